This design comes from an exercise in tuning for small area, a short achievable clock period and few clock cycles per item on the open sky130 flow, not from production work. Where RTL was checked, it was by simulation tests only, not by an equivalence proof against the original. Runs are listed by start time; runs that overlapped did not see each other's results, and the first one shown may already differ from the original design. The series may have gaps, and a smaller design here may also do less where the tests do not look. Only the layout flow was run in runs 2 to 4 and 8 to 11; the RTL was not checked for function there. Power is estimated from default activity; no workload was simulated.

$ cat flow/run.sh
#!/bin/bash
# synth_recipe.tcl (not shown) runs the flow's synth.tcl, then flattens the netlist and writes it again
# the make line also repeats each setting of config.mk as NAME=value (left out here)
make -C /OpenROAD-flow-scripts/flow DESIGN_CONFIG=/design/flow/config.mk WORK_HOME=/design/flow/orfs CLKGATE_MAP_FILE= SYNTH_SCRIPT=/design/flow/synth_recipe.tcl finish
$ cat flow/config.mk
export PLATFORM = sky130hd
export DESIGN_NAME = serial_packet_framer_deframer_core
export DESIGN_NICKNAME = serial_packet_framer_deframer_core
export VERILOG_FILES = /design/flow/design.v
export SDC_FILE = /design/flow/constraint.sdc
export NUM_CORES = 4
export LEC_CHECK = 0
export CAP_MARGIN = 20
export CORE_MARGIN = 2
export CORE_UTILIZATION = 40
export SLEW_MARGIN = 20
$ cat flow/constraint.sdc
create_clock -name core_clock -period 5.0 [get_ports {clock}]
set_input_delay 1.0000 -clock core_clock [delete_from_list [all_inputs] [get_ports {clock}]]
set_output_delay 1.0000 -clock core_clock [all_outputs]
set_load 0.01 [all_outputs]
$ cat flow/design.v
package sfd_pkg;
   localparam logic [2:0] ACT_RX_BYTE  = 3'd0;
   localparam logic [2:0] ACT_LINE_IDLE = 3'd1;
   localparam logic [2:0] ACT_LOAD     = 3'd2;
   localparam logic [2:0] ACT_TX_START = 3'd3;
   localparam logic [2:0] ACT_TX_READY = 3'd4;
   localparam logic [1:0] KIND_NONE     = 2'd0;
   localparam logic [1:0] KIND_LINE     = 2'd1;
   localparam logic [1:0] KIND_PAYLOAD  = 2'd2;
   localparam logic [1:0] KIND_COMPLETE = 2'd3;
   localparam logic [7:0] MARK_PING  = 8'hA8;
   localparam logic [7:0] MARK_START = 8'hAE;
   localparam logic [7:0] MARK_END   = 8'hAB;
   typedef enum logic [3:0] {
      RX_HUNT  = 4'b0001,
      RX_LEN   = 4'b0010,
      RX_DATA  = 4'b0100,
      RX_CHECK = 4'b1000
   } rx_phase_type;
   typedef enum logic [2:0] {
      TX_LEN  = 3'b001,
      TX_DATA = 3'b010,
      TX_END  = 3'b100
   } tx_phase_type;
   typedef struct packed {
      logic [1:0] kind;
      logic [7:0] out_byte;
      logic [7:0] position;
      logic [7:0] packet_length;
      logic       tx_busy;
   } rsp_type;
endpackage
module sfd_ram #(
   parameter int WIDTH = 8,
   parameter int DEPTH = 8
) (
   input  logic             clock,
   input  logic             wr_en,
   input  logic [WIDTH-1:0] wr_data,
   output logic [WIDTH-1:0] tap
);
   logic [WIDTH-1:0] slot_ff [DEPTH];
   always_ff @(posedge clock) begin
      slot_ff[0] <= wr_en ? wr_data : slot_ff[DEPTH-1];
      for (int i = 1; i < DEPTH; i++) begin
         slot_ff[i] <= slot_ff[i-1];
      end
   end
   assign tap = slot_ff[DEPTH-1];
endmodule
import sfd_pkg::*;
module serial_packet_framer_deframer_core #(
   parameter int TX_BUFFER_DEPTH = 256
) (
   input  logic       clock,
   input  logic       reset,
   input  logic       req_valid,
   output logic       req_ready,
   input  logic [2:0] req_action,
   input  logic [7:0] req_byte_value,
   input  logic [7:0] req_load_index,
   input  logic [7:0] req_tx_length,
   output logic       rsp_valid,
   input  logic       rsp_ready,
   output logic [1:0] rsp_kind,
   output logic [7:0] rsp_out_byte,
   output logic [7:0] rsp_position,
   output logic [7:0] rsp_packet_length,
   output logic       rsp_tx_busy
);
   localparam int SL   = 8;                        
   localparam int NSEG = TX_BUFFER_DEPTH / SL;     
   localparam int NPQ  = 8;                        
   localparam logic [1:0] RXP_HUNT  = 2'd0;
   localparam logic [1:0] RXP_LEN   = 2'd1;
   localparam logic [1:0] RXP_DATA  = 2'd2;
   localparam logic [1:0] RXP_CHECK = 2'd3;
   localparam logic [1:0] TXP_LEN  = 2'd0;
   localparam logic [1:0] TXP_DATA = 2'd1;
   localparam logic [1:0] TXP_END  = 2'd2;
   logic [2:0]   phase_ff;                         
   logic [1:0]   rx_phase_ff, rx_phase_in;
   logic [7:0]   rx_count_ff, rx_count_in;
   logic [7:0]   rx_position_ff, rx_position_in;
   logic         tx_active_ff, tx_active_in;
   logic [1:0]   tx_phase_ff, tx_phase_in;
   logic [7:0]   tx_count_ff, tx_count_in;
   logic [7:0]   tx_position_ff, tx_position_in;
   logic [8:0]   fetch_ff, fetch_in;               
   logic [3:0]   wcnt_ff, wcnt_in;                 
   logic [7:0]   head_ff [SL];
   logic [7:0]   win_ff  [SL];
   logic [NPQ-1:0] pq_valid_ff, pq_valid_in;
   logic [7:0]   pq_idx_ff  [NPQ];
   logic [7:0]   pq_data_ff [NPQ];
   logic         req_ready_ff;
   logic         out_valid_ff;
   logic         skid_valid_ff;
   sfd_pkg::rsp_type out_ff, skid_ff, rsp_in;
   logic         accept;
   logic         act_rx, act_idle, act_load, act_start, act_ready;
   assign accept    = req_valid && req_ready_ff && !reset;
   assign act_rx    = accept && (req_action == ACT_RX_BYTE);
   assign act_idle  = accept && (req_action == ACT_LINE_IDLE);
   assign act_load  = accept && (req_action == ACT_LOAD);
   assign act_start = accept && (req_action == ACT_TX_START);
   assign act_ready = accept && (req_action == ACT_TX_READY);
   logic         pos_in_head;
   logic         consume, consume_win;
   logic [7:0]   rd_byte;
   assign pos_in_head = (tx_position_ff[7:3] == 5'd0);
   assign consume     = act_ready && tx_active_ff && (tx_phase_ff == TXP_DATA);
   assign consume_win = consume && !pos_in_head;
   assign rd_byte     = pos_in_head ? head_ff[tx_position_ff[2:0]]
                                    : win_ff[tx_position_ff[2:0]];
   localparam int NBUS = 4;
   localparam int BW   = $clog2(NBUS);
   logic [7:0]   tap [NSEG];
   logic [NBUS-1:0] bus_en;
   logic [4-BW:0]   bus_seg  [NBUS];
   logic [7:0]      bus_data [NBUS];
   assign tap[0] = 8'd0;
   for (genvar g = 1; g < NSEG; g++) begin : g_seg
      sfd_ram #(
         .WIDTH (8),
         .DEPTH (SL)
      ) u_seg (
         .clock   (clock),
         .wr_en   (bus_en[g % NBUS] && (bus_seg[g % NBUS] == (5-BW)'(g / NBUS))),
         .wr_data (bus_data[g % NBUS]),
         .tap     (tap[g])
      );
   end
   logic [NPQ-1:0] pq_sel, pq_match, pq_hit_f, pq_alloc;
   always_comb begin
      logic [NBUS-1:0] found;
      logic            elig;
      found = '0;
      for (int b = 0; b < NBUS; b++) begin
         bus_data[b] = 8'd0;
         bus_seg[b]  = '0;
      end
      for (int q = 0; q < NPQ; q++) begin
         pq_sel[q] = 1'b0;
         for (int b = 0; b < NBUS; b++) begin
            elig = pq_valid_ff[q] && (pq_idx_ff[q][2:0] == phase_ff)
                   && (pq_idx_ff[q][3+BW-1:3] == BW'(b)) && !found[b];
            found[b]    = found[b] || elig;
            pq_sel[q]   = pq_sel[q] || elig;
            bus_data[b] = bus_data[b] | ({8{elig}} & pq_data_ff[q]);
            bus_seg[b]  = bus_seg[b]  | ({(5-BW){elig}} & pq_idx_ff[q][7:3+BW]);
         end
         pq_match[q] = pq_valid_ff[q] && (pq_idx_ff[q] == req_load_index);
         pq_hit_f[q] = pq_valid_ff[q] && (pq_idx_ff[q] == fetch_ff[7:0]);
      end
      bus_en = found;
   end
   logic         ring_load;
   assign ring_load = act_load && (req_load_index[7:3] != 5'd0);
   logic [NPQ-1:0] pq_free;
   logic [7:0]     pq_idx_in [NPQ];
   logic           pq_room_next;
   always_comb begin
      logic taken;
      taken        = 1'b0;
      pq_room_next = 1'b0;
      for (int q = 0; q < NPQ; q++) begin
         pq_free[q]  = !pq_valid_ff[q] || pq_sel[q];
         pq_alloc[q] = ring_load && !(|pq_match) && pq_free[q] && !taken;
         taken       = taken || pq_free[q];
         pq_valid_in[q] = (pq_valid_ff[q] && !pq_sel[q])
                          || (ring_load && pq_match[q]) || pq_alloc[q];
         pq_idx_in[q]   = pq_alloc[q] ? req_load_index : pq_idx_ff[q];
         pq_room_next   = pq_room_next || !pq_valid_in[q]
                          || (pq_idx_in[q][2:0] == phase_ff + 3'd1);
      end
   end
   logic         fetch_go;
   logic [7:0]   fetch_data;
   logic [7:0]   wbase;
   logic [8:0]   win_off;
   logic [3:0]   win_lim;
   logic         load_in_win;
   assign fetch_go = (phase_ff == fetch_ff[2:0]) && !fetch_ff[8]
                     && (!wcnt_ff[3] || consume_win);
   always_comb begin
      logic [7:0] fwd;
      fwd = 8'd0;
      for (int q = 0; q < NPQ; q++) begin
         fwd = fwd | ({8{pq_hit_f[q]}} & pq_data_ff[q]);
      end
      fetch_data = (|pq_hit_f) ? fwd : tap[fetch_ff[7:3]];
   end
   assign wbase       = pos_in_head ? 8'd8 : tx_position_ff;
   assign win_off     = {1'b0, req_load_index} - {1'b0, wbase};
   assign win_lim     = wcnt_ff + {3'd0, fetch_go};
   assign load_in_win = ring_load && !win_off[8] && (win_off[7:0] < {4'd0, win_lim});
   always_comb begin
      rx_phase_in    = rx_phase_ff;
      rx_count_in    = rx_count_ff;
      rx_position_in = rx_position_ff;
      tx_active_in   = tx_active_ff;
      tx_phase_in    = tx_phase_ff;
      tx_count_in    = tx_count_ff;
      tx_position_in = tx_position_ff;
      rsp_in         = '0;
      if (act_rx) begin
         unique case (rx_phase_ff)
            RXP_HUNT: begin
               if (req_byte_value == MARK_PING) begin
                  rsp_in.kind     = KIND_LINE;
                  rsp_in.out_byte = MARK_PING;
               end else if (req_byte_value == MARK_START) begin
                  rx_phase_in = RXP_LEN;
               end
            end
            RXP_LEN: begin
               rx_count_in    = req_byte_value;
               rx_position_in = 8'd0;
               rx_phase_in    = (req_byte_value == 8'd0) ? RXP_CHECK : RXP_DATA;
            end
            RXP_DATA: begin
               rsp_in.kind     = KIND_PAYLOAD;
               rsp_in.out_byte = req_byte_value;
               rsp_in.position = rx_position_ff;
               rx_position_in  = rx_position_ff + 8'd1;
               if (rx_position_in == rx_count_ff) begin
                  rx_phase_in = RXP_CHECK;
               end
            end
            default: begin
               rsp_in.kind          = KIND_COMPLETE;
               rsp_in.packet_length = rx_count_ff;
               rx_phase_in          = RXP_HUNT;
            end
         endcase
      end
      if (act_idle) begin
         rx_phase_in = RXP_HUNT;
      end
      if (act_start) begin
         tx_active_in    = 1'b1;
         tx_phase_in     = TXP_LEN;
         tx_count_in     = req_tx_length;
         tx_position_in  = 8'd0;
         rsp_in.kind     = KIND_LINE;
         rsp_in.out_byte = MARK_START;
      end
      if (act_ready && tx_active_ff) begin
         rsp_in.kind = KIND_LINE;
         unique case (tx_phase_ff)
            TXP_LEN: begin
               rsp_in.out_byte = tx_count_ff;
               tx_phase_in     = (tx_count_ff != 8'd0) ? TXP_DATA : TXP_END;
            end
            TXP_DATA: begin
               rsp_in.out_byte = rd_byte;
               tx_position_in  = tx_position_ff + 8'd1;
               if (tx_position_in == tx_count_ff) begin
                  tx_phase_in = TXP_END;
               end
            end
            default: begin
               rsp_in.out_byte = MARK_END;
               tx_active_in    = 1'b0;
            end
         endcase
      end
      rsp_in.tx_busy = tx_active_in;
   end
   always_comb begin
      fetch_in = fetch_ff + {8'd0, fetch_go};
      wcnt_in  = wcnt_ff + {3'd0, fetch_go} - {3'd0, consume_win};
      if (act_start || reset) begin
         fetch_in = 9'd8;
         wcnt_in  = 4'd0;
      end
   end
   logic out_take, out_valid_in, skid_valid_in;
   assign out_take = !out_valid_ff || rsp_ready;
   always_comb begin
      out_valid_in  = out_valid_ff;
      skid_valid_in = skid_valid_ff;
      if (out_take) begin
         out_valid_in  = skid_valid_ff || accept;
         skid_valid_in = 1'b0;
      end else if (accept) begin
         skid_valid_in = 1'b1;
      end
      if (reset) begin
         out_valid_in  = 1'b0;
         skid_valid_in = 1'b0;
      end
   end
   always_ff @(posedge clock) begin
      if (out_take) begin
         out_ff <= skid_valid_ff ? skid_ff : rsp_in;
      end
      if (!out_take && accept) begin
         skid_ff <= rsp_in;
      end
   end
   always_ff @(posedge clock) begin
      phase_ff <= phase_ff + 3'd1;
      fetch_ff <= fetch_in;
      wcnt_ff  <= wcnt_in;
      out_valid_ff  <= out_valid_in;
      skid_valid_ff <= skid_valid_in;
      req_ready_ff  <= !skid_valid_in && pq_room_next;
      if (reset) begin
         rx_phase_ff    <= RXP_HUNT;
         rx_count_ff    <= 8'd0;
         rx_position_ff <= 8'd0;
         tx_active_ff   <= 1'b0;
         tx_phase_ff    <= TXP_LEN;
         tx_count_ff    <= 8'd0;
         tx_position_ff <= 8'd0;
      end else begin
         rx_phase_ff    <= rx_phase_in;
         rx_count_ff    <= rx_count_in;
         rx_position_ff <= rx_position_in;
         tx_active_ff   <= tx_active_in;
         tx_phase_ff    <= tx_phase_in;
         tx_count_ff    <= tx_count_in;
         tx_position_ff <= tx_position_in;
      end
   end
   always_ff @(posedge clock) begin
      pq_valid_ff <= pq_valid_in;
      for (int q = 0; q < NPQ; q++) begin
         if ((ring_load && pq_match[q]) || pq_alloc[q]) begin
            pq_data_ff[q] <= req_byte_value;
         end
         pq_idx_ff[q] <= pq_idx_in[q];
      end
   end
   always_ff @(posedge clock) begin
      for (int i = 0; i < SL; i++) begin
         if (act_load && (req_load_index == 8'(i))) begin
            head_ff[i] <= req_byte_value;
         end
         if (load_in_win && (req_load_index[2:0] == 3'(i))) begin
            win_ff[i] <= req_byte_value;
         end else if (fetch_go && (fetch_ff[2:0] == 3'(i))) begin
            win_ff[i] <= fetch_data;
         end
      end
   end
   assign req_ready         = req_ready_ff;
   assign rsp_valid         = out_valid_ff;
   assign rsp_kind          = out_ff.kind;
   assign rsp_out_byte      = out_ff.out_byte;
   assign rsp_position      = out_ff.position;
   assign rsp_packet_length = out_ff.packet_length;
   assign rsp_tx_busy       = out_ff.tx_busy;
endmodule
==> impl_metrics.ini, run 1 <==
[clock_tree]
cts_setup_buffers = 0
cts_buffers = 212
clock_latency_ns = 0.88
ctsResizeCount = 0
cts_hold_buf = 0
cts_tree = done
clk_pin_slew_ns = 0.06
root_buffer = clkbuf_16
clk_path_buf_depth = 3
clkSinkCount = 2358
htree_levels = 4

[route]
finalWirelength_um = 164000
via_count = 36452
drcViolationCount = 0
drtPass1Iterations = 6
drt_iter0_drc = 3703
ant_nets = 0
wire_per_inst_um = 22.4
vias_per_cell = 5.00

[setup_path]
end_kind = flop
slowest_stage = clkdlybuf4s50_1
worstPathCellList = clkdlybuf4s50_1 -> nand3b_4 -> nor4_4 -> nor2b_4 -> nand2_1 -> o21ai_0 -> nor4b_4 -> ha_1 -> ha_1 -> inv_1 -> ha_1 -> a21o_1 -> a21oi_1 -> nor2b_1 -> nor4_2 -> buf_4 -> nand2_1 -> or3_1 -> buf_12 -> nor2_1 -> a21oi_1
worstRegToRegCells = 12
required_ns = 5.52
slowest_delay_ns = 0.54
critPathMaxFanout = 16
cp_common_cell = ha_1
start_kind = input port
crit_cells = 21
path_buf_inv = 4
critical_path_class = input port to flop
critPathArrivalTime_ns = 5.05
cpLargestDelayFamily = simple AND/OR/NAND/NOR gates

[placed_design]
place_area_sq_mm = 0.0703
gp_congestion = 0.917
dp.cells = 6899
io_buffers = 59
dp_hpwl_um = 113000

[timing]
tightest_slew_ns = 1.17
min_period_over_period = 0.905
setup_violations = 0
hold_violations = 0
fmax_ghz = 0.221
rsz0062_at_grt = no
holdWs_ns = 0.268
finalMaxSlewViolations = 0
fin_worst_skew_ns = 0.0937
period_minus_slack_ns = 4.52
slew_headroom = 0.215

[cells_and_area]
fin_nets = 5000
design_area_sq_mm = 0.0777
final-seq-area_sq_mm = 0.0501
synthToLayoutAreaGrowth_pct = 18.2
final_cell_count_no_fill = 7297
multi_input_area_sq_mm = 0.0148
n_fill_cell = 14143
final_layout_size_suffix_gt1_frac = 0.181

[die]
core_sq_mm = 0.163
start_util = 0.403
num_rows = 148
die_height_um = 409
fp.dieW_um = 409
die-area_sq_mm = 0.167
io_pins = 60

[global_routing]
use_met2 = 0.299
grt_pass1_wl_um = 237000
grt_util_met3 = 0.0404
grt_max_degree = 33
grt_use_total = 0.192
grt_antenna_before_repair = 6
grt_pass1_vias = 34936
grt_busiest_layer = met2
gr-usage-met1 = 0.268
grt.overflow.total = 0

[run]
drv_cap = 0

[worst_hold_path]
hp-class = flop to flop
min_path_cells = 0

[yosys]
syn_nets = 4675
ys_ff_latch = 2358
synthFlopType = dfxtp_1
synth_area_per_cell_sq_um = 14.2
yosysUniqueCellTypes = 93
ys_warn_count = 19
syn_area_sq_mm = 0.0657
synth-seq-area-share = 0.762
synth-edff-count = 286
syn-instance-count = 4613
synthArstFlopShare = 0

[pwr]
power_density_mw_per_mm2 = 473
finalPower_mw = 36.7
p_leak_nw = 29.8
vdd.ir_drop.worst_v = 0.000402

[status]
outcome = no timing/DRC/antenna violations
-- cells in the mapped netlist (14+ instances only) --
cell type | instances | share of area
dfxtp_1 | 2072 | 0.63
edfxtp_1 | 286 | 0.13
mux2_2 | 232 | 0.040
nor2_1 | 213 | 0.012
nand2_1 | 212 | 0.012
clkbuf_1 | 152 | 0.0087
a21oi_1 | 135 | 0.010
xnor2_1 | 124 | 0.017
a22oi_1 | 123 | 0.014
a221oi_1 | 112 | 0.015
o21ai_0 | 111 | 0.0085
nand3_1 | 101 | 0.0077
xor2_1 | 74 | 0.0099
a22o_1 | 64 | 0.0085
nand4_1 | 48 | 0.0046
buf_2 | 36 | 0.0027
and3_1 | 34 | 0.0032
nor4_1 | 32 | 0.0030
o211ai_1 | 31 | 0.0035
ha_1 | 30 | 0.0057
nor3_1 | 28 | 0.0021
inv_1 | 27 | 0.0015
nand2b_1 | 25 | 0.0024
a222oi_1 | 23 | 0.0035
or3_1 | 17 | 0.0016
a221o_1 | 16 | 0.0024
mux2_1 | 16 | 0.0027
nand3b_1 | 14 | 0.0016
nor2b_1 | 14 | 0.0013
-- worst register-to-register path, cell delays in order, from the launching register on --
cell and delay, ns:
dfxtp_1 0.69, xor2_1 0.44, nor4_2 0.15, nor4b_2 0.44, nand3b_1 0.31, nor3_2 0.92
nor4bb_1 0.13, buf_4 0.21, nor4b_4 0.29, mux2_2 0.39, xnor2_1 0.14, nand4b_1 0.13
a31oi_1 0.16
-- per-stage QoR --
| step | setup WS, ns | util | setup TNS [ns] |
|---|---|---|---|
| finish | 0.475 | 0.477 | 0 |
| global route | 0.146 | 0.477 | 0 |
| CTS | 0.493 | 0.476 | 0 |
| detailed placement | -0.351 | 0.432 | -27.46 |
| global placement | -0.308 | 0.432 | -21.53 |
| floorplan | 0.0407 | - | 0 |
-- cell usage in the layout, fill, tap and decap left out, types with 64 or more instances in the layout --
cell and count:
dfxtp_1 2072, edfxtp_1 286, buf_4 236, mux2_2 232
clkbuf_16 214, nand2_1 212, nor2_1 209, a21oi_1 135
xnor2_1 124, a22oi_1 123, a221oi_1 112, o21ai_0 108
nand3_1 101, xor2_1 74, a22o_1 64
-- routing by layer --
metal / vias up / part of all wire
met2: 1324 / 0.45
li1: 16908 / -
met4: 0 / 0.029
met5: - / 0
met1: 17923 / 0.46
met3: 297 / 0.068
-- sequential cells by signal, summed over array words and instances, names as in the netlist, 4 cells and up --
signal               count
fetch_ff                 9
g_seg.u_seg.slot_ff   1984
head_ff                 64
out_ff                  27
pq_data_ff              64
pq_idx_ff               64
pq_valid_ff              8
rx_count_ff              8
rx_position_ff           8
skid_ff                 27
tx_count_ff              8
tx_position_ff           8
wcnt_ff                  4
win_ff                  64
-- worst paths after layout --
path              slack, ns                             to                          start
hold reg to reg        0.27  g_seg[20].u_seg.slot_ff[2][4]  g_seg[20].u_seg.slot_ff[1][4]
setup / recovery       0.48                   win_ff[4][0]                      req_valid
setup reg to reg       0.53                   req_ready_ff                    phase_ff[1]
hold / removal         0.27  g_seg[20].u_seg.slot_ff[2][4]  g_seg[20].u_seg.slot_ff[1][4]
-- power breakdown --
group          internal [mW]  switching [mW]  leakage (nW)  total [mW]
logic                  0.374           0.587          6.91       0.961
registers               19.3          0.0877          19.4        19.4
clock network           9.24            7.12          3.52        16.4
-- layout make-up --
class	count	area share
Sequential cell	2358	0.645
Multi-Input combinational cell	2026	0.190
Clock buffer	293	0.0784
Tap cell	2175	0.0350
Timing Repair Buffer	311	0.0345
Clock inverter	102	0.0155
Inverter	29	0.00140
Antenna cell	3	0.0000967
-- kinds of logic after synthesis --
kind of cell               synth area share
AOI/OAI and AO/OA                    0.0748
muxes                                0.0432
adders and majority gates           0.00602
xor gates and xnor gates             0.0294
and+or+nand+nor                      0.0700
DFF                                   0.762
buffers and inverters                0.0142
Testbench counts, summed over its fixed seeds: cycles 32,008, items 32,000.
==> inputs of run 2 (changes only) <==
--- a/flow/design.v
+++ b/flow/design.v
@@ -88,4 +88,2 @@
    logic [7:0]   tx_position_ff, tx_position_in;
-   logic [8:0]   fetch_ff, fetch_in;               
-   logic [3:0]   wcnt_ff, wcnt_in;                 
    logic [7:0]   head_ff [SL];
@@ -95,9 +93,11 @@
    logic [7:0]   pq_data_ff [NPQ];
-   logic         req_ready_ff;
+   logic         pq_room_ff;
    logic         out_valid_ff;
-   logic         skid_valid_ff;
-   sfd_pkg::rsp_type out_ff, skid_ff, rsp_in;
+   sfd_pkg::rsp_type out_ff, rsp_in;
+   logic         out_take;
    logic         accept;
    logic         act_rx, act_idle, act_load, act_start, act_ready;
-   assign accept    = req_valid && req_ready_ff && !reset;
+   assign out_take  = !out_valid_ff || rsp_ready;
+   assign req_ready = pq_room_ff && out_take;
+   assign accept    = req_valid && req_ready && !reset;
    assign act_rx    = accept && (req_action == ACT_RX_BYTE);
@@ -108,91 +108,6 @@
    logic         pos_in_head;
-   logic         consume, consume_win;
    logic [7:0]   rd_byte;
    assign pos_in_head = (tx_position_ff[7:3] == 5'd0);
-   assign consume     = act_ready && tx_active_ff && (tx_phase_ff == TXP_DATA);
-   assign consume_win = consume && !pos_in_head;
    assign rd_byte     = pos_in_head ? head_ff[tx_position_ff[2:0]]
                                     : win_ff[tx_position_ff[2:0]];
-   localparam int NBUS = 4;
-   localparam int BW   = $clog2(NBUS);
-   logic [7:0]   tap [NSEG];
-   logic [NBUS-1:0] bus_en;
-   logic [4-BW:0]   bus_seg  [NBUS];
-   logic [7:0]      bus_data [NBUS];
-   assign tap[0] = 8'd0;
-   for (genvar g = 1; g < NSEG; g++) begin : g_seg
-      sfd_ram #(
-         .WIDTH (8),
-         .DEPTH (SL)
-      ) u_seg (
-         .clock   (clock),
-         .wr_en   (bus_en[g % NBUS] && (bus_seg[g % NBUS] == (5-BW)'(g / NBUS))),
-         .wr_data (bus_data[g % NBUS]),
-         .tap     (tap[g])
-      );
-   end
-   logic [NPQ-1:0] pq_sel, pq_match, pq_hit_f, pq_alloc;
-   always_comb begin
-      logic [NBUS-1:0] found;
-      logic            elig;
-      found = '0;
-      for (int b = 0; b < NBUS; b++) begin
-         bus_data[b] = 8'd0;
-         bus_seg[b]  = '0;
-      end
-      for (int q = 0; q < NPQ; q++) begin
-         pq_sel[q] = 1'b0;
-         for (int b = 0; b < NBUS; b++) begin
-            elig = pq_valid_ff[q] && (pq_idx_ff[q][2:0] == phase_ff)
-                   && (pq_idx_ff[q][3+BW-1:3] == BW'(b)) && !found[b];
-            found[b]    = found[b] || elig;
-            pq_sel[q]   = pq_sel[q] || elig;
-            bus_data[b] = bus_data[b] | ({8{elig}} & pq_data_ff[q]);
-            bus_seg[b]  = bus_seg[b]  | ({(5-BW){elig}} & pq_idx_ff[q][7:3+BW]);
-         end
-         pq_match[q] = pq_valid_ff[q] && (pq_idx_ff[q] == req_load_index);
-         pq_hit_f[q] = pq_valid_ff[q] && (pq_idx_ff[q] == fetch_ff[7:0]);
-      end
-      bus_en = found;
-   end
-   logic         ring_load;
-   assign ring_load = act_load && (req_load_index[7:3] != 5'd0);
-   logic [NPQ-1:0] pq_free;
-   logic [7:0]     pq_idx_in [NPQ];
-   logic           pq_room_next;
-   always_comb begin
-      logic taken;
-      taken        = 1'b0;
-      pq_room_next = 1'b0;
-      for (int q = 0; q < NPQ; q++) begin
-         pq_free[q]  = !pq_valid_ff[q] || pq_sel[q];
-         pq_alloc[q] = ring_load && !(|pq_match) && pq_free[q] && !taken;
-         taken       = taken || pq_free[q];
-         pq_valid_in[q] = (pq_valid_ff[q] && !pq_sel[q])
-                          || (ring_load && pq_match[q]) || pq_alloc[q];
-         pq_idx_in[q]   = pq_alloc[q] ? req_load_index : pq_idx_ff[q];
-         pq_room_next   = pq_room_next || !pq_valid_in[q]
-                          || (pq_idx_in[q][2:0] == phase_ff + 3'd1);
-      end
-   end
-   logic         fetch_go;
-   logic [7:0]   fetch_data;
-   logic [7:0]   wbase;
-   logic [8:0]   win_off;
-   logic [3:0]   win_lim;
-   logic         load_in_win;
-   assign fetch_go = (phase_ff == fetch_ff[2:0]) && !fetch_ff[8]
-                     && (!wcnt_ff[3] || consume_win);
-   always_comb begin
-      logic [7:0] fwd;
-      fwd = 8'd0;
-      for (int q = 0; q < NPQ; q++) begin
-         fwd = fwd | ({8{pq_hit_f[q]}} & pq_data_ff[q]);
-      end
-      fetch_data = (|pq_hit_f) ? fwd : tap[fetch_ff[7:3]];
-   end
-   assign wbase       = pos_in_head ? 8'd8 : tx_position_ff;
-   assign win_off     = {1'b0, req_load_index} - {1'b0, wbase};
-   assign win_lim     = wcnt_ff + {3'd0, fetch_go};
-   assign load_in_win = ring_load && !win_off[8] && (win_off[7:0] < {4'd0, win_lim});
    always_comb begin
@@ -270,58 +185,101 @@
    end
+   logic [7:0]   tap [NSEG];
+   logic         ring_wr_en;
+   logic [4:0]   ring_wr_seg;
+   logic [7:0]   ring_wr_data;
+   assign tap[0] = 8'd0;
+   for (genvar g = 1; g < NSEG; g++) begin : g_seg
+      sfd_ram #(
+         .WIDTH (8),
+         .DEPTH (SL)
+      ) u_seg (
+         .clock   (clock),
+         .wr_en   (ring_wr_en && (ring_wr_seg == 5'(g))),
+         .wr_data (ring_wr_data),
+         .tap     (tap[g])
+      );
+   end
+   logic [4:0]   ref_seg_ff, ref_seg_in;
+   logic         ref_own_ff, ref_own_in;           
+   logic [7:0]   ref_data;
+   logic [7:0]   nbase_in;
+   logic [2:0]   phase_inc;
+   assign phase_inc  = phase_ff + 3'd1;
+   assign nbase_in   = (tx_position_in[7:3] == 5'd0) ? 8'd8 : tx_position_in + 8'd1;
+   assign ref_seg_in = nbase_in[7:3] + {4'd0, (phase_inc < nbase_in[2:0])};
+   assign ref_own_in = (tx_position_in[7:3] != 5'd0) && (phase_inc == tx_position_in[2:0]);
+   logic         consume;
+   assign consume = act_ready && tx_active_ff && (tx_phase_ff == TXP_DATA);
+   logic [NPQ-1:0] pq_elig, pq_sel, pq_match, pq_hit;
    always_comb begin
-      fetch_in = fetch_ff + {8'd0, fetch_go};
-      wcnt_in  = wcnt_ff + {3'd0, fetch_go} - {3'd0, consume_win};
-      if (act_start || reset) begin
-         fetch_in = 9'd8;
-         wcnt_in  = 4'd0;
+      logic       found;
+      logic [7:0] fwd;
+      found        = 1'b0;
+      fwd          = 8'd0;
+      ring_wr_data = 8'd0;
+      ring_wr_seg  = 5'd0;
+      for (int q = 0; q < NPQ; q++) begin
+         pq_elig[q]   = pq_valid_ff[q] && (pq_idx_ff[q][2:0] == phase_ff);
+         pq_sel[q]    = pq_elig[q] && !found;
+         found        = found || pq_elig[q];
+         ring_wr_data = ring_wr_data | ({8{pq_sel[q]}} & pq_data_ff[q]);
+         ring_wr_seg  = ring_wr_seg  | ({5{pq_sel[q]}} & pq_idx_ff[q][7:3]);
+         pq_match[q]  = pq_valid_ff[q] && (pq_idx_ff[q] == req_load_index);
+         pq_hit[q]    = pq_elig[q] && (pq_idx_ff[q][7:3] == ref_seg_ff);
+         fwd          = fwd | ({8{pq_hit[q]}} & pq_data_ff[q]);
       end
+      ring_wr_en = found;
+      ref_data   = (|pq_hit) ? fwd : tap[ref_seg_ff];
    end
-   logic out_take, out_valid_in, skid_valid_in;
-   assign out_take = !out_valid_ff || rsp_ready;
+   logic         ring_load;
+   assign ring_load = act_load && (req_load_index[7:3] != 5'd0);
+   logic [NPQ-1:0] pq_alloc;
+   logic [7:0]     pq_idx_in [NPQ];
+   logic           pq_room_next;
    always_comb begin
-      out_valid_in  = out_valid_ff;
-      skid_valid_in = skid_valid_ff;
-      if (out_take) begin
-         out_valid_in  = skid_valid_ff || accept;
-         skid_valid_in = 1'b0;
-      end else if (accept) begin
-         skid_valid_in = 1'b1;
-      end
-      if (reset) begin
-         out_valid_in  = 1'b0;
-         skid_valid_in = 1'b0;
+      logic taken;
+      taken        = 1'b0;
+      pq_room_next = 1'b0;
+      for (int q = 0; q < NPQ; q++) begin
+         pq_alloc[q] = ring_load && !(|pq_match)
+                       && (!pq_valid_ff[q] || pq_sel[q]) && !taken;
+         taken       = taken || !pq_valid_ff[q] || pq_sel[q];
+         pq_valid_in[q] = (pq_valid_ff[q] && !pq_sel[q])
+                          || (ring_load && pq_match[q]) || pq_alloc[q];
+         pq_idx_in[q]   = pq_alloc[q] ? req_load_index : pq_idx_ff[q];
+         pq_room_next   = pq_room_next || !pq_valid_in[q]
+                          || (pq_idx_in[q][2:0] == phase_ff + 3'd1);
       end
    end
+   logic [7:0]   wbase;
+   logic [7:0]   win_off;
+   logic         load_in_win;
+   assign wbase       = pos_in_head ? 8'd8 : tx_position_ff;
+   assign win_off     = req_load_index - wbase;
+   assign load_in_win = ring_load && (req_load_index >= wbase) && (win_off[7:3] == 5'd0);
    always_ff @(posedge clock) begin
-      if (out_take) begin
-         out_ff <= skid_valid_ff ? skid_ff : rsp_in;
+      phase_ff   <= phase_inc;
+      ref_seg_ff <= ref_seg_in;
+      ref_own_ff <= ref_own_in;
+      pq_room_ff <= pq_room_next;
+      if (reset) begin
+         out_valid_ff <= 1'b0;
+      end else if (out_take) begin
+         out_valid_ff <= accept;
       end
-      if (!out_take && accept) begin
-         skid_ff <= rsp_in;
+      if (out_take) begin
+         out_ff <= rsp_in;
       end
-   end
-   always_ff @(posedge clock) begin
-      phase_ff <= phase_ff + 3'd1;
-      fetch_ff <= fetch_in;
-      wcnt_ff  <= wcnt_in;
-      out_valid_ff  <= out_valid_in;
-      skid_valid_ff <= skid_valid_in;
-      req_ready_ff  <= !skid_valid_in && pq_room_next;
       if (reset) begin
-         rx_phase_ff    <= RXP_HUNT;
-         rx_count_ff    <= 8'd0;
-         rx_position_ff <= 8'd0;
-         tx_active_ff   <= 1'b0;
-         tx_phase_ff    <= TXP_LEN;
-         tx_count_ff    <= 8'd0;
-         tx_position_ff <= 8'd0;
+         rx_phase_ff  <= RXP_HUNT;
+         tx_active_ff <= 1'b0;
       end else begin
-         rx_phase_ff    <= rx_phase_in;
-         rx_count_ff    <= rx_count_in;
-         rx_position_ff <= rx_position_in;
-         tx_active_ff   <= tx_active_in;
-         tx_phase_ff    <= tx_phase_in;
-         tx_count_ff    <= tx_count_in;
-         tx_position_ff <= tx_position_in;
+         rx_phase_ff  <= rx_phase_in;
+         tx_active_ff <= tx_active_in;
       end
+      rx_count_ff    <= rx_count_in;
+      rx_position_ff <= rx_position_in;
+      tx_phase_ff    <= tx_phase_in;
+      tx_count_ff    <= tx_count_in;
+      tx_position_ff <= tx_position_in;
    end
@@ -343,4 +301,4 @@
             win_ff[i] <= req_byte_value;
-         end else if (fetch_go && (fetch_ff[2:0] == 3'(i))) begin
-            win_ff[i] <= fetch_data;
+         end else if ((phase_ff == 3'(i)) && (!ref_own_ff || consume)) begin
+            win_ff[i] <= ref_data;
          end
@@ -348,3 +306,2 @@
    end
-   assign req_ready         = req_ready_ff;
    assign rsp_valid         = out_valid_ff;
--- a/flow/config.mk
+++ b/flow/config.mk
@@ -7,5 +7,7 @@
 export LEC_CHECK = 0
+export ABC_CLOCK_PERIOD_IN_PS = 2500
 export CAP_MARGIN = 20
 export CORE_MARGIN = 2
-export CORE_UTILIZATION = 40
+export CORE_UTILIZATION = 55
+export SETUP_SLACK_MARGIN = 2.5
 export SLEW_MARGIN = 20
==> run 2 against run 1 <==
Synthesized area fell by 6.5%; final area up 1.5%; first-iteration DRC count decreased by 28%; critical path type is now flop to flop; hold slack improved by 0.035 ns; die area shrank 32%; non-clock buffer count increased by 191; clock skew decreased by 0.068 ns; global-route usage increased by 6.1 points; register-to-register slack better by 0.84 ns; sequential power is 2% lower; worst setup slack better by 0.90 ns.
==> impl_metrics.ini, run 2 <==
[status]
outcome = no timing/DRC/antenna violations

[placed_design]
place_ws_ns = 0.106
dp_hpwl_um = 90500
gp_congestion = 0.856
io_buffers = 59
dp.cells = 5601

[cells_and_area]
synthToLayoutAreaGrowth_pct = 28.4
final_util = 0.712
final-seq-area_sq_mm = 0.0494
n_fill_cell = 7198
largest_reg_flops = 1984
multi_input_area_sq_mm = 0.0151
final_cell_count_no_fill = 6234
layout_common_cells = dfxtp_1, edfxtp_1, mux2_4
final_common_cell = dfxtp_1
final_layout_size_suffix_gt1_frac = 0.313
largest-register = g_seg.u_seg.slot_ff
fin_nets = 4643

[setup_path]
critPathMaxFanout = 8
critPathArrivalTime_ns = 4.32
end_kind = flop
start_kind = flop
critical_path_class = flop to flop
required_ns = 5.69

[timing]
fin_worst_skew_ns = 0.0259
slew_headroom = 0.401
finalMaxSlewViolations = 0
period_minus_slack_ns = 3.63
holdWs_ns = 0.303
rsz0062_at_grt = yes
min_period_over_period = 0.726
setup_violations = 0
fin_setup_tns_ns = 0
fmax_ghz = 0.276
hold_violations = 0
tightest_slew_ns = 0.899
fin_ws_ns = 1.37

[route]
wire_per_inst_um = 23.8
via_count = 32811
drt_iter0_drc = 2681
ant_nets = 0
drtPass1Iterations = 10
drcViolationCount = 0
vias_per_cell = 5.26
finalWirelength_um = 148000

[pwr]
vdd.ir_drop.worst_v = 0.000390
power_density_mw_per_mm2 = 452
sw_frac_of_total = 0.204
switchingPower_mw = 7.26
p_int_mw = 28.3
combPwrFrac = 0.024
clockPowerShare = 0.443
p_leak_nw = 31.0
p_seq_frac = 0.533

[yosys]
post-synth-top-count-cell = dfxtp_1
ys_ff_latch = 2323
synthArstFlopShare = 0
synth-edff-count = 283
syn_nets = 4050
yosysUniqueCellTypes = 65
ys_warn_count = 15
synth_top_area_frac = 0.665
synthFlopType = dfxtp_1
syn-instance-count = 3989
synth-seq-area-share = 0.804
synth_common_cells = dfxtp_1, edfxtp_1, mux2_2
synth.area.top_cells = dfxtp_1, edfxtp_1, mux2_2, xnor2_1, a221oi_1
syn_area_sq_mm = 0.0614
synth_area_per_cell_sq_um = 15.4
yosys.area.top_type = dfxtp_1

[run]
drv_cap = 0

[global_routing]
grt_max_degree = 32
grt_antenna_before_repair = 4
grt_use_total = 0.254
grt.overflow.total = 0
grt_pass1_wl_um = 213000
grt_pass1_vias = 32062

[die]
core_sq_mm = 0.111
io_pins = 60
die-area_sq_mm = 0.114
start_util = 0.555
fp.dieW_um = 338
die_height_um = 338
num_rows = 122

[worst_hold_path]
hp-class = flop to flop

[clock_tree]
clock_latency_ns = 0.80
clk_path_buf_depth = 3
root_buffer = clkbuf_16
cts_buffers = 205
clkSinkCount = 2323
htree_levels = 4
cts_tree = done
clk_pin_slew_ns = 0.07
[run 2: power groups by stage]
| stage | logic, mW | clock network [mW] | registers, mW |
|---|---|---|---|
| after detailed placement | 0.531 | 0 | 19.4 |
| after global routing | 0.865 | 16.8 | 19.0 |
| after floorplan | 0.264 | 0 | 19.4 |
| after CTS | 0.768 | 16.0 | 19.0 |
| final | 0.836 | 15.8 | 19.0 |
| after global placement | 0.528 | 0 | 19.4 |
[run 2: repair_timing]
item                                    4_1_cts  5_1_grt
pin swaps                                   157      116
setup buffers                               183       66
endpoints found under the hold margin         0        0
hold buffers                                  0        0
gates resized for setup                     781      206
endpoints found under the setup margin      620      597
gates cloned                                 12        1
[run 2: per-stage QoR]
| stage | area (sq um) | power, mW |
|---|---|---|
| 3_5_place_dp | 65700 | 19.9 |
| 4_1_cts | 77400 | 35.7 |
| 3_3_place_gp | 65700 | 19.9 |
| 2_1_floorplan | 62500 | 19.6 |
| 6_report | 78800 | 35.6 |
| 5_1_grt | 78800 | 36.6 |
[run 2: worst max-delay path: stages, from the launching register on]
cell     delay (ns)
dfxtp_4        0.42
ha_4           0.20
nand3_1        0.10
xnor2_1        0.40
o21ai_2        0.11
or3_4          0.39
or3_4          0.41
nand2_4        0.08
ha_4           0.19
a21o_1         0.18
a21oi_2        0.12
ha_2           0.21
ha_4           0.14
inv_2          0.04
nor2_2         0.07
nand3_1        0.07
o21ai_1        0.14
a31oi_1        0.06
xnor2_1        0.20
[run 2: cell families after synthesis]
| logic type | synth area share |
|---|---|
| buffers and inverters | 0.00997 |
| AND/OR/NAND/NOR | 0.0461 |
| flip-flops | 0.804 |
| AO/OA/AOI/OAI | 0.0484 |
| XOR/XNOR | 0.0262 |
| adder cells (fa/ha/maj) | 0.00611 |
| multiplexers | 0.0595 |
[run 2: final timing paths]
path	from	to	slack [ns]	depth (start not counted)
setup / recovery	tx_position_ff[0]	ref_seg_ff[4]	1.37	18
hold / removal	g_seg[21].u_seg.slot_ff[6][2]	g_seg[21].u_seg.slot_ff[7][2]	0.30	0
setup reg to reg	tx_position_ff[0]	ref_seg_ff[4]	1.37	18
hold reg to reg	g_seg[21].u_seg.slot_ff[6][2]	g_seg[21].u_seg.slot_ff[7][2]	0.30	0
[run 2: cell type report]
cell class                      instances  share of cell area
Tap cell                             1488              0.0236
Inverter                               35             0.00181
Antenna cell                            1           0.0000318
Sequential cell                      2323               0.627
Clock inverter                         85              0.0138
Clock buffer                          285              0.0738
Multi-Input combinational cell       1515               0.192
Timing Repair Buffer                  502              0.0685
[run 2: layer usage]
layer / global-route usage / wire (um) / vias to the layer above
met5: 0 / 10 / -
met4: 0.0841 / 4430 / 2
met3: 0.0439 / 9970 / 297
met2: 0.374 / 63900 / 1160
met1: 0.380 / 70000 / 16287
li1: - / - / 15065
==> inputs of run 3 (changes only) <==
--- a/flow/design.v
+++ b/flow/design.v
@@ -100,3 +100,4 @@
    assign out_take  = !out_valid_ff || rsp_ready;
-   assign req_ready = pq_room_ff && out_take;
+   logic         ready_idle_ff;
+   assign req_ready = ready_idle_ff || (pq_room_ff && rsp_ready);
    assign accept    = req_valid && req_ready && !reset;
@@ -107,2 +108,4 @@
    assign act_ready = accept && (req_action == ACT_TX_READY);
+   logic         ring_load;
+   assign ring_load = act_load && (req_load_index[7:3] != 5'd0);
    logic         pos_in_head;
@@ -110,4 +113,8 @@
    assign pos_in_head = (tx_position_ff[7:3] == 5'd0);
+   logic         win_fwd_valid_ff;
+   logic [2:0]   win_fwd_slot_ff;
+   logic [7:0]   win_fwd_data_ff;
    assign rd_byte     = pos_in_head ? head_ff[tx_position_ff[2:0]]
-                                    : win_ff[tx_position_ff[2:0]];
+                      : (win_fwd_valid_ff && (win_fwd_slot_ff == tx_position_ff[2:0]))
+                        ? win_fwd_data_ff : win_ff[tx_position_ff[2:0]];
    always_comb begin
@@ -172,4 +179,4 @@
                rsp_in.out_byte = rd_byte;
-               tx_position_in  = tx_position_ff + 8'd1;
-               if (tx_position_in == tx_count_ff) begin
+               tx_position_in  = pos_inc;
+               if (pos_inc == tx_count_ff) begin
                   tx_phase_in = TXP_END;
@@ -202,35 +209,99 @@
    logic [4:0]   ref_seg_ff, ref_seg_in;
+   logic [NSEG-1:1] ref_sel_ff;                    
    logic         ref_own_ff, ref_own_in;           
    logic [7:0]   ref_data;
-   logic [7:0]   nbase_in;
    logic [2:0]   phase_inc;
-   assign phase_inc  = phase_ff + 3'd1;
-   assign nbase_in   = (tx_position_in[7:3] == 5'd0) ? 8'd8 : tx_position_in + 8'd1;
-   assign ref_seg_in = nbase_in[7:3] + {4'd0, (phase_inc < nbase_in[2:0])};
-   assign ref_own_in = (tx_position_in[7:3] != 5'd0) && (phase_inc == tx_position_in[2:0]);
    logic         consume;
-   assign consume = act_ready && tx_active_ff && (tx_phase_ff == TXP_DATA);
-   logic [NPQ-1:0] pq_elig, pq_sel, pq_match, pq_hit;
+   assign phase_inc = phase_ff + 3'd1;
+   assign consume   = act_ready && tx_active_ff && (tx_phase_ff == TXP_DATA);
+   logic [7:0]   pos_inc;
+   logic [4:0]   pos_hi, pos_hi_p1, pos_hi_p2;
+   logic [4:0]   ref_seg_stay, ref_seg_step;
+   logic         ref_own_stay, ref_own_step;
+   logic         pos_lo_max;
+   assign pos_inc    = tx_position_ff + 8'd1;
+   assign pos_hi     = tx_position_ff[7:3];
+   assign pos_hi_p1  = pos_hi + 5'd1;
+   assign pos_hi_p2  = pos_hi + 5'd2;
+   assign pos_lo_max = (tx_position_ff[2:0] == 3'd7);
+   always_comb begin
+      if (pos_in_head) begin
+         ref_seg_stay = 5'd1;
+      end else begin
+         ref_seg_stay = (phase_inc <= tx_position_ff[2:0]) ? pos_hi_p1 : pos_hi;
+      end
+      if (pos_lo_max) begin
+         ref_seg_step = (phase_inc == 3'd0) ? pos_hi_p2 : pos_hi_p1;
+      end else if (pos_in_head) begin
+         ref_seg_step = 5'd1;
+      end else begin
+         ref_seg_step = ({1'b0, phase_inc} <= {1'b0, tx_position_ff[2:0]} + 4'd1) ? pos_hi_p1 : pos_hi;
+      end
+   end
+   logic [NSEG+1:0]  pos_hi_oh;                    
+   logic [NSEG-1:1]  ref_sel_stay, ref_sel_step, ref_sel_start;
+   always_comb begin
+      pos_hi_oh = '0;
+      for (int g = 0; g < NSEG; g++) begin
+         pos_hi_oh[g+2] = (pos_hi == 5'(g));
+      end
+      for (int g = 1; g < NSEG; g++) begin
+         ref_sel_start[g] = (g == 1);
+         if (pos_in_head) begin
+            ref_sel_stay[g] = (g == 1);
+         end else begin
+            ref_sel_stay[g] = (phase_inc <= tx_position_ff[2:0]) ? pos_hi_oh[g+1] : pos_hi_oh[g+2];
+         end
+         if (pos_lo_max) begin
+            ref_sel_step[g] = (phase_inc == 3'd0) ? pos_hi_oh[g] : pos_hi_oh[g+1];
+         end else if (pos_in_head) begin
+            ref_sel_step[g] = (g == 1);
+         end else begin
+            ref_sel_step[g] = ({1'b0, phase_inc} <= {1'b0, tx_position_ff[2:0]} + 4'd1)
+                              ? pos_hi_oh[g+1] : pos_hi_oh[g+2];
+         end
+      end
+   end
+   assign ref_own_stay = !pos_in_head && (phase_inc == tx_position_ff[2:0]);
+   assign ref_own_step = (!pos_in_head || pos_lo_max) && (phase_inc == pos_inc[2:0]);
+   assign ref_seg_in   = act_start ? 5'd1 : consume ? ref_seg_step : ref_seg_stay;
+   assign ref_own_in   = !act_start && (consume ? ref_own_step : ref_own_stay);
+   logic [NPQ-1:0] pq_elig_ff, pq_elig_in;            
+   logic [NPQ-1:0] pq_sel_ff, pq_sel, pq_due, pq_sel_in, pq_match, pq_hit;
+   logic         ring_wr_en_ff;
+   logic [4:0]   ring_wr_seg_ff, ring_wr_seg_in;
+   logic [7:0]   ring_wr_data_ff, ring_wr_data_in;
+   assign pq_sel       = pq_sel_ff;
+   assign ring_wr_en   = ring_wr_en_ff;
+   assign ring_wr_seg  = ring_wr_seg_ff;
+   assign ring_wr_data = ring_wr_data_ff;
    always_comb begin
       logic       found;
+      found           = 1'b0;
+      ring_wr_data_in = 8'd0;
+      ring_wr_seg_in  = 5'd0;
+      for (int q = 0; q < NPQ; q++) begin
+         pq_match[q]  = pq_valid_ff[q] && (pq_idx_ff[q] == req_load_index);
+         pq_due[q]    = pq_valid_ff[q] && !pq_sel_ff[q] && (pq_idx_ff[q][2:0] == phase_inc);
+         pq_sel_in[q] = pq_due[q] && !found;
+         found        = found || pq_due[q];
+         ring_wr_data_in = ring_wr_data_in | ({8{pq_sel_in[q]}}
+                           & ((ring_load && pq_match[q]) ? req_byte_value : pq_data_ff[q]));
+         ring_wr_seg_in  = ring_wr_seg_in  | ({5{pq_sel_in[q]}} & pq_idx_ff[q][7:3]);
+      end
+   end
+   always_comb begin
       logic [7:0] fwd;
-      found        = 1'b0;
       fwd          = 8'd0;
-      ring_wr_data = 8'd0;
-      ring_wr_seg  = 5'd0;
       for (int q = 0; q < NPQ; q++) begin
-         pq_elig[q]   = pq_valid_ff[q] && (pq_idx_ff[q][2:0] == phase_ff);
-         pq_sel[q]    = pq_elig[q] && !found;
-         found        = found || pq_elig[q];
-         ring_wr_data = ring_wr_data | ({8{pq_sel[q]}} & pq_data_ff[q]);
-         ring_wr_seg  = ring_wr_seg  | ({5{pq_sel[q]}} & pq_idx_ff[q][7:3]);
-         pq_match[q]  = pq_valid_ff[q] && (pq_idx_ff[q] == req_load_index);
-         pq_hit[q]    = pq_elig[q] && (pq_idx_ff[q][7:3] == ref_seg_ff);
+         pq_hit[q]    = pq_elig_ff[q] && (pq_idx_ff[q][7:3] == ref_seg_ff);
          fwd          = fwd | ({8{pq_hit[q]}} & pq_data_ff[q]);
       end
-      ring_wr_en = found;
-      ref_data   = (|pq_hit) ? fwd : tap[ref_seg_ff];
+      ref_data   = fwd;
+      if (!(|pq_hit)) begin
+         for (int g = 1; g < NSEG; g++) begin
+            ref_data = ref_data | ({8{ref_sel_ff[g]}} & tap[g]);
+         end
+      end
    end
-   logic         ring_load;
-   assign ring_load = act_load && (req_load_index[7:3] != 5'd0);
    logic [NPQ-1:0] pq_alloc;
@@ -239,5 +310,8 @@
    always_comb begin
-      logic taken;
+      logic       taken;
+      logic       due_next;
+      logic [NPQ-1:0] free;
+      logic [NPQ-1:0] one, two;                  
       taken        = 1'b0;
-      pq_room_next = 1'b0;
+      due_next     = 1'b0;
       for (int q = 0; q < NPQ; q++) begin
@@ -249,12 +323,25 @@
          pq_idx_in[q]   = pq_alloc[q] ? req_load_index : pq_idx_ff[q];
-         pq_room_next   = pq_room_next || !pq_valid_in[q]
-                          || (pq_idx_in[q][2:0] == phase_ff + 3'd1);
+         pq_elig_in[q]  = pq_valid_in[q] && (pq_idx_in[q][2:0] == phase_inc);
+         free[q]        = !pq_valid_ff[q] || pq_sel[q];
+         due_next       = due_next || pq_due[q];
+      end
+      one = free;
+      two = '0;
+      for (int w = 1; w < NPQ; w = w * 2) begin
+         for (int q = 0; q + w < NPQ; q = q + 2 * w) begin
+            two[q] = two[q] || two[q+w] || (one[q] && one[q+w]);
+            one[q] = one[q] || one[q+w];
+         end
       end
+      pq_room_next = due_next || two[0] || (one[0] && !ring_load);
    end
-   logic [7:0]   wbase;
-   logic [7:0]   win_off;
+   logic [4:0]   wb_hi, wb_hi_p1;
+   logic [2:0]   wb_lo;
    logic         load_in_win;
-   assign wbase       = pos_in_head ? 8'd8 : tx_position_ff;
-   assign win_off     = req_load_index - wbase;
-   assign load_in_win = ring_load && (req_load_index >= wbase) && (win_off[7:3] == 5'd0);
+   assign wb_hi       = pos_in_head ? 5'd1 : pos_hi;
+   assign wb_hi_p1    = pos_in_head ? 5'd2 : pos_hi_p1;
+   assign wb_lo       = pos_in_head ? 3'd0 : tx_position_ff[2:0];
+   assign load_in_win = ring_load
+                        && (((req_load_index[7:3] == wb_hi) && (req_load_index[2:0] >= wb_lo))
+                         || ((req_load_index[7:3] == wb_hi_p1) && (req_load_index[2:0] < wb_lo)));
    always_ff @(posedge clock) begin
@@ -262,2 +349,7 @@
       ref_seg_ff <= ref_seg_in;
+      ref_sel_ff <= act_start ? ref_sel_start : consume ? ref_sel_step : ref_sel_stay;
+      ready_idle_ff <= pq_room_next && (reset || !(out_take ? accept : out_valid_ff));
+      win_fwd_valid_ff <= load_in_win;
+      win_fwd_slot_ff  <= req_load_index[2:0];
+      win_fwd_data_ff  <= req_byte_value;
       ref_own_ff <= ref_own_in;
@@ -287,2 +379,7 @@
       pq_valid_ff <= pq_valid_in;
+      pq_elig_ff  <= pq_elig_in;
+      pq_sel_ff   <= pq_sel_in;
+      ring_wr_en_ff   <= |pq_due;
+      ring_wr_seg_ff  <= ring_wr_seg_in;
+      ring_wr_data_ff <= ring_wr_data_in;
       for (int q = 0; q < NPQ; q++) begin
@@ -299,4 +396,5 @@
          end
-         if (load_in_win && (req_load_index[2:0] == 3'(i))) begin
-            win_ff[i] <= req_byte_value;
+         if (win_fwd_valid_ff && (win_fwd_slot_ff == 3'(i))
+             && !(consume && !pos_in_head && (tx_position_ff[2:0] == 3'(i)))) begin
+            win_ff[i] <= win_fwd_data_ff;
          end else if ((phase_ff == 3'(i)) && (!ref_own_ff || consume)) begin
--- a/flow/config.mk
+++ b/flow/config.mk
@@ -11,2 +11,4 @@
 export CORE_UTILIZATION = 55
+export CTS_CLUSTER_DIAMETER = 120
+export CTS_CLUSTER_SIZE = 28
 export SETUP_SLACK_MARGIN = 2.5
==> run 3 against run 2 <==
Still clean; global-route usage rose by 0.36 points; clock skew rose by 0.0084 ns; critical path type unchanged; largest cell class unchanged; critical path depth fell by 6.
==> impl_metrics.ini, run 3 <==
[route]
drtPass1Iterations = 10
vias_per_cell = 5.46
ant_nets = 0
via_count = 35528
wire_per_inst_um = 24.8
drt_iter0_drc = 3472
finalWirelength_um = 161000
drcViolationCount = 0

[timing]
finalMaxSlewViolations = 0
period_minus_slack_ns = 3.04
fin_worst_skew_ns = 0.0343
holdWs_ns = 0.318
fmax_ghz = 0.329
rsz0062_at_grt = yes
setup_violations = 0
min_period_over_period = 0.607
fin_setup_tns_ns = 0
tightest_slew_ns = 1.21
slew_headroom = 0.195
hold_violations = 0

[clock_tree]
htree_levels = 3
cts_tree = done
clock_latency_ns = 0.72
cts_buffers = 95
clk_path_buf_depth = 3
clkSinkCount = 2397
root_buffer = clkbuf_16
cts_hold_buf = 0
clk_pin_slew_ns = 0.12

[status]
outcome = no timing/DRC/antenna violations

[global_routing]
grt_use_total = 0.257
grt.overflow.total = 0
grt_pass1_wl_um = 229000
grt_antenna_before_repair = 9
grt_pass1_vias = 33344
grt_max_degree = 41

[yosys]
ys_warn_count = 15
synth-seq-area-share = 0.772
syn-instance-count = 4503
syn_area_sq_mm = 0.0659
synth-edff-count = 283
yosys.area.top_type = dfxtp_1
synthArstFlopShare = 0
synth_common_cells = dfxtp_1, mux2_2, edfxtp_1
synthFlopType = dfxtp_1
ys_ff_latch = 2397
synth_area_per_cell_sq_um = 14.6
synth.area.top_cells = dfxtp_1, edfxtp_1, mux2_2, xnor2_1, mux2i_1
post-synth-top-count-cell = dfxtp_1
synth_top_area_frac = 0.643
syn_nets = 4568
yosysUniqueCellTypes = 76

[die]
io_pins = 60
core_sq_mm = 0.118
fp.dieW_um = 350
num_rows = 126
die-area_sq_mm = 0.123
start_util = 0.556
die_height_um = 350

[worst_hold_path]
min_path_cells = 0
hp-class = flop to flop

[setup_path]
end_kind = flop
critPathArrivalTime_ns = 3.65
worstRegToRegCells = 12
required_ns = 5.61
critical_path_class = flop to flop
critPathMaxFanout = 6
start_kind = flop

[cells_and_area]
largest-register = g_seg.u_seg.slot_ff
multi_input_area_sq_mm = 0.0168
final_common_cell = dfxtp_1
synthToLayoutAreaGrowth_pct = 17.4
n_fill_cell = 8525
layout_common_cells = dfxtp_1, edfxtp_1, buf_4
final-seq-area_sq_mm = 0.0509
largest_reg_flops = 1984
final_layout_size_suffix_gt1_frac = 0.266
final_cell_count_no_fill = 6504
fin_nets = 4943

[run]
drv_cap = 0

[placed_design]
dp.cells = 6056
io_buffers = 59
dp_hpwl_um = 101000
gp_congestion = 0.871
[run 3: critical path, cell delays in order, from the launching register on]
cell	delay, ns
dfxtp_4	0.42
clkinvlp_4	0.13
ha_4	0.40
buf_6	0.14
xor2_2	0.17
or4_4	0.21
inv_8	0.04
nor4_4	0.45
nand3_4	0.19
nor2_4	0.19
nand2_1	0.10
o211ai_1	0.16
a221o_1	0.31
[run 3: through the flow]
stage	utilization	setup WS, ns	area, sq um
finish	0.653	1.96	77300
global route	0.653	1.96	77300
CTS	0.635	2.09	75200
detailed placement	0.584	0.350	69100
global placement	0.584	0.336	69100
floorplan	-	1.64	67000
[run 3: path summary, 6_finish.rpt]
kind                                                     from                       endpoint  slack [ns]
worst max-delay path                              phase_ff[0]              ring_wr_seg_ff[0]        1.96
worst min-delay path            g_seg[18].u_seg.slot_ff[4][4]  g_seg[18].u_seg.slot_ff[5][4]        0.32
worst max register to register                    phase_ff[0]              ring_wr_seg_ff[0]        1.96
worst min register to register  g_seg[18].u_seg.slot_ff[4][4]  g_seg[18].u_seg.slot_ff[5][4]        0.32
[run 3: layout make-up]
| class | instances | share of cell area |
|---|---|---|
| antenna | 3 | 0.0000971 |
| clock buffer | 116 | 0.0326 |
| clock inverter | 4 | 0.000971 |
| inverter | 39 | 0.00267 |
| multi-input combinational | 1876 | 0.218 |
| sequential | 2397 | 0.659 |
| tap | 1600 | 0.0259 |
| timing repair buffer | 469 | 0.0615 |
[run 3: repair_timing]
item | in CTS | in global routing
gates resized for setup | 487 | 241
pin swaps | 153 | 161
setup buffers | 195 | 105
setup endpoints to repair | 464 | 323
gates cloned | 11 | 12
[run 3: logic make-up after synthesis]
| family | after synthesis | share of synthesized area |
|---|---|---|
| xor+xnor | 193 | 0.0257 |
| buf+inv | 238 | 0.0149 |
| mux | 420 | 0.0704 |
| fa+ha+maj | 34 | 0.00646 |
| flops | 2397 | 0.772 |
| simple gates | 686 | 0.0515 |
| compound gates | 535 | 0.0595 |
[run 3: routing by layer]
layer	part of all wire	GRT usage	up-vias
met2	0.43	0.377	1209
met3	0.064	0.0363	250
met4	0.027	0.0625	0
li1	-	-	16332
met1	0.48	0.402	17737
met5	0	0	-
Power of run 3 is not shown: the default activity estimate is doubtful for this run.
==> inputs of run 4 (changes only) <==
--- a/flow/config.mk
+++ b/flow/config.mk
@@ -13,3 +13,3 @@
 export CTS_CLUSTER_SIZE = 28
-export SETUP_SLACK_MARGIN = 2.5
+export SETUP_SLACK_MARGIN = 2.0
 export SLEW_MARGIN = 20
==> run 4 against run 3 <==
Final area shrank 5.3%; clock skew about the same; register-to-register slack lost 0.03 ns; final cell count fell by 3.2%; utilization fell by 3.5 points; first-iteration DRC count is 2.1% lower; sequential share of layout area increased by 3.6 points; via count fell by 4.1%; maximum frequency shrank 1.0%; clock-buffer cell count fell by 1; highest routed layer unchanged.
==> impl_metrics.ini, run 4 <==
[yosys]
yosys.area.top_type = dfxtp_1
syn_area_sq_mm = 0.0659
synth_top_area_frac = 0.643
synth_area_per_cell_sq_um = 14.6
syn_nets = 4568
syn-instance-count = 4503
synth_common_cells = dfxtp_1, mux2_2, edfxtp_1
synthArstFlopShare = 0
synth-edff-count = 283
post-synth-top-count-cell = dfxtp_1
yosysUniqueCellTypes = 76
synthFlopType = dfxtp_1
ys_warn_count = 15
synth-seq-area-share = 0.772
ys_ff_latch = 2397
synth.area.top_cells = dfxtp_1, edfxtp_1, mux2_2, xnor2_1, mux2i_1

[worst_hold_path]
min_to = g_seg[29].u_seg.slot_ff[2][5]
hp-class = flop to flop
min_path_cells = 0
worstHoldStart = g_seg[29].u_seg.slot_ff[1][5]

[route]
finalWirelength_um = 155000
via_count = 34070
drtPass1Iterations = 9
drt_iter0_drc = 3398
vias_per_cell = 5.41
ant_nets = 0
drcViolationCount = 0
wire_per_inst_um = 24.7

[global_routing]
grt_max_degree = 57
grt_pass1_wl_um = 224000
grt.overflow.total = 0
grt_pass1_vias = 32531
grt_antenna_before_repair = 6
grt_use_total = 0.251

[timing]
setup_violations = 0
slew_headroom = 0.232
tightest_slew_ns = 1.15
fin_setup_tns_ns = 0
fmax_ghz = 0.326
rsz0062_at_grt = yes
period_minus_slack_ns = 3.07
finalMaxSlewViolations = 0
fin_worst_skew_ns = 0.0344
fin_ws_ns = 1.93
min_period_over_period = 0.614
hold_violations = 0

[setup_path]
reg2reg_setup_slack_ns = 1.93
slowest_stage = nor4_4
r2r_start = phase_ff[0]
end_kind = flop
start_kind = flop
required_ns = 5.59
critPathMaxFanout = 6
critPathArrivalTime_ns = 3.66
worstRegToRegCells = 14
slowest_delay_ns = 0.44
worstPathCellList = ha_4 -> ha_4 -> buf_12 -> buf_12 -> xnor2_4 -> nor4_2 -> buf_4 -> nor4_4 -> nand3_2 -> nor2_1 -> buf_4 -> nand2_1 -> o211ai_1 -> a221o_1
cpLargestDelayFamily = simple AND/OR/NAND/NOR gates
r2r-end = ring_wr_seg_ff[1]
path_buf_inv = 4
critical_path_class = flop to flop

[cells_and_area]
final_layout_size_suffix_gt1_frac = 0.182
largest-register = g_seg.u_seg.slot_ff
fin_nets = 4736
largest_reg_flops = 1984
layout_common_cells = dfxtp_1, mux2_2, edfxtp_1
synthToLayoutAreaGrowth_pct = 11.2
final_common_cell = dfxtp_1

[placed_design]
dp_hpwl_um = 102000
gp_congestion = 0.893
io_buffers = 59
place_ws_ns = 0.355

[die]
fp.dieW_um = 350
die_height_um = 350
io_pins = 60
die-area_sq_mm = 0.123
start_util = 0.556
num_rows = 126
core_sq_mm = 0.118

[clock_tree]
htree_levels = 3
root_buffer = clkbuf_16
clk_path_buf_depth = 3
clkSinkCount = 2397
cts_buffers = 95
cts_tree = done
cts_hold_buf = 0
clk_pin_slew_ns = 0.12
clock_latency_ns = 0.71

[run]
drv_cap = 0

[status]
outcome = no timing/DRC/antenna violations
run 4: cell counts after synthesis:
Identical to the previous run, type by type.
run 4: kinds of logic after synthesis:
logic type	count (synthesis)	share of synthesized area
buffers and inverters	238	0.0149
AND/OR/NAND/NOR	686	0.0515
flip-flops	2397	0.772
AO/OA/AOI/OAI	535	0.0595
XOR/XNOR	193	0.0257
adder cells (fa/ha/maj)	34	0.00646
multiplexers	420	0.0704
run 4: what timing repair did:
item                                    CTS  global route
setup buffers                            53            31
endpoints found under the setup margin  366           186
gates cloned                              4             4
pin swaps                                42            34
gates resized for setup                 183            86
run 4: worst max path at each step:
stage	startpoint	to	slack, ns	cells after the start
floorplan	req_load_index[4]	pq_elig_ff[7]	1.64	10
global placement	req_load_index[7]	pq_data_ff[3][2]	0.39	9
detailed placement	req_load_index[7]	pq_data_ff[3][2]	0.36	9
CTS	ref_sel_ff[1]	win_ff[5][0]	1.84	8
global route	phase_ff[0]	ring_wr_seg_ff[0]	1.86	14
finish	phase_ff[0]	ring_wr_seg_ff[1]	1.93	14
run 4: routing by layer:
layer | wire length, um | vias to the layer above | global-route usage | share of wire
li1 | - | 15876 | - | -
met1 | 76800 | 16966 | 0.394 | 0.49
met2 | 66400 | 1020 | 0.369 | 0.43
met3 | 8300 | 208 | 0.0258 | 0.053
met4 | 3800 | 0 | 0.0664 | 0.024
met5 | 0 | - | 0 | 0
run 4: stage by stage:
step | hold WS (ns) | instance area [sq um] | utilization | cells
after global routing | 0.318 | 73200 | 0.619 | 6293
after global placement | 0.310 | 68900 | 0.582 | 6082
final | 0.311 | 73200 | 0.619 | 6295
after floorplan | 0.310 | 66400 | - | 4503
after detailed placement | 0.312 | 68900 | 0.582 | 6082
after CTS | 0.305 | 72600 | 0.613 | 6257
run 4: cell type report:
class	instances	area, sq um
diodes	3	7.51
clock buffers	115	2520
clock inverters	3	55.1
fillers	9037	45200
inverters	39	170
multi-input cells	1870	15100
flip-flops and latches	2397	50900
well taps	1600	2000
repair buffers	268	2530
Power of run 4 is not shown: the default activity estimate is doubtful for this run.
==> inputs of run 5 (changes only) <==
--- a/flow/design.v
+++ b/flow/design.v
@@ -214,3 +214,4 @@
    logic         consume;
-   assign phase_inc = phase_ff + 3'd1;
+   logic [2:0]   phase_inc_ff;
+   assign phase_inc = phase_inc_ff;
    assign consume   = act_ready && tx_active_ff && (tx_phase_ff == TXP_DATA);
@@ -270,2 +271,3 @@
    logic [NPQ-1:0] pq_sel_ff, pq_sel, pq_due, pq_sel_in, pq_match, pq_hit;
+   logic         pq_direct;
    logic         ring_wr_en_ff;
@@ -291,2 +293,7 @@
       end
+      pq_direct = ring_load && !(|pq_match) && !found && (req_load_index[2:0] == phase_inc);
+      if (pq_direct) begin
+         ring_wr_data_in = req_byte_value;
+         ring_wr_seg_in  = req_load_index[7:3];
+      end
    end
@@ -299,4 +306,7 @@
       end
+      if (ring_wr_en_ff && (ring_wr_seg_ff == ref_seg_ff)) begin
+         fwd = fwd | ring_wr_data_ff;
+      end
       ref_data   = fwd;
-      if (!(|pq_hit)) begin
+      if (!(|pq_hit) && !(ring_wr_en_ff && (ring_wr_seg_ff == ref_seg_ff))) begin
          for (int g = 1; g < NSEG; g++) begin
@@ -317,3 +327,3 @@
       for (int q = 0; q < NPQ; q++) begin
-         pq_alloc[q] = ring_load && !(|pq_match)
+         pq_alloc[q] = ring_load && !(|pq_match) && !pq_direct
                        && (!pq_valid_ff[q] || pq_sel[q]) && !taken;
@@ -347,3 +357,4 @@
    always_ff @(posedge clock) begin
-      phase_ff   <= phase_inc;
+      phase_ff     <= phase_ff + 3'd1;
+      phase_inc_ff <= phase_ff + 3'd2;
       ref_seg_ff <= ref_seg_in;
@@ -381,3 +392,3 @@
       pq_sel_ff   <= pq_sel_in;
-      ring_wr_en_ff   <= |pq_due;
+      ring_wr_en_ff   <= (|pq_due) || pq_direct;
       ring_wr_seg_ff  <= ring_wr_seg_in;
--- a/flow/config.mk
+++ b/flow/config.mk
@@ -12,3 +12,3 @@
 export CTS_CLUSTER_DIAMETER = 120
-export CTS_CLUSTER_SIZE = 28
+export CTS_CLUSTER_SIZE = 26
 export SETUP_SLACK_MARGIN = 2.0
==> run 5 against run 4 <==
Critical path depth unchanged; critical endpoint is now pq_elig_ff[5]; worst setup slack worse by 0.015 ns; largest cell class unchanged; clock-buffer cell count increased by 8; synthesized area up 0.19%.
==> impl_metrics.ini, run 5 <==
[cells_and_area]
synthToLayoutAreaGrowth_pct = 11.6
final_common_cell = dfxtp_1
largest-register = g_seg.u_seg.slot_ff
design_area_sq_mm = 0.0736
layout_common_cells = dfxtp_1, mux2_2, edfxtp_1
final_layout_size_suffix_gt1_frac = 0.186
largest_reg_flops = 1984
fin_nets = 4834

[timing]
slew_headroom = 0.233
finalMaxSlewViolations = 0
rsz0062_at_grt = yes
setup_violations = 0
fin_setup_tns_ns = 0
period_minus_slack_ns = 3.08
tightest_slew_ns = 1.15
fin_worst_skew_ns = 0.0385
fmax_ghz = 0.324
min_period_over_period = 0.617
hold_violations = 0

[die]
core_sq_mm = 0.119
start_util = 0.552
num_rows = 127
fp.dieW_um = 350
die_height_um = 350
io_pins = 60
die-area_sq_mm = 0.123

[clock_tree]
cts_hold_buf = 0
clk_pin_slew_ns = 0.11
clock_latency_ns = 0.73
htree_levels = 3
clkSinkCount = 2400
cts_tree = done
clk_path_buf_depth = 3
root_buffer = clkbuf_16
cts_buffers = 103

[yosys]
yosysUniqueCellTypes = 70
synth-edff-count = 283
synth_common_cells = dfxtp_1, mux2_2, edfxtp_1
syn_area_sq_mm = 0.0660
syn-instance-count = 4589
yosys.area.top_type = dfxtp_1
synth_top_area_frac = 0.642
synthFlopType = dfxtp_1
synth.area.top_cells = dfxtp_1, edfxtp_1, mux2_2, xnor2_1, nor2_1
ys_warn_count = 15
synthArstFlopShare = 0
synth-seq-area-share = 0.771
syn_nets = 4653
synth_area_per_cell_sq_um = 14.4
ys_ff_latch = 2400
post-synth-top-count-cell = dfxtp_1

[route]
ant_nets = 0
wire_per_inst_um = 24.5
finalWirelength_um = 157000
drtPass1Iterations = 6
via_count = 34784
drt_iter0_drc = 3334
drcViolationCount = 0
vias_per_cell = 5.43

[placed_design]
place_area_sq_mm = 0.0690
dp_hpwl_um = 103000
gp_congestion = 0.917
io_buffers = 59

[setup_path]
end_kind = flop
worstRegToRegCells = 7
critPathMaxFanout = 4
critPathArrivalTime_ns = 3.74
critical_path_class = input port to flop
start_kind = input port
required_ns = 5.66

[global_routing]
grt_use_total = 0.252
grt_pass1_wl_um = 225000
grt.overflow.total = 0
grt_antenna_before_repair = 7
grt_pass1_vias = 33110
grt_max_degree = 51

[worst_hold_path]
min_path_cells = 0
hp-class = flop to flop

[status]
outcome = no timing/DRC/antenna violations

[pwr]
power_density_mw_per_mm2 = 417
vdd.ir_drop.worst_v = 0.000365
p_leak_nw = 28.5

[run]
drv_cap = 0
-- run 5: where the power goes --
group	internal (mW)	switching, mW	total, mW
Clock	3.83	5.55	9.38
Sequential	19.8	0.297	20.1
Combinational	0.416	0.829	1.24
Total	24.1	6.68	30.7
-- run 5: area by class of cell --
type,count,area (sq um)
Multi-Input combinational cell,1926,15000
Sequential cell,2400,51000
Inverter,58,229
Tap cell,1612,2020
Antenna cell,1,2.50
Fill cell,9264,45900
Clock inverter,6,103
Timing Repair Buffer,281,2650
Clock buffer,123,2670
-- run 5: stage by stage --
stage | power, mW | hold WS, ns | utilization | cells | worst slack [ns]
CTS | 30.9 | 0.306 | 0.609 | 6357 | 1.98
global placement | 21.7 | 0.310 | 0.577 | 6187 | 0.489
global route | 31.7 | 0.321 | 0.616 | 6406 | 1.88
finish | 30.7 | 0.303 | 0.616 | 6407 | 1.92
detailed placement | 21.7 | 0.312 | 0.577 | 6187 | 0.458
floorplan | 21.0 | 0.310 | - | 4589 | 1.68
-- run 5: path summary, 6_finish.rpt --
check,start,to,slack (ns)
setup / recovery,req_load_index[4],pq_elig_ff[5],1.92
hold / removal,g_seg[21].u_seg.slot_ff[3][5],g_seg[21].u_seg.slot_ff[4][5],0.30
setup reg to reg,ref_sel_ff[26],win_ff[4][0],1.95
hold reg to reg,g_seg[21].u_seg.slot_ff[3][5],g_seg[21].u_seg.slot_ff[4][5],0.30
-- run 5: kinds of logic (layout without fill, tap and decap cells) --
| family | after synthesis | in the layout | share of synthesized area |
|---|---|---|---|
| xor gates and xnor gates | 187 | 187 | 0.0248 |
| buffers and inverters | 264 | 468 | 0.0160 |
| other | 0 | 1 | 0 |
| muxes | 398 | 398 | 0.0672 |
| AOI/OAI and AO/OA | 574 | 575 | 0.0609 |
| DFF | 2400 | 2400 | 0.771 |
| and+or+nand+nor | 732 | 732 | 0.0536 |
| adders and majority gates | 34 | 34 | 0.00641 |
-- run 5: metal layers --
layer,part of all wire,global-route usage
met5,0,0
met4,0.028,0.0742
met3,0.055,0.0303
met2,0.43,0.373
met1,0.49,0.389
-- run 5: what timing repair did --
action | CTS | global route
gates cloned | 4 | 3
setup buffers | 37 | 46
gates resized for setup | 195 | 87
setup endpoints to repair | 388 | 225
pin swaps | 28 | 26
-- run 5: worst max-delay path, cell delays in order --
cell             delay (ns)
clkdlybuf4s15_2        0.24
or4_1                  0.58
nor2_4                 0.27
nand4b_1               0.17
buf_6                  0.14
nor3_4                 0.05
nand4b_4               0.16
buf_6                  0.13
buf_12                 0.11
nor4_4                 0.04
buf_4                  0.19
mux2_4                 0.31
a22oi_2                0.17
and3b_1                0.17
Testbench counts for the RTL of run 5, summed over its fixed seeds: cycles 32,008, items 32,000.
==> inputs of run 6 (changes only) <==
--- a/flow/design.v
+++ b/flow/design.v
@@ -269,3 +269,2 @@
    assign ref_own_in   = !act_start && (consume ? ref_own_step : ref_own_stay);
-   logic [NPQ-1:0] pq_elig_ff, pq_elig_in;            
    logic [NPQ-1:0] pq_sel_ff, pq_sel, pq_due, pq_sel_in, pq_match, pq_hit;
@@ -303,3 +302,3 @@
       for (int q = 0; q < NPQ; q++) begin
-         pq_hit[q]    = pq_elig_ff[q] && (pq_idx_ff[q][7:3] == ref_seg_ff);
+         pq_hit[q]    = pq_valid_ff[q] && (pq_idx_ff[q] == {ref_seg_ff, phase_ff});
          fwd          = fwd | ({8{pq_hit[q]}} & pq_data_ff[q]);
@@ -333,3 +332,2 @@
          pq_idx_in[q]   = pq_alloc[q] ? req_load_index : pq_idx_ff[q];
-         pq_elig_in[q]  = pq_valid_in[q] && (pq_idx_in[q][2:0] == phase_inc);
          free[q]        = !pq_valid_ff[q] || pq_sel[q];
@@ -390,3 +388,2 @@
       pq_valid_ff <= pq_valid_in;
-      pq_elig_ff  <= pq_elig_in;
       pq_sel_ff   <= pq_sel_in;
==> run 6 against run 5 <==
Sequential share of layout area grew 1.1 points; clock-buffer cell count fell by 5; global-route usage decreased by 0.41 points; final cell count down 4.8%; critical path depth is 8 lower; still clean.
==> impl_metrics.ini, run 6 <==
[status]
outcome = no timing/DRC/antenna violations

[pwr]
power_density_mw_per_mm2 = 407
combPwrFrac = 0.023
p_leak_nw = 28.0
switchingPower_mw = 6.08
clockPowerShare = 0.314
p_seq_frac = 0.663
sw_frac_of_total = 0.206
p_int_mw = 23.5
vdd.ir_drop.worst_v = 0.000329

[global_routing]
grt_util_met3 = 0.0355
grt_pass1_vias = 31693
grt_use_total = 0.248
grt_max_degree = 35
gr-usage-met1 = 0.380
grt.overflow.total = 0
grt_busiest_layer = met1
grt_antenna_before_repair = 4
grt_pass1_wl_um = 219000
use_met2 = 0.368

[cells_and_area]
synthToLayoutAreaGrowth_pct = 11.6
final_common_cell = dfxtp_1
final_util = 0.616
layout_common_cells = dfxtp_1, mux2_2, edfxtp_1
largest-register = g_seg.u_seg.slot_ff
largest_reg_flops = 1984
design_area_sq_mm = 0.0726
final_cell_count_no_fill = 6100
final_layout_size_suffix_gt1_frac = 0.188
fin_nets = 4602

[clock_tree]
cts_tree = done
clk_pin_slew_ns = 0.12
cts_buffers = 101
root_buffer = clkbuf_16
clkSinkCount = 2392
clock_latency_ns = 0.74
htree_levels = 3
cts_hold_buf = 0
clk_path_buf_depth = 3

[die]
core_sq_mm = 0.118
io_pins = 60
start_util = 0.552
num_rows = 126
die-area_sq_mm = 0.121
die_height_um = 348
fp.dieW_um = 348

[setup_path]
reg2reg_setup_slack_ns = 1.97
worstPathCellList = a221oi_2 -> nand4_1 -> o21ai_2 -> nand4_1 -> buf_4 -> mux2_2
critPathMaxFanout = 8
worstRegToRegCells = 6
start_kind = flop
crit_cells = 6
slowest_delay_ns = 0.70
timing.critical_path.to = win_ff[6][7]
path_buf_inv = 1
cpLargestDelayFamily = compound AO/OA/AOI/OAI gates
end_kind = flop
cp_common_cell = nand4_1
crit_start = ref_sel_ff[16]
critPathArrivalTime_ns = 3.50
critical_path_class = flop to flop
r2r_start = ref_sel_ff[16]
slowest_stage = dfxtp_1
required_ns = 5.48
r2r-end = win_ff[6][7]

[yosys]
synth_top_area_frac = 0.642
syn_area_sq_mm = 0.0651
yosysUniqueCellTypes = 79
post-synth-top-count-cell = dfxtp_1
ys_warn_count = 15
synthFlopType = dfxtp_1
ys_ff_latch = 2392
synth-seq-area-share = 0.783
synthArstFlopShare = 0
syn-instance-count = 4335
synth-edff-count = 307
yosys.area.top_type = dfxtp_1
syn_nets = 4399
synth_area_per_cell_sq_um = 15.0
synth.area.top_cells = dfxtp_1, edfxtp_1, mux2_2, xnor2_1, a221oi_1
synth_common_cells = dfxtp_1, mux2_2, edfxtp_1

[timing]
setup_violations = 0
fin_ws_ns = 1.97
rsz0062_at_grt = no
hold_violations = 0
fmax_ghz = 0.331
min_period_over_period = 0.605
fin_worst_skew_ns = 0.0579
period_minus_slack_ns = 3.03
fin_setup_tns_ns = 0
slew_headroom = 0.262
finalMaxSlewViolations = 0
tightest_slew_ns = 1.11

[placed_design]
dp_hpwl_um = 100000
gp_congestion = 0.890
dp.cells = 5875
place_ws_ns = 0.655
io_buffers = 59
place_area_sq_mm = 0.0681

[worst_hold_path]
hp-class = flop to flop
worstHoldStart = g_seg[30].u_seg.slot_ff[2][6]

[route]
wire_per_inst_um = 25.1
via_count = 33368
ant_nets = 0
vias_per_cell = 5.47
drtPass1Iterations = 8
drt_iter0_drc = 3079
drcViolationCount = 0
finalWirelength_um = 153000

[run]
drv_cap = 0
## run 6: routing by layer
metal / vias up / routed length, um / share of wire
met5: - / 0 / 0
met4: 0 / 4070 / 0.027
met3: 221 / 9470 / 0.062
met2: 1052 / 65200 / 0.43
met1: 16653 / 74300 / 0.49
li1: 15442 / - / -
## run 6: logic make-up after synthesis
| group | synth area share |
|---|---|
| multiplexers | 0.0671 |
| XOR/XNOR | 0.0269 |
| adder cells (fa/ha/maj) | 0.00635 |
| AO/OA/AOI/OAI | 0.0553 |
| flip-flops | 0.783 |
| AND/OR/NAND/NOR | 0.0479 |
| buffers and inverters | 0.0131 |
## run 6: what timing repair did
action,in CTS,in global routing
pin swaps,29,26
resized for setup,147,77
endpoints found under the setup margin,346,283
setup buffers,45,43
cloned,0,7
## run 6: power groups by stage
stage	registers [mW]	logic [mW]	clock network, mW
after floorplan	20.0	0.322	0
after global placement	20.0	0.568	0
after detailed placement	20.0	0.566	0
after CTS	19.6	0.625	9.51
after global routing	19.6	0.713	10.2
final	19.6	0.680	9.29
## run 6: stage by stage
stage,power (mW),hold slack [ns]
floorplan,20.3,0.310
global placement,20.6,0.310
detailed placement,20.6,0.312
CTS,29.7,0.287
global route,30.5,0.302
finish,29.5,0.298
## run 6: worst min-delay path by stage
| stage | end | slack (ns) | cells after the start |
|---|---|---|---|
| after floorplan | g_seg[10].u_seg.slot_ff[1][0] | 0.31 | 0 |
| after global placement | g_seg[27].u_seg.slot_ff[3][7] | 0.31 | 0 |
| after detailed placement | g_seg[1].u_seg.slot_ff[7][5] | 0.31 | 0 |
| after CTS | g_seg[15].u_seg.slot_ff[5][1] | 0.29 | 0 |
| after global routing | g_seg[15].u_seg.slot_ff[5][1] | 0.30 | 0 |
| final | g_seg[30].u_seg.slot_ff[3][6] | 0.30 | 0 |
## run 6: layout make-up
cell class | count | area [sq um]
Sequential cell | 2392 | 51000
Fill cell | 8881 | 45200
Multi-Input combinational cell | 1729 | 14200
Clock buffer | 118 | 2590
Timing Repair Buffer | 270 | 2520
Tap cell | 1536 | 1920
Inverter | 44 | 183
Clock inverter | 7 | 155
Antenna cell | 4 | 10.0
Testbench counts for the RTL of run 6, summed over its fixed seeds: cycles 32,008, items 32,000.
==> inputs of run 7 (changes only) <==
--- a/flow/config.mk
+++ b/flow/config.mk
@@ -10,3 +10,3 @@
 export CORE_MARGIN = 2
-export CORE_UTILIZATION = 55
+export CORE_UTILIZATION = 65
 export CTS_CLUSTER_DIAMETER = 120
==> run 7 against run 6 <==
Critical path depth is 1 higher; hold slack better by 0.012 ns; sequential power hardly changed; via count is 1.1% higher; clock-buffer cell count is 3 higher; register-to-register slack worse by 0.03 ns; largest power group unchanged; die area is 15% lower.
==> impl_metrics.ini, run 7 <==
[clock_tree]
root_buffer = clkbuf_16
clk_path_buf_depth = 3
clkSinkCount = 2392
htree_levels = 3
clk_pin_slew_ns = 0.11
clock_latency_ns = 0.73
cts_buffers = 101
cts_tree = done

[yosys]
post_synth_fa_ha_maj_area_fraction = 0.00635
yosysUniqueCellTypes = 79
synth.area.top_cells = dfxtp_1, edfxtp_1, mux2_2, xnor2_1, a221oi_1
synthXorXnorAreaFrac = 0.0269
ys_ff_latch = 2392
synth_compound_area_frac = 0.0553
syn_area_sq_mm = 0.0651
synth_area_per_cell_sq_um = 15.0
synth-seq-area-share = 0.783
synthFlopType = dfxtp_1
synth_common_cells = dfxtp_1, mux2_2, edfxtp_1
synth_mux_area_frac = 0.0671
yosys.area.top_type = dfxtp_1
syn-instance-count = 4335
synth-simple-area-share = 0.0479
post-synth-top-count-cell = dfxtp_1
synthArstFlopShare = 0
synth_top_area_frac = 0.642
synth_comb_area_leader = multiplexers
synth-edff-count = 307
ys_warn_count = 15
syn_nets = 4399

[pwr]
p_leak_nw = 27.9
p_seq_frac = 0.667
switchingPower_mw = 5.90
sw_frac_of_total = 0.201
p_int_mw = 23.4
clockPowerShare = 0.311
combPwrFrac = 0.022
power_density_mw_per_mm2 = 407
vdd.ir_drop.worst_v = 0.000422
finalPower_mw = 29.3

[run]
drv_cap = 0

[route]
drcViolationCount = 0
drtPass1Iterations = 6
drt_iter0_drc = 3616
finalWirelength_um = 151000
ant_nets = 0
vias_per_cell = 5.77
via_count = 33740
wire_per_inst_um = 25.8

[timing]
slew_headroom = 0.214
fmax_ghz = 0.327
fin_setup_tns_ns = 0
min_period_over_period = 0.612
period_minus_slack_ns = 3.06
finalMaxSlewViolations = 0
fin_worst_skew_ns = 0.0402
rsz0062_at_grt = yes
setup_violations = 0
hold_violations = 0
tightest_slew_ns = 1.18

[cells_and_area]
synthToLayoutAreaGrowth_pct = 10.8
largest_reg_flops = 1984
design_area_sq_mm = 0.0721
fin_nets = 4594
final_util = 0.723
final_common_cell = dfxtp_1
largest-register = g_seg.u_seg.slot_ff
layout_common_cells = dfxtp_1, mux2_2, edfxtp_1
final_layout_size_suffix_gt1_frac = 0.184

[die]
core_sq_mm = 0.0997
start_util = 0.652
die-area_sq_mm = 0.103
fp.dieW_um = 320
num_rows = 116
die_height_um = 320
io_pins = 60

[placed_design]
dp_hpwl_um = 98100
place_area_sq_mm = 0.0678
io_buffers = 59
gp_congestion = 0.938

[global_routing]
grt_pass1_wl_um = 216000
grt_pass1_vias = 32177
grt_antenna_before_repair = 5
grt.overflow.total = 0
grt_use_total = 0.289
grt_max_degree = 39

[setup_path]
required_ns = 5.61
critical_path_class = flop to flop
end_kind = flop
start_kind = flop
critPathArrivalTime_ns = 3.67
critPathMaxFanout = 5

[worst_hold_path]
hp-class = flop to flop

[status]
outcome = no timing/DRC/antenna violations
## run 7: changes by cell type in the layout (fill, tap and decap cells not counted), moves of 3 or more
cell,previous run,this run
nor2_2,20,13
dfxtp_2,20,13
nor2_1,115,118
diode_2,4,1
a221oi_1,56,62
nor2_4,3,7
buf_4,176,170
dfxtp_1,2053,2058
a221oi_2,24,18
## run 7: what timing repair did
| action | in CTS | in global routing |
|---|---|---|
| pin swaps | 28 | 23 |
| cloned | 0 | 6 |
| setup endpoints to repair | 377 | 326 |
| hold buffers | 0 | 0 |
| gates resized for setup | 128 | 93 |
| setup buffers | 35 | 48 |
## run 7: area by class of cell
cell class / count / area [sq um]
Clock inverter: 4 / 56.3
Inverter: 44 / 174
Tap cell: 1298 / 1620
Fill cell: 6393 / 27600
Antenna cell: 1 / 2.50
Timing Repair Buffer: 262 / 2420
Multi-Input combinational cell: 1729 / 14200
Sequential cell: 2392 / 51000
Clock buffer: 121 / 2620
## run 7: critical path, stage by stage, from the launching register on
cell and delay [ns]:
dfxtp_1 0.41, nor2b_1 0.68, nand2_1 0.16, nor2_1 0.61, o21ai_0 0.16, nor3_1 0.55
buf_4 0.29, nor2_1 0.06
## run 7: cell families after synthesis
family / count (synthesis)
AOI/OAI and AO/OA: 482
xor gates and xnor gates: 200
adders and majority gates: 33
buffers and inverters: 215
DFF: 2392
muxes: 394
and+or+nand+nor: 619
## run 7: through the flow
| step | instances | hold WS (ns) | worst slack (ns) |
|---|---|---|---|
| floorplan | 4335 | 0.310 | 1.78 |
| global placement | 5635 | 0.309 | 0.749 |
| detailed placement | 5636 | 0.312 | 0.671 |
| CTS | 5796 | 0.313 | 1.90 |
| global route | 5850 | 0.312 | 1.86 |
| finish | 5851 | 0.310 | 1.94 |
## run 7: power groups by stage
stage               Sequential, mW  Clock [mW]  Combinational, mW
floorplan                     20.0           0              0.322
global placement              20.0           0              0.546
detailed placement            20.0           0              0.547
CTS                           19.6        9.28              0.588
global route                  19.6        9.95              0.669
finish                        19.6        9.13              0.636
## run 7: final timing paths
| kind | to | start | cells past startpoint | slack (ns) |
|---|---|---|---|---|
| hold / removal | g_seg[11].u_seg.slot_ff[5][5] | g_seg[11].u_seg.slot_ff[4][5] | 0 | 0.31 |
| setup / recovery | ready_idle_ff | pq_valid_ff[1] | 7 | 1.94 |
| setup reg to reg | ready_idle_ff | pq_valid_ff[1] | 7 | 1.94 |
| hold reg to reg | g_seg[11].u_seg.slot_ff[5][5] | g_seg[11].u_seg.slot_ff[4][5] | 0 | 0.31 |
## run 7: routing by layer
layer / part of all wire / up-vias / global-route usage / wire (um)
li1: - / 15422 / - / -
met1: 0.47 / 16742 / 0.442 / 70700
met2: 0.43 / 1287 / 0.425 / 64600
met3: 0.067 / 289 / 0.0431 / 10200
met4: 0.035 / 0 / 0.0926 / 5200
met5: 0 / - / 0 / 0
==> inputs of run 8 (changes only) <==
--- a/flow/design.v
+++ b/flow/design.v
@@ -288,4 +288,3 @@
          found        = found || pq_due[q];
-         ring_wr_data_in = ring_wr_data_in | ({8{pq_sel_in[q]}}
-                           & ((ring_load && pq_match[q]) ? req_byte_value : pq_data_ff[q]));
+         ring_wr_data_in = ring_wr_data_in | ({8{pq_sel_in[q]}} & pq_data_ff[q]);
          ring_wr_seg_in  = ring_wr_seg_in  | ({5{pq_sel_in[q]}} & pq_idx_ff[q][7:3]);
@@ -305,9 +304,10 @@
       end
-      if (ring_wr_en_ff && (ring_wr_seg_ff == ref_seg_ff)) begin
-         fwd = fwd | ring_wr_data_ff;
-      end
       ref_data   = fwd;
-      if (!(|pq_hit) && !(ring_wr_en_ff && (ring_wr_seg_ff == ref_seg_ff))) begin
-         for (int g = 1; g < NSEG; g++) begin
-            ref_data = ref_data | ({8{ref_sel_ff[g]}} & tap[g]);
+      if (!(|pq_hit)) begin
+         if (ring_wr_en_ff && (ring_wr_seg_ff == ref_seg_ff)) begin
+            ref_data = ring_wr_data_ff;
+         end else begin
+            for (int g = 1; g < NSEG; g++) begin
+               ref_data = ref_data | ({8{ref_sel_ff[g]}} & tap[g]);
+            end
          end
@@ -388,3 +388,3 @@
       pq_valid_ff <= pq_valid_in;
-      pq_sel_ff   <= pq_sel_in;
+      pq_sel_ff   <= pq_sel_in & ~({NPQ{ring_load}} & pq_match);
       ring_wr_en_ff   <= (|pq_due) || pq_direct;
--- a/flow/config.mk
+++ b/flow/config.mk
@@ -10,3 +10,3 @@
 export CORE_MARGIN = 2
-export CORE_UTILIZATION = 65
+export CORE_UTILIZATION = 55
 export CTS_CLUSTER_DIAMETER = 120
@@ -15 +15,2 @@
 export SLEW_MARGIN = 20
+export TNS_END_PERCENT = 10
==> run 8 against run 7 <==
Sequential power about the same; die area rose by 19%; clock power rose by 2.5%; synthesized cell count increased by 6.5%; critical path depth increased by 3; critical path type unchanged; register-to-register slack worse by 0.12 ns; clock-buffer cell count shrank 2; largest power group unchanged; maximum frequency decreased by 3.7%.
==> impl_metrics.ini, run 8 <==
[worst_hold_path]
hp-class = flop to flop
min_to = g_seg[1].u_seg.slot_ff[1][3]
worstHoldStart = g_seg[1].u_seg.slot_ff[0][3]
min_path_cells = 0

[pwr]
p_leak_nw = 27.8
finalPower_mw = 29.4
p_seq_frac = 0.665
vdd.ir_drop.worst_v = 0.000363
switchingPower_mw = 5.94
p_int_mw = 23.4
sw_frac_of_total = 0.202
power_density_mw_per_mm2 = 404
combPwrFrac = 0.016
clockPowerShare = 0.319

[placed_design]
place_ws_ns = 0.411
io_buffers = 59
dp_hpwl_um = 105000
dp.cells = 6201
gp_congestion = 0.911

[global_routing]
grt_antenna_before_repair = 2
grt_pass1_vias = 32844
grt_util_met3 = 0.0280
grt.overflow.total = 0
grt_pass1_wl_um = 226000
grt_use_total = 0.255
use_met2 = 0.414
grt_busiest_layer = met2
grt_max_degree = 39
gr-usage-met1 = 0.353

[clock_tree]
clock_latency_ns = 0.74
cts_tree = done
cts_buffers = 102
cts_hold_buf = 0
clk_path_buf_depth = 3
clk_pin_slew_ns = 0.11
clkSinkCount = 2392
htree_levels = 3
root_buffer = clkbuf_16

[setup_path]
r2r_start = ref_sel_ff[6]
slowest_stage = dfxtp_1
critPathMaxFanout = 8
r2r-end = win_ff[0][2]
slowest_delay_ns = 0.50
start_kind = flop
cpLargestDelayFamily = compound AO/OA/AOI/OAI gates
critPathArrivalTime_ns = 3.66
end_kind = flop
worstPathCellList = buf_4 -> a22o_1 -> a221oi_1 -> nand3_1 -> nor3_1 -> buf_4 -> a211o_1 -> a21oi_2 -> buf_4 -> mux2_2
reg2reg_setup_slack_ns = 1.82
path_buf_inv = 3
required_ns = 5.48
worstRegToRegCells = 10
critical_path_class = flop to flop
cp_common_cell = buf_4

[timing]
hold_violations = 0
min_period_over_period = 0.635
fin_setup_tns_ns = 0
fmax_ghz = 0.315
rsz0062_at_grt = yes
tightest_slew_ns = 1.20
fin_worst_skew_ns = 0.0394
period_minus_slack_ns = 3.18
slew_headroom = 0.196
fin_ws_ns = 1.82
finalMaxSlewViolations = 0
setup_violations = 0

[yosys]
synth_common_cells = dfxtp_1, edfxtp_1, mux2_2
ys_warn_count = 15
synth_top_area_frac = 0.634
yosysUniqueCellTypes = 79
synth.area.top_cells = dfxtp_1, edfxtp_1, mux2_2, xnor2_1, nand2_1
syn-instance-count = 4615
synth-edff-count = 307
synth_area_per_cell_sq_um = 14.3
ys_ff_latch = 2392
syn_nets = 4679
yosys.area.top_type = dfxtp_1
syn_area_sq_mm = 0.0659
synthArstFlopShare = 0
post-synth-top-count-cell = dfxtp_1
synthFlopType = dfxtp_1
synth-seq-area-share = 0.774

[cells_and_area]
fin_nets = 4820
largest_reg_flops = 1984
final_cell_count_no_fill = 6377
largest-register = g_seg.u_seg.slot_ff
final_common_cell = dfxtp_1
layout_common_cells = dfxtp_1, edfxtp_1, mux2_2
synthToLayoutAreaGrowth_pct = 10.5
final_layout_size_suffix_gt1_frac = 0.157
n_fill_cell = 9115

[die]
start_util = 0.556
die_height_um = 350
fp.dieW_um = 350
die-area_sq_mm = 0.123
num_rows = 126
io_pins = 60
core_sq_mm = 0.118

[run]
drv_cap = 0

[route]
finalWirelength_um = 158000
drcViolationCount = 0
ant_nets = 0
wire_per_inst_um = 24.7
vias_per_cell = 5.44
drt_iter0_drc = 3531
via_count = 34697
drtPass1Iterations = 6

[status]
outcome = no timing/DRC/antenna violations
[run 8: power by group through the flow]
stage               registers [mW]  logic, mW  clock network (mW)
floorplan                     20.0      0.210                   0
global placement              20.0      0.452                   0
detailed placement            20.0      0.455                   0
CTS                           19.5      0.472                9.57
global route                  19.6      0.500                10.3
finish                        19.5      0.475                9.36
[run 8: repair_timing]
item | in CTS | in global routing
pin swaps | 26 | 5
resized for setup | 137 | 45
endpoints found under the setup margin | 323 | 306
setup buffers | 31 | 12
cloned | 5 | 3
[run 8: logic make-up (layout without fill, tap and decap cells)]
| group | Yosys count | in the layout | share of synthesized area |
|---|---|---|---|
| adder cells (fa/ha/maj) | 34 | 34 | 0.00642 |
| other | 0 | 1 | 0 |
| multiplexers | 312 | 312 | 0.0527 |
| AND/OR/NAND/NOR | 827 | 830 | 0.0621 |
| flip-flops | 2392 | 2392 | 0.774 |
| XOR/XNOR | 207 | 207 | 0.0277 |
| buffers and inverters | 257 | 414 | 0.0158 |
| AO/OA/AOI/OAI | 586 | 587 | 0.0617 |
[run 8: routing by layer]
metal,routed length [um],vias up
met5,0,-
met4,6440,0
met3,7810,273
met2,73100,1090
met1,70300,17194
li1,-,16140
[run 8: final cells by class]
type	count	area [sq um]	area share
sequential	2392	51000	0.701
antenna	1	2.50	0.0000344
tap	1600	2000	0.0275
clock buffer	119	2660	0.0365
inverter	52	199	0.00273
clock inverter	5	125	0.00172
timing repair buffer	238	2130	0.0293
multi-input combinational	1970	14600	0.201
[run 8: through the flow]
stage | area (sq um) | util | hold WS, ns
2_1_floorplan | 66200 | - | 0.310
3_3_place_gp | 68900 | 0.582 | 0.310
3_5_place_dp | 68900 | 0.582 | 0.312
4_1_cts | 72500 | 0.612 | 0.313
5_1_grt | 72800 | 0.615 | 0.318
6_report | 72800 | 0.615 | 0.313
[run 8: how the worst max path moves through the flow]
stage | endpoint | cells after the start | slack [ns] | from
2_1_floorplan | pq_idx_ff[4][0] | 9 | 1.62 | rsp_ready
3_3_place_gp | pq_data_ff[7][4] | 9 | 0.45 | req_load_index[5]
3_5_place_dp | pq_data_ff[7][6] | 8 | 0.41 | req_load_index[6]
4_1_cts | win_ff[1][2] | 10 | 1.81 | ref_sel_ff[6]
5_1_grt | win_ff[0][7] | 9 | 1.79 | phase_ff[2]
6_report | win_ff[0][2] | 10 | 1.82 | ref_sel_ff[6]
==> inputs of run 9 (changes only) <==
--- a/flow/config.mk
+++ b/flow/config.mk
@@ -13,4 +13,3 @@
 export CTS_CLUSTER_SIZE = 26
-export SETUP_SLACK_MARGIN = 2.0
+export SETUP_SLACK_MARGIN = 2.2
 export SLEW_MARGIN = 20
-export TNS_END_PERCENT = 10
==> run 9 against run 8 <==
Final cell count is 1.7% higher; clock power rose by 0.6%; flip-flop and latch count stayed put; wire length up 3.5%; sequential power about the same; critical path depth decreased by 2; first-iteration DRC count down 0.79%; hold slack got worse by 0.013 ns; register-to-register slack improved by 0.14 ns; maximum frequency rose by 4.6%; non-clock buffer count increased by 107; combinational power grew 15%; largest cell class unchanged.
==> impl_metrics.ini, run 9 <==
[cells_and_area]
insertedDiodeCount = 0
final_common_cell = dfxtp_1
final_layout_size_suffix_gt1_frac = 0.193
synthToLayoutAreaGrowth_pct = 13.4
largest-register = g_seg.u_seg.slot_ff
layout_common_cells = dfxtp_1, edfxtp_1, nand2_1
design_area_sq_mm = 0.0747
fin_nets = 4926
largest_reg_flops = 1984
final_util = 0.631
final_cell_count_no_fill = 6485

[clock_tree]
clkSinkCount = 2392
cts_buffers = 102
clock_latency_ns = 0.74
cts_tree = done
clk_path_buf_depth = 3
htree_levels = 3
cts_hold_buf = 0
root_buffer = clkbuf_16
clk_pin_slew_ns = 0.11

[timing]
hold_violations = 0
rsz0062_at_grt = yes
fin_ws_ns = 1.97
slew_headroom = 0.229
fin_worst_skew_ns = 0.0491
min_period_over_period = 0.607
fin_setup_tns_ns = 0
tightest_slew_ns = 1.16
holdWs_ns = 0.300
setup_violations = 0
fmax_ghz = 0.329
period_minus_slack_ns = 3.03
finalMaxSlewViolations = 0

[yosys]
synth_compound_area_frac = 0.0617
post-synth-top-count-cell = dfxtp_1
synth-seq-area-share = 0.774
post_synth_fa_ha_maj_area_fraction = 0.00642
synthArstFlopShare = 0
yosysUniqueCellTypes = 79
synth_area_per_cell_sq_um = 14.3
synthXorXnorAreaFrac = 0.0277
synth-edff-count = 307
syn_nets = 4679
synth_top_area_frac = 0.634
ys_warn_count = 15
syn-instance-count = 4615
synth_common_cells = dfxtp_1, edfxtp_1, mux2_2
synth.area.top_cells = dfxtp_1, edfxtp_1, mux2_2, xnor2_1, nand2_1
syn_area_sq_mm = 0.0659
yosys.area.top_type = dfxtp_1
synthFlopType = dfxtp_1
ys_ff_latch = 2392
synth_comb_area_leader = simple AND/OR/NAND/NOR gates
synth_mux_area_frac = 0.0527
synth-simple-area-share = 0.0621

[route]
vias_per_cell = 5.43
wire_per_inst_um = 25.2
ant_nets = 0
finalWirelength_um = 163000
drt_iter0_drc = 3503
drtPass1Iterations = 6
via_count = 35196
drcViolationCount = 0

[setup_path]
r2r-end = win_ff[5][4]
worstRegToRegCells = 8
required_ns = 5.47
r2r_start = ref_sel_ff[27]
reg2reg_setup_slack_ns = 1.97
critical_path_class = flop to flop
critPathArrivalTime_ns = 3.50
critPathMaxFanout = 8
end_kind = flop
start_kind = flop

[die]
die-area_sq_mm = 0.123
die_height_um = 350
io_pins = 60
core_sq_mm = 0.118
start_util = 0.556
fp.dieW_um = 350
num_rows = 126

[global_routing]
grt_use_total = 0.265
grt_max_degree = 39
grt.overflow.total = 0
grt_pass1_vias = 33881
grt_pass1_wl_um = 234000
grt_antenna_before_repair = 4

[status]
outcome = no timing/DRC/antenna violations

[placed_design]
gp_congestion = 0.952
place_ws_ns = 0.491
place_area_sq_mm = 0.0691
dp_hpwl_um = 108000
io_buffers = 59
dp.cells = 6195

[worst_hold_path]
min_to = g_seg[26].u_seg.slot_ff[7][2]
hp-class = flop to flop
worstHoldStart = g_seg[26].u_seg.slot_ff[6][2]
min_path_cells = 0

[pwr]
power_density_mw_per_mm2 = 395
vdd.ir_drop.worst_v = 0.000318
finalPower_mw = 29.5
p_leak_nw = 28.7

[run]
drv_cap = 0
## run 9: per-layer routing
metal | global-route usage | wire, um | vias to the layer above
met5 | 0 | 0 | -
met4 | 0.132 | 9740 | 0
met3 | 0.0343 | 8170 | 370
met2 | 0.422 | 73800 | 1205
met1 | 0.358 | 71400 | 17256
li1 | - | - | 16365
## run 9: power breakdown
group,internal [mW],switching [mW],total [mW]
clock network,3.83,5.59,9.42
logic,0.202,0.344,0.546
registers,19.5,0.0735,19.5
## run 9: worst max path at each step
stage	startpoint	endpoint	slack [ns]	cells past startpoint
after floorplan	rsp_ready	pq_idx_ff[4][0]	1.62	9
after global placement	req_load_index[6]	pq_idx_ff[7][6]	0.60	10
after detailed placement	req_load_index[7]	pq_idx_ff[7][7]	0.49	9
after CTS	ref_sel_ff[10]	win_ff[5][4]	1.89	8
after global routing	phase_ff[2]	win_ff[6][2]	1.96	10
final	ref_sel_ff[27]	win_ff[5][4]	1.97	8
## run 9: kinds of logic after synthesis
logic type	after synthesis
AOI/OAI and AO/OA	586
DFF	2392
adders and majority gates	34
xor gates and xnor gates	207
muxes	312
buffers and inverters	257
and+or+nand+nor	827
## run 9: area by class of cell
class / count / area, sq um
timing repair buffer: 345 / 3230
inverter: 52 / 213
tap: 1600 / 2000
multi-input combinational: 1969 / 15400
clock inverter: 7 / 154
clock buffer: 120 / 2660
fill: 8973 / 43700
sequential: 2392 / 51100
## run 9: what timing repair did
action,4_1_cts,5_1_grt
pin swaps,43,60
setup buffers,95,56
endpoints found under the hold margin,0,0
gates resized for setup,262,134
endpoints found under the setup margin,368,287
gates cloned,12,0
## run 9: critical path, cell delays in order, from the launching register on
cell       delay [ns]
dfxtp_1          0.56
a22o_1           0.44
a221oi_2         0.51
nand3_1          0.23
nor3_4           0.30
a211oi_2         0.12
a2bb2oi_2        0.15
buf_6            0.17
mux2_4           0.27
==> inputs of run 10 (changes only) <==
==> flow/flow/run.sh (new file) <==
#!/bin/bash
# The standard layout (standard.sh, the standard flow's own ORFS run), with two changes:
# the port buffers are buf_2 cells instead of the slow delay-buffer cell that
# buffer_ports picks by default, and the resizer may swap cells across
# footprints. Every port still gets a buffer. make's full output goes to
# layout.log in this folder; ORFS keeps each step's log under orfs/logs.
set -euo pipefail
bash standard.sh "BUFFER_PORTS_ARGS=-buffer_cell sky130_fd_sc_hd__buf_2" \
   MATCH_CELL_FOOTPRINT=0 finish > layout.log 2>&1
==> flow/standard.sh (new file) <==
#!/bin/bash
# synth_recipe.tcl (not shown) runs the flow's synth.tcl, then flattens the netlist and writes it again
# the make line also repeats each setting of config.mk as NAME=value (left out here)
make -C /OpenROAD-flow-scripts/flow DESIGN_CONFIG=/design/flow/config.mk WORK_HOME=/design/flow/orfs CLKGATE_MAP_FILE= SYNTH_SCRIPT=/design/flow/synth_recipe.tcl "${@:-finish}"
--- a/flow/config.mk
+++ b/flow/config.mk
@@ -13,3 +13,3 @@
 export CTS_CLUSTER_SIZE = 26
-export SETUP_SLACK_MARGIN = 2.2
+export SETUP_SLACK_MARGIN = 2.0
 export SLEW_MARGIN = 20
removed: flow/run.sh
==> run 10 against run 9 <==
Worst setup slack lost 0.050 ns; register-to-register slack got worse by 0.05 ns; clock-buffer cell count unchanged; synthesized cell count unchanged; flip-flop and latch count unchanged; combinational power decreased by 14%; die area did not move; maximum frequency decreased by 1.6%; wire length is 1.1% lower; sequential power about the same; critical path type unchanged; largest cell class unchanged.
==> impl_metrics.ini, run 10 <==
[yosys]
syn_nets = 4679
synth_common_cells = dfxtp_1, edfxtp_1, mux2_2
synth_area_per_cell_sq_um = 14.3
synth.area.top_cells = dfxtp_1, edfxtp_1, mux2_2, xnor2_1, nand2_1
syn_area_sq_mm = 0.0659
ys_warn_count = 15
synth-seq-area-share = 0.774
yosysUniqueCellTypes = 79
post-synth-top-count-cell = dfxtp_1
synth_top_area_frac = 0.634
synthArstFlopShare = 0
yosys.area.top_type = dfxtp_1
syn-instance-count = 4615
synthFlopType = dfxtp_1
ys_ff_latch = 2392
synth-edff-count = 307

[clock_tree]
cts_tree = done
cts_buffers = 102
clk_pin_slew_ns = 0.10
clock_latency_ns = 0.73
clk_path_buf_depth = 3
cts_hold_buf = 0
clkSinkCount = 2392
htree_levels = 3
root_buffer = clkbuf_16

[route]
finalWirelength_um = 161000
via_count = 34593
vias_per_cell = 5.43
drcViolationCount = 0
drtPass1Iterations = 6
ant_nets = 0
wire_per_inst_um = 25.3
drt_iter0_drc = 3257

[setup_path]
critPathMaxFanout = 8
critical_path_class = flop to flop
worstRegToRegCells = 7
start_kind = flop
r2r-end = win_ff[6][4]
end_kind = flop
critPathArrivalTime_ns = 3.55
reg2reg_setup_slack_ns = 1.91
required_ns = 5.47
r2r_start = ref_sel_ff[10]

[timing]
fmax_ghz = 0.324
fin_ws_ns = 1.91
fin_setup_tns_ns = 0
setup_violations = 0
hold_violations = 0
slew_headroom = 0.230
tightest_slew_ns = 1.14
min_period_over_period = 0.617
rsz0062_at_grt = yes
finalMaxSlewViolations = 0
holdWs_ns = 0.310
fin_worst_skew_ns = 0.0443
period_minus_slack_ns = 3.09

[die]
start_util = 0.556
num_rows = 126
die_height_um = 350
io_pins = 60
fp.dieW_um = 350
core_sq_mm = 0.118
die-area_sq_mm = 0.123

[pwr]
vdd.ir_drop.worst_v = 0.000307
finalPower_mw = 29.4
p_leak_nw = 27.9
power_density_mw_per_mm2 = 403

[worst_hold_path]
worstHoldStart = g_seg[7].u_seg.slot_ff[5][2]
min_to = g_seg[7].u_seg.slot_ff[6][2]
hp-class = flop to flop
min_path_cells = 0

[cells_and_area]
layout_common_cells = dfxtp_1, edfxtp_1, mux2_2
final_common_cell = dfxtp_1
n_fill_cell = 9088
final_layout_size_suffix_gt1_frac = 0.172
fin_nets = 4812
insertedDiodeCount = 0
largest-register = g_seg.u_seg.slot_ff
synthToLayoutAreaGrowth_pct = 10.5
largest_reg_flops = 1984
design_area_sq_mm = 0.0728

[run]
drv_cap = 0

[placed_design]
gp_congestion = 0.938
place_ws_ns = 0.759
io_buffers = 59
dp_hpwl_um = 107000
place_area_sq_mm = 0.0685

[global_routing]
grt_max_degree = 40
grt_pass1_vias = 32941
grt_use_total = 0.259
grt_pass1_wl_um = 229000
grt.overflow.total = 0
grt_antenna_before_repair = 5

[status]
outcome = no timing/DRC/antenna violations
## run 10: kinds of logic after synthesis
family / Yosys count / share of synthesized area
flip-flops: 2392 / 0.774
multiplexers: 312 / 0.0527
XOR/XNOR: 207 / 0.0277
buffers and inverters: 257 / 0.0158
AND/OR/NAND/NOR: 827 / 0.0621
AO/OA/AOI/OAI: 586 / 0.0617
adder cells (fa/ha/maj): 34 / 0.00642
## run 10: how the worst max path moves through the flow
| stage | start | end | cells after the start |
|---|---|---|---|
| final | ref_sel_ff[10] | win_ff[6][4] | 7 |
| after global routing | ref_sel_ff[10] | win_ff[6][4] | 7 |
| after CTS | ref_sel_ff[10] | win_ff[6][4] | 7 |
| after detailed placement | req_load_index[4] | pq_idx_ff[5][3] | 8 |
| after global placement | req_load_index[4] | pq_idx_ff[5][6] | 8 |
| after floorplan | rsp_ready | pq_data_ff[5][0] | 8 |
## run 10: power by group
part           internal [mW]  switching, mW  leakage [nW]
clock network           3.83           5.53          1.35
logic                  0.133          0.335          6.85
registers               19.5         0.0662          19.7
total                   23.4           5.93          27.9
## run 10: routing by layer
layer	global-route usage	wire length [um]	vias up
met5	0	0	-
met4	0.111	7690	0
met3	0.0288	8150	319
met2	0.420	74500	1124
met1	0.354	71000	17010
li1	-	-	16140
## run 10: what timing repair did
action                     in CTS  in global routing
setup endpoints to repair     356                294
cloned                          3                  4
pin swaps                      22                 17
setup buffers                  27                 45
hold endpoints to repair        0                  0
resized for setup             125                 75
## run 10: stage by stage
stage,util,std cells
final,0.615,6370
after global routing,0.615,6370
after CTS,0.609,6321
after detailed placement,0.579,6165
after global placement,0.578,6164
after floorplan,-,4615
## run 10: layout make-up
type | instances | area, sq um | area share
Clock buffer | 120 | 2660 | 0.0366
Sequential cell | 2392 | 51000 | 0.701
Multi-Input combinational cell | 1970 | 15000 | 0.206
Tap cell | 1600 | 2000 | 0.0275
Inverter | 52 | 199 | 0.00273
Timing Repair Buffer | 230 | 1780 | 0.0245
Clock inverter | 6 | 90.1 | 0.00124
## run 10: critical path, stage by stage (launching register included)
cell and delay [ns]:
dfxtp_4 0.39, buf_6 0.13, a222oi_1 0.67, nand4_1 0.51, nor3_4 0.47, a211oi_2 0.15, a2bb2oi_4 0.22, mux2_4 0.29
==> inputs of run 11 (changes only) <==
==> flow/run.sh (new file) <==
#!/bin/bash
# synth_recipe.tcl (not shown) runs the flow's synth.tcl, then flattens the netlist and writes it again
# the make line also repeats each setting of config.mk as NAME=value (left out here)
make -C /OpenROAD-flow-scripts/flow DESIGN_CONFIG=/design/flow/config.mk WORK_HOME=/design/flow/orfs CLKGATE_MAP_FILE= SYNTH_SCRIPT=/design/flow/synth_recipe.tcl finish
removed: flow/flow/run.sh
removed: flow/standard.sh
==> run 11 against run 10 <==
Sequential share of layout area shrank 0.65 points; clock skew grew 0.0048 ns; critical path depth grew 5; combinational power grew 6.0%; first-iteration DRC count shrank 2.5%; maximum frequency grew 0.76%; synthesized area is the same; synthesized cell count is the same; sequential power is essentially flat; via count grew 0.47%; utilization grew 0.58 points; die area is the same.
==> impl_metrics.ini, run 11 <==
[yosys]
synthArstFlopShare = 0
syn_nets = 4679
synth_top_area_frac = 0.634
ys_warn_count = 15
yosysUniqueCellTypes = 79
synth_area_per_cell_sq_um = 14.3
synth.area.top_cells = dfxtp_1, edfxtp_1, mux2_2, xnor2_1, nand2_1
syn-instance-count = 4615
ys_ff_latch = 2392
synth-edff-count = 307
synth-seq-area-share = 0.774
syn_area_sq_mm = 0.0659
synth_common_cells = dfxtp_1, edfxtp_1, mux2_2
post-synth-top-count-cell = dfxtp_1
yosys.area.top_type = dfxtp_1
synthFlopType = dfxtp_1

[die]
num_rows = 126
io_pins = 60
die-area_sq_mm = 0.123
die_height_um = 350
start_util = 0.556
core_sq_mm = 0.118
fp.dieW_um = 350

[placed_design]
place_ws_ns = 0.447
gp_congestion = 0.888
dp_hpwl_um = 107000
io_buffers = 59

[cells_and_area]
final_common_cell = dfxtp_1
layout_common_cells = dfxtp_1, edfxtp_1, mux2_2
largest-register = g_seg.u_seg.slot_ff
synthToLayoutAreaGrowth_pct = 11.5
n_fill_cell = 9062
largest_reg_flops = 1984
fin_nets = 4834
final_layout_size_suffix_gt1_frac = 0.165
insertedDiodeCount = 0

[timing]
fin_worst_skew_ns = 0.0491
min_period_over_period = 0.612
slew_headroom = 0.233
finalMaxSlewViolations = 0
fin_ws_ns = 1.94
tightest_slew_ns = 1.15
setup_violations = 0
hold_violations = 0
rsz0062_at_grt = yes
fmax_ghz = 0.327
fin_setup_tns_ns = 0
period_minus_slack_ns = 3.06

[setup_path]
critPathArrivalTime_ns = 3.52
required_ns = 5.46
critical_path_class = flop to flop
slowest_delay_ns = 0.54
path_buf_inv = 5
cpLargestDelayFamily = simple AND/OR/NAND/NOR gates
worstPathCellList = buf_12 -> xor2_1 -> or4b_4 -> or3_4 -> nand4_1 -> buf_4 -> buf_12 -> buf_6 -> a211o_1 -> a21oi_4 -> buf_12 -> mux2_4
critPathMaxFanout = 8
start_kind = flop
end_kind = flop
slowest_stage = or4b_4
cp_common_cell = buf_12
reg2reg_setup_slack_ns = 1.94

[global_routing]
grt_pass1_vias = 33487
grt_use_total = 0.261
grt_antenna_before_repair = 3
grt.overflow.total = 0
grt_max_degree = 40
grt_pass1_wl_um = 231000

[status]
outcome = no timing/DRC/antenna violations

[clock_tree]
cts_tree = done
root_buffer = clkbuf_16
clock_latency_ns = 0.74
cts_hold_buf = 0
clk_pin_slew_ns = 0.11
clk_path_buf_depth = 3
cts_buffers = 102
htree_levels = 3
clkSinkCount = 2392

[route]
ant_nets = 0
via_count = 34756
drcViolationCount = 0
finalWirelength_um = 160000
drtPass1Iterations = 8
vias_per_cell = 5.43
drt_iter0_drc = 3176
wire_per_inst_um = 25.1

[pwr]
p_leak_nw = 28.1
finalPower_mw = 29.6
vdd.ir_drop.worst_v = 0.000332
power_density_mw_per_mm2 = 402

[worst_hold_path]
hp-class = flop to flop

[run]
drv_cap = 0
run 11: cell counts after synthesis:
Identical to the previous run, type by type.
run 11: stage by stage:
stage | util | hold WS [ns] | cell area [sq um] | std cells
after global routing | 0.621 | 0.311 | 73500 | 6397
after floorplan | - | 0.310 | 66400 | 4615
after global placement | 0.582 | 0.309 | 69000 | 6188
after CTS | 0.617 | 0.301 | 73100 | 6372
after detailed placement | 0.582 | 0.312 | 69000 | 6188
final | 0.621 | 0.305 | 73500 | 6397
run 11: where the power goes:
part           internal, mW  switching, mW
clock network          3.95           5.55
logic                 0.184          0.311
registers              19.5         0.0989
total                  23.6           5.96
run 11: worst register-to-register path, stage by stage (launching register included):
cell and delay, ns:
dfxtp_4 0.40, buf_12 0.15, xor2_1 0.16, or4b_4 0.54, or3_4 0.37, nand4_1 0.18
buf_4 0.16, buf_12 0.13, buf_6 0.11, a211o_1 0.12, a21oi_4 0.07, buf_12 0.16
mux2_4 0.26
run 11: final cells by class:
type,instances,area [sq um],area share
well taps,1600,2000,0.0272
clock buffers,126,2770,0.0377
clock inverters,5,103,0.00140
inverters,52,199,0.00271
repair buffers,253,2420,0.0329
flip-flops and latches,2392,51000,0.695
multi-input cells,1969,15000,0.203
run 11: worst paths after layout:
kind | start | endpoint | depth (start not counted)
setup reg to reg | phase_ff[1] | win_ff[1][5] | 12
setup / recovery | phase_ff[1] | win_ff[1][5] | 12
hold / removal | g_seg[28].u_seg.slot_ff[6][4] | g_seg[28].u_seg.slot_ff[7][4] | 0
hold reg to reg | g_seg[28].u_seg.slot_ff[6][4] | g_seg[28].u_seg.slot_ff[7][4] | 0
run 11: per-layer routing:
| metal | up-vias | share of wire | global-route usage |
|---|---|---|---|
| met4 | 2 | 0.036 | 0.0925 |
| met5 | - | 0.000081 | 0 |
| li1 | 16177 | - | - |
| met2 | 1031 | 0.47 | 0.433 |
| met3 | 273 | 0.048 | 0.0296 |
| met1 | 17273 | 0.44 | 0.356 |
run 11: cell families (layout without fill, tap and decap cells):
kind of cell | after synthesis | in the layout | share of synthesized area
DFF | 2392 | 2392 | 0.774
and+or+nand+nor | 827 | 829 | 0.0621
AOI/OAI and AO/OA | 586 | 587 | 0.0617
muxes | 312 | 312 | 0.0527
buffers and inverters | 257 | 436 | 0.0158
xor gates and xnor gates | 207 | 207 | 0.0277
adders and majority gates | 34 | 34 | 0.00642
run 11: what timing repair did:
item,4_1_cts,5_1_grt
endpoints found under the setup margin,332,274
setup buffers,44,23
cloned,9,1
gates resized for setup,175,64
pin swaps,40,20
==> inputs of run 12 (changes only) <==
--- a/flow/design.v
+++ b/flow/design.v
@@ -288,3 +288,4 @@
          found        = found || pq_due[q];
-         ring_wr_data_in = ring_wr_data_in | ({8{pq_sel_in[q]}} & pq_data_ff[q]);
+         ring_wr_data_in = ring_wr_data_in | ({8{pq_sel_in[q]}}
+                           & ((ring_load && pq_match[q]) ? req_byte_value : pq_data_ff[q]));
          ring_wr_seg_in  = ring_wr_seg_in  | ({5{pq_sel_in[q]}} & pq_idx_ff[q][7:3]);
@@ -304,10 +305,9 @@
       end
+      if (ring_wr_en_ff && (ring_wr_seg_ff == ref_seg_ff)) begin
+         fwd = fwd | ring_wr_data_ff;
+      end
       ref_data   = fwd;
-      if (!(|pq_hit)) begin
-         if (ring_wr_en_ff && (ring_wr_seg_ff == ref_seg_ff)) begin
-            ref_data = ring_wr_data_ff;
-         end else begin
-            for (int g = 1; g < NSEG; g++) begin
-               ref_data = ref_data | ({8{ref_sel_ff[g]}} & tap[g]);
-            end
+      if (!(|pq_hit) && !(ring_wr_en_ff && (ring_wr_seg_ff == ref_seg_ff))) begin
+         for (int g = 1; g < NSEG; g++) begin
+            ref_data = ref_data | ({8{ref_sel_ff[g]}} & tap[g]);
          end
@@ -388,3 +388,3 @@
       pq_valid_ff <= pq_valid_in;
-      pq_sel_ff   <= pq_sel_in & ~({NPQ{ring_load}} & pq_match);
+      pq_sel_ff   <= pq_sel_in;
       ring_wr_en_ff   <= (|pq_due) || pq_direct;
--- a/flow/config.mk
+++ b/flow/config.mk
@@ -10,5 +10,6 @@
 export CORE_MARGIN = 2
-export CORE_UTILIZATION = 55
+export CORE_UTILIZATION = 50
 export CTS_CLUSTER_DIAMETER = 120
 export CTS_CLUSTER_SIZE = 26
+export PLACE_DENSITY = 0.65
 export SETUP_SLACK_MARGIN = 2.0
==> run 12 against run 11 <==
Sequential share of layout area rose by 1.0 points; synthesized area fell by 1.2%; first-iteration DRC count rose by 11%; register-to-register slack improved by 0.06 ns; worst setup slack improved by 0.059 ns; utilization fell by 6.1 points; final area fell by 1.5%; maximum frequency rose by 2.0%; largest cell class unchanged; non-clock buffer count fell by 14; total power fell by 0.15%.
==> impl_metrics.ini, run 12 <==
[setup_path]
slowest_stage = a222oi_1
r2r_start = ref_sel_ff[2]
required_ns = 5.49
critical_path_class = flop to flop
reg2reg_setup_slack_ns = 2.00
end_kind = flop
cpLargestDelayFamily = compound AO/OA/AOI/OAI gates
crit_start = ref_sel_ff[2]
start_kind = flop
critPathArrivalTime_ns = 3.49
critPathMaxFanout = 8
worstPathCellList = a222oi_1 -> nand4_1 -> o21ai_4 -> nand3_2 -> mux2_2
path_buf_inv = 0
slowest_delay_ns = 0.90

[route]
via_count = 33435
ant_nets = 0
drcViolationCount = 0
wire_per_inst_um = 24.3
drtPass1Iterations = 7
drt_iter0_drc = 3537
finalWirelength_um = 152000
vias_per_cell = 5.33

[die]
die-area_sq_mm = 0.133
core_sq_mm = 0.129
num_rows = 132
fp.dieW_um = 365
io_pins = 60
die_height_um = 365
start_util = 0.503

[yosys]
yosysUniqueCellTypes = 79
synth_top_area_frac = 0.642
synth.area.top_cells = dfxtp_1, edfxtp_1, mux2_2, xnor2_1, a221oi_1
syn-instance-count = 4335
synthArstFlopShare = 0
synth_area_per_cell_sq_um = 15.0
syn_area_sq_mm = 0.0651
synthFlopType = dfxtp_1
yosys.area.top_type = dfxtp_1
post-synth-top-count-cell = dfxtp_1
synth-edff-count = 307
ys_warn_count = 15
synth-seq-area-share = 0.783
synth_common_cells = dfxtp_1, mux2_2, edfxtp_1
syn_nets = 4399
ys_ff_latch = 2392

[global_routing]
grt_pass1_vias = 31923
grt_antenna_before_repair = 6
grt_pass1_wl_um = 218000
grt.overflow.total = 0
grt_use_total = 0.225
grt_max_degree = 35

[cells_and_area]
final_layout_size_suffix_gt1_frac = 0.180
synthToLayoutAreaGrowth_pct = 11.3
final_common_cell = dfxtp_1
layout_common_cells = dfxtp_1, mux2_2, edfxtp_1
final-seq-area_sq_mm = 0.0510
final_cell_count_no_fill = 6273
multi_input_area_sq_mm = 0.0141
n_fill_cell = 10172
largest_reg_flops = 1984
largest-register = g_seg.u_seg.slot_ff
fin_nets = 4571

[clock_tree]
clkSinkCount = 2392
clk_pin_slew_ns = 0.11
root_buffer = clkbuf_16
cts_buffers = 101
cts_hold_buf = 0
clk_path_buf_depth = 3
htree_levels = 3
cts_tree = done
clock_latency_ns = 0.77

[status]
outcome = no timing/DRC/antenna violations

[run]
drv_cap = 0

[pwr]
p_leak_nw = 27.8
vdd.ir_drop.worst_v = 0.000299
power_density_mw_per_mm2 = 408

[placed_design]
dp_hpwl_um = 101000
dp.cells = 6094
io_buffers = 59
gp_congestion = 0.948

[timing]
holdWs_ns = 0.315
min_period_over_period = 0.601
fin_setup_tns_ns = 0
period_minus_slack_ns = 3.00
finalMaxSlewViolations = 0
tightest_slew_ns = 1.18
fin_worst_skew_ns = 0.0559
setup_violations = 0
fmax_ghz = 0.333
slew_headroom = 0.212
hold_violations = 0
rsz0062_at_grt = yes

[worst_hold_path]
hp-class = flop to flop
worstHoldStart = g_seg[10].u_seg.slot_ff[1][7]
-- run 12: cell count changes in the layout (fill, tap and decap cells not counted), moves of 35 or more --
cell	delta
a21oi_1	-48
a22oi_1	-66
mux2_2	+93
mux2_4	-35
nand2_1	-104
nor2_1	-44
o21ai_0	-89
o22ai_1	+42
xor2_1	-35
-- run 12: path summary, 6_finish.rpt --
path | depth (start not counted) | end
worst max-delay path | 5 | win_ff[1][6]
worst min-delay path | 0 | g_seg[10].u_seg.slot_ff[2][7]
worst max register to register | 5 | win_ff[1][6]
worst min register to register | 0 | g_seg[10].u_seg.slot_ff[2][7]
-- run 12: kinds of logic (layout without fill, tap and decap cells) --
family | count (synthesis) | after routing | share of synthesized area
and+or+nand+nor | 619 | 620 | 0.0479
xor gates and xnor gates | 200 | 200 | 0.0269
muxes | 394 | 394 | 0.0671
AOI/OAI and AO/OA | 482 | 482 | 0.0553
adders and majority gates | 33 | 33 | 0.00635
other | 0 | 3 | 0
buffers and inverters | 215 | 407 | 0.0131
DFF | 2392 | 2392 | 0.783
-- run 12: cell type report --
cell class / instances / area share
diodes: 3 / 0.000104
clock buffers: 119 / 0.0364
clock inverters: 5 / 0.00175
inverters: 44 / 0.00240
multi-input cells: 1729 / 0.195
flip-flops and latches: 2392 / 0.705
well taps: 1742 / 0.0301
repair buffers: 239 / 0.0293
-- run 12: repair_timing --
| action | CTS | global route |
|---|---|---|
| endpoints found under the setup margin | 346 | 239 |
| gates resized for setup | 142 | 53 |
| setup buffers | 26 | 22 |
| gates cloned | 0 | 4 |
| pin swaps | 24 | 20 |
-- run 12: report_power, final --
part           switching [mW]  internal, mW  leakage (nW)  total (mW)
combinational           0.407         0.227          6.72       0.634
clock                    5.50          3.78          1.34        9.28
sequential              0.115          19.5          19.7        19.6
-- run 12: through the flow --
stage | instance area (sq um) | power (mW) | setup WS, ns | util
after floorplan | 65400 | 20.3 | 1.78 | -
after global placement | 68400 | 20.6 | 0.754 | 0.529
after detailed placement | 68400 | 20.6 | 0.646 | 0.529
after CTS | 72000 | 29.7 | 1.98 | 0.556
after global routing | 72400 | 30.5 | 1.98 | 0.560
final | 72400 | 29.5 | 2.00 | 0.560
-- run 12: metal layers --
layer / share of wire / vias to the layer above / global-route usage
met3: 0.070 / 248 / 0.0341
met2: 0.43 / 1246 / 0.333
li1: - / 15384 / -
met4: 0.031 / 0 / 0.0738
met1: 0.47 / 16557 / 0.338
met5: 0 / - / 0
-- run 12: worst reg2reg max path, delay by kind of cell (launching register included) --
family	cells	cell delay, ns
AO/OA/AOI/OAI	2	1.29
AND/OR/NAND/NOR	2	0.71
multiplexers	1	0.36
flip-flops	1	0.43
Testbench counts for the RTL of run 12, summed over its fixed seeds: cycles 32,008, items 32,000.
==> inputs of run 13 (changes only) <==
--- a/flow/config.mk
+++ b/flow/config.mk
@@ -10,6 +10,6 @@
 export CORE_MARGIN = 2
-export CORE_UTILIZATION = 50
+export CORE_UTILIZATION = 45
 export CTS_CLUSTER_DIAMETER = 120
 export CTS_CLUSTER_SIZE = 26
-export PLACE_DENSITY = 0.65
+export PLACE_DENSITY = 0.7
 export SETUP_SLACK_MARGIN = 2.0
==> run 13 against run 12 <==
Final area rose by 0.43%; wire length fell by 0.98%; synthesized cell count did not move; clock power barely moved; clock-buffer cell count rose by 2; worst setup slack got worse by 0.065 ns; critical endpoint is now win_ff[3][1]; largest cell class unchanged; highest routed layer unchanged.
==> impl_metrics.ini, run 13 <==
[timing]
tightest_slew_ns = 1.05
fin_ws_ns = 1.93
hold_violations = 0
rsz0062_at_grt = yes
holdWs_ns = 0.281
setup_violations = 0
fin_setup_tns_ns = 0
slew_headroom = 0.297
period_minus_slack_ns = 3.07
fin_worst_skew_ns = 0.0898
finalMaxSlewViolations = 0
min_period_over_period = 0.614
fmax_ghz = 0.326

[yosys]
synth_area_per_cell_sq_um = 15.0
syn-instance-count = 4335
yosysUniqueCellTypes = 79
syn_area_sq_mm = 0.0651
synthFlopType = dfxtp_1
ys_warn_count = 15
synth-seq-area-share = 0.783
synth_common_cells = dfxtp_1, mux2_2, edfxtp_1
syn_nets = 4399
synth_top_area_frac = 0.642
post-synth-top-count-cell = dfxtp_1
synthArstFlopShare = 0
synth.area.top_cells = dfxtp_1, edfxtp_1, mux2_2, xnor2_1, a221oi_1
yosys.area.top_type = dfxtp_1
synth-edff-count = 307
ys_ff_latch = 2392

[cells_and_area]
largest-register = g_seg.u_seg.slot_ff
final_layout_size_suffix_gt1_frac = 0.182
fin_nets = 4575
largest_reg_flops = 1984
final_util = 0.507
layout_common_cells = dfxtp_1, mux2_2, edfxtp_1
insertedDiodeCount = 0
final_cell_count_no_fill = 6438
final_common_cell = dfxtp_1
synthToLayoutAreaGrowth_pct = 11.8
design_area_sq_mm = 0.0727

[global_routing]
grt_max_degree = 34
grt.overflow.total = 0
grt_pass1_vias = 32677
grt_busiest_layer = met2
grt_use_total = 0.200
grt_pass1_wl_um = 217000
gr-usage-met1 = 0.289
grt_antenna_before_repair = 1
use_met2 = 0.307
grt_util_met3 = 0.0263

[route]
ant_nets = 0
wire_per_inst_um = 23.4
via_count = 33672
finalWirelength_um = 151000
drcViolationCount = 0
vias_per_cell = 5.23
drt_iter0_drc = 3389
drtPass1Iterations = 9

[placed_design]
dp.cells = 6241
gp_congestion = 0.942
place_ws_ns = 0.654
place_area_sq_mm = 0.0685
io_buffers = 59
dp_hpwl_um = 99100

[clock_tree]
clock_latency_ns = 0.77
cts_hold_buf = 0
clk_pin_slew_ns = 0.10
root_buffer = clkbuf_16
htree_levels = 3
cts_tree = done
clk_path_buf_depth = 3
cts_buffers = 101
clkSinkCount = 2392

[setup_path]
critPathMaxFanout = 8
required_ns = 5.48
critical_path_class = flop to flop
critPathArrivalTime_ns = 3.55
end_kind = flop
start_kind = flop

[die]
die_height_um = 384
start_util = 0.453
fp.dieW_um = 384
num_rows = 139
die-area_sq_mm = 0.148
io_pins = 60
core_sq_mm = 0.143

[pwr]
p_seq_frac = 0.663
sw_frac_of_total = 0.204
clockPowerShare = 0.314
p_leak_nw = 27.8
combPwrFrac = 0.023
finalPower_mw = 29.5
p_int_mw = 23.5
switchingPower_mw = 6.02
vdd.ir_drop.worst_v = 0.000276
power_density_mw_per_mm2 = 406

[status]
outcome = no timing/DRC/antenna violations

[worst_hold_path]
hp-class = flop to flop

[run]
drv_cap = 0
[run 13: metal layers]
metal	share of wire	vias up
met2	0.44	1269
met1	0.46	16731
met5	0	-
met4	0.037	0
li1	-	15378
met3	0.065	294
[run 13: path summary, 6_finish.rpt]
path | slack [ns] | from | cells past startpoint | to
worst max-delay path | 1.93 | ref_sel_ff[3] | 6 | win_ff[3][1]
worst min-delay path | 0.28 | g_seg[3].u_seg.slot_ff[5][2] | 0 | g_seg[3].u_seg.slot_ff[6][2]
worst max register to register | 1.93 | ref_sel_ff[3] | 6 | win_ff[3][1]
worst min register to register | 0.28 | g_seg[3].u_seg.slot_ff[5][2] | 0 | g_seg[3].u_seg.slot_ff[6][2]
[run 13: cells by family (layout without fill, tap and decap cells)]
family	count (synthesis)	count (layout)	synth area share
AO/OA/AOI/OAI	482	482	0.0553
XOR/XNOR	200	200	0.0269
adder cells (fa/ha/maj)	33	33	0.00635
buffers and inverters	215	415	0.0131
flip-flops	2392	2392	0.783
multiplexers	394	394	0.0671
AND/OR/NAND/NOR	619	619	0.0479
[run 13: layout make-up]
type                    count  area (sq um)
flip-flops and latches   2392         51000
multi-input cells        1728         14100
clock buffers             121          2620
clock inverters             6           116
repair buffers            244          2240
inverters                  44           174
fillers                 11761         70800
well taps                1903          2380
[run 13: power groups by stage]
stage               clock network (mW)  registers (mW)  logic [mW]
detailed placement                   0            20.0       0.579
global route                      10.1            19.6       0.712
floorplan                            0            20.0       0.322
CTS                               9.45            19.6       0.628
global placement                     0            20.0       0.576
finish                            9.25            19.6       0.677
[run 13: what timing repair did]
item,in CTS,in global routing
pin swaps,28,23
setup endpoints to repair,368,250
resized for setup,173,52
cloned,0,3
setup buffers,40,26
[run 13: worst max-delay path, cell delays in order, from the launching register on]
cell and delay (ns):
dfxtp_1 0.55, a22o_1 0.36, a221oi_1 0.55, nand4_1 0.42
o21ai_1 0.28, nand3_2 0.30, mux2_2 0.37
==> inputs of run 14 (changes only) <==
--- a/flow/config.mk
+++ b/flow/config.mk
@@ -10,6 +10,6 @@
 export CORE_MARGIN = 2
-export CORE_UTILIZATION = 45
+export CORE_UTILIZATION = 50
 export CTS_CLUSTER_DIAMETER = 120
 export CTS_CLUSTER_SIZE = 26
-export PLACE_DENSITY = 0.7
+export PLACE_DENSITY = 0.8
 export SETUP_SLACK_MARGIN = 2.0
==> run 14 against run 13 <==
Clock-buffer cell count decreased by 1; wire length grew 4.7%; largest power group unchanged; combinational power fell by 2%; highest routed layer is now met5; final area down 0.19%; register-to-register slack got worse by 0.15 ns; total power increased by 0.10%; global-route usage up 3.2 points; critical endpoint is now out_ff[23].
==> impl_metrics.ini, run 14 <==
[cells_and_area]
n_fill_cell = 9521
design_area_sq_mm = 0.0726
fin_nets = 4576
synthToLayoutAreaGrowth_pct = 11.5
final-seq-area_sq_mm = 0.0510
multi_input_area_sq_mm = 0.0143
final_layout_size_suffix_gt1_frac = 0.183
layout_common_cells = dfxtp_1, mux2_2, edfxtp_1
final_common_cell = dfxtp_1
largest_reg_flops = 1984
largest-register = g_seg.u_seg.slot_ff

[clock_tree]
htree_levels = 3
root_buffer = clkbuf_16
cts_buffers = 101
clk_pin_slew_ns = 0.11
clk_path_buf_depth = 3
clock_latency_ns = 0.75
clkSinkCount = 2392
cts_tree = done

[worst_hold_path]
hp-class = flop to flop
min_path_cells = 0

[die]
io_pins = 60
core_sq_mm = 0.129
num_rows = 132
die-area_sq_mm = 0.133
fp.dieW_um = 365
die_height_um = 365
start_util = 0.503

[placed_design]
place_ws_ns = 0.679
gp_congestion = 0.980
place_area_sq_mm = 0.0683
io_buffers = 59
dp_hpwl_um = 101000

[setup_path]
start_kind = flop
critical_path_class = flop to flop
end_kind = flop
critPathMaxFanout = 8
slowest_delay_ns = 0.74
critPathArrivalTime_ns = 3.67
cp_common_cell = a222oi_1
required_ns = 5.46
worstPathCellList = clkinvlp_4 -> ha_4 -> and2_4 -> buf_4 -> a222oi_1 -> nand4_1 -> o211ai_1 -> o21ai_1 -> a222oi_1 -> inv_1
worstRegToRegCells = 10
slowest_stage = a222oi_1

[global_routing]
grt_use_total = 0.232
grt_pass1_vias = 33548
grt_max_degree = 34
grt_antenna_before_repair = 7
grt.overflow.total = 0
grt_pass1_wl_um = 226000

[yosys]
synth.area.top_cells = dfxtp_1, edfxtp_1, mux2_2, xnor2_1, a221oi_1
yosys.area.top_type = dfxtp_1
yosysUniqueCellTypes = 79
syn_area_sq_mm = 0.0651
synth_top_area_frac = 0.642
syn_nets = 4399
synthArstFlopShare = 0
synth_common_cells = dfxtp_1, mux2_2, edfxtp_1
ys_warn_count = 15
synth-seq-area-share = 0.783
synth-edff-count = 307
ys_ff_latch = 2392
synth_area_per_cell_sq_um = 15.0
post-synth-top-count-cell = dfxtp_1
synthFlopType = dfxtp_1
syn-instance-count = 4335

[route]
drt_iter0_drc = 4130
finalWirelength_um = 158000
wire_per_inst_um = 25.1
via_count = 34639
vias_per_cell = 5.52
drtPass1Iterations = 8
drcViolationCount = 0
ant_nets = 0

[timing]
finalMaxSlewViolations = 0
fin_worst_skew_ns = 0.0618
fin_setup_tns_ns = 0
setup_violations = 0
tightest_slew_ns = 1.07
rsz0062_at_grt = yes
period_minus_slack_ns = 3.21
hold_violations = 0
min_period_over_period = 0.643
fin_ws_ns = 1.79
slew_headroom = 0.284
fmax_ghz = 0.311

[pwr]
power_density_mw_per_mm2 = 407
p_leak_nw = 27.8
vdd.ir_drop.worst_v = 0.000324

[run]
drv_cap = 0

[status]
outcome = no timing/DRC/antenna violations
## run 14: cell counts after synthesis
No cell type changed its count.
## run 14: power by group
group / total (mW) / switching (mW) / internal, mW
Combinational: 0.664 / 0.441 / 0.223
Clock: 9.28 / 5.51 / 3.77
Sequential: 19.6 / 0.0879 / 19.5
Total: 29.5 / 6.04 / 23.5
## run 14: worst paths after layout
check / to / start / slack, ns
max: out_ff[23] / tx_position_ff[1] / 1.79
max reg2reg: out_ff[23] / tx_position_ff[1] / 1.79
min reg2reg: g_seg[3].u_seg.slot_ff[6][0] / g_seg[3].u_seg.slot_ff[5][0] / 0.31
min: g_seg[3].u_seg.slot_ff[6][0] / g_seg[3].u_seg.slot_ff[5][0] / 0.31
## run 14: routing by layer
metal / wire, um / track usage / up-vias
met5: 83 / 0 / -
met4: 7050 / 0.0949 / 12
met3: 12300 / 0.0304 / 400
met2: 72000 / 0.369 / 1721
met1: 66200 / 0.322 / 17101
li1: - / - / 15405
## run 14: what timing repair did
item / 4_1_cts / 5_1_grt
endpoints found under the setup margin: 350 / 304
setup buffers: 43 / 28
gates cloned: 1 / 2
hold buffers: 0 / 0
pin swaps: 43 / 23
resized for setup: 149 / 84
## run 14: through the flow
stage	cells	util	power, mW	hold WS (ns)
2_1_floorplan	4335	-	20.3	0.310
3_3_place_gp	6076	0.528	20.6	0.309
3_5_place_dp	6077	0.528	20.6	0.312
4_1_cts	6244	0.557	29.5	0.304
5_1_grt	6274	0.561	30.3	0.318
6_report	6276	0.561	29.5	0.306
## run 14: kinds of logic (layout without fill, tap and decap cells)
group,after synthesis,after routing,share of synthesized area
xor+xnor,200,200,0.0269
fa+ha+maj,33,33,0.00635
buf+inv,215,411,0.0131
compound gates,482,482,0.0553
flops,2392,2392,0.783
mux,394,394,0.0671
simple gates,619,620,0.0479
other cells,0,2,0
## run 14: critical path: cells and delay by family (launching register included)
kind,cells,cell delay [ns]
AOI/OAI and AO/OA,4,1.39
DFF,1,0.40
buffers and inverters,3,0.46
adders and majority gates,1,0.23
and+or+nand+nor,2,0.45
## run 14: cell type report
cell class              count  area share
flip-flops and latches   2392       0.703
inverters                  44     0.00250
diodes                      2   0.0000690
clock buffers             120      0.0364
well taps                1742      0.0300
clock inverters             3     0.00124
repair buffers            244      0.0304
multi-input cells        1729       0.196

## separate check: timing with driven ports
In the flow no input, the clock included, has a driving cell. The finished layouts below were timed again as built, in two steps.
Step 1: set_driving_cell puts a clkbuf_16 on clock and a buf_2 on each other input, an assumption about the parent block.
Step 2 adds t to the input delays and takes it off the output delays; t is the mean of the earliest and latest rising clock arrival at the registers after step 1. Input paths then give back, and output paths get back, about the clock's delay inside the block.
a / b / c = ideal / step 1 / step 2; a / b = the first two.
run | t (ns) | setup slack, ns | clock arrival spread, ns | worst data-port slew with drivers (ns) | cell pins on the clock port's net
run 1 | 0.915 | 0.475 / 0.531 / -0.384 | 0.094 / 0.094 | 0.06 | 1
run 2 | 0.855 | 1.371 / 1.371 / 0.563 | 0.029 / 0.028 | 0.04 | 1
run 3 | 0.772 | 1.964 / 1.964 / 1.471 | 0.042 / 0.041 | 0.07 | 1
run 4 | 0.774 | 1.932 / 1.932 / 1.273 | 0.044 / 0.043 | 0.07 | 1
run 5 | 0.784 | 1.917 / 1.952 / 1.188 | 0.049 / 0.049 | 0.07 | 1
run 6 | 0.787 | 1.974 / 1.974 / 1.354 | 0.060 / 0.060 | 0.04 | 1
run 7 | 0.780 | 1.941 / 1.941 / 1.273 | 0.046 / 0.046 | 0.04 | 1
run 8 | 0.796 | 1.824 / 1.824 / 1.187 | 0.041 / 0.041 | 0.08 | 1
run 9 | 0.793 | 1.965 / 1.965 / 1.333 | 0.054 / 0.054 | 0.10 | 1
run 10 | 0.782 | 1.915 / 1.915 / 1.281 | 0.046 / 0.045 | 0.07 | 1
run 11 | 0.790 | 1.938 / 1.938 / 1.326 | 0.052 / 0.052 | 0.07 | 1
run 12 | 0.813 | 1.997 / 1.997 / 1.297 | 0.064 / 0.064 | 0.04 | 1
run 13 | 0.796 | 1.932 / 1.932 / 1.251 | 0.103 / 0.102 | 0.09 | 1
run 14 | 0.795 | 1.787 / 1.787 / 1.314 | 0.068 / 0.068 | 0.08 | 1
Met with ideal ports but missed after step 2: setup timing in run 1. For run 1, which loses most, drivers alone change the setup slack by +0.056 ns; drivers and shift together by -0.859 ns.
